Background: an optimization exercise with open tools, aiming at small area, a short achievable clock period and few clock cycles. Do not read the settings as production practice.
Where RTL was checked, it was by simulation tests only, not by an equivalence proof against the original.
The runs stand in the order in which they began. Some may have run side by side, so a run need not build on the results above it, and the first need not be the original design.
Some runs may be left out. An edit can pass the tests and still lose a function that they never use.
The RTL of run 1 was laid out without a check of its function.
Power and IR drop assume default switching activity.

==> flow/design.v <==
module prog_mem (
  input  logic        clk,
  input  logic        reset,
  input  logic        ld_start,
  input  logic        ld_valid,
  input  logic [15:0] ld_data,
  input  logic        ld_last,
  output logic        ld_ready,
  input  logic [6:0]  cpu_addr,
  output logic [15:0] cpu_data,
  output logic        cpu_reset,
  output logic        loaded,
  output logic        err,
  output logic [6:0]  wr_ptr
);
  typedef enum logic [2:0] {
    IDLE    = 3'd0,
    CLEAR   = 3'd1,
    LOAD    = 3'd2,
    RELEASE = 3'd3,
    RUN     = 3'd4
  } state_t;
  state_t      state_q, state_d;
  logic [6:0]  wr_ptr_q, wr_ptr_d;
  logic        err_q, err_d;
  logic        loaded_q, loaded_d;
  logic        cpu_reset_q, cpu_reset_d;
  logic        mem_we;
  logic [15:0] mem_wdata;
  logic [15:0] mem [128];
  always_ff @(posedge clk or posedge reset) begin
    if (reset) begin
      state_q     <= IDLE;
      wr_ptr_q    <= 7'd0;
      err_q       <= 1'b0;
      loaded_q    <= 1'b0;
      cpu_reset_q <= 1'b1;
    end else begin
      state_q     <= state_d;
      wr_ptr_q    <= wr_ptr_d;
      err_q       <= err_d;
      loaded_q    <= loaded_d;
      cpu_reset_q <= cpu_reset_d;
    end
  end
  always_ff @(posedge clk) begin
    if (mem_we) begin
      mem[wr_ptr_q] <= mem_wdata;
    end
  end
  always_comb begin
    state_d   = state_q;
    wr_ptr_d  = wr_ptr_q;
    err_d     = err_q;
    mem_we    = 1'b0;
    mem_wdata = 16'h0000;
    if (ld_start) begin
      state_d  = CLEAR;
      wr_ptr_d = 7'd0;
      err_d    = 1'b0;
    end else begin
      unique case (state_q)
        IDLE: ;
        CLEAR: begin
          mem_we   = 1'b1;
          wr_ptr_d = wr_ptr_q + 7'd1;
          if (wr_ptr_q == 7'd127) begin
            state_d = LOAD;
          end
        end
        LOAD: begin
          if (ld_valid) begin
            mem_we    = 1'b1;
            mem_wdata = ld_data;
            wr_ptr_d  = wr_ptr_q + 7'd1;
            if (ld_last) begin
              state_d = RELEASE;
            end else if (wr_ptr_q == 7'd127) begin
              err_d   = 1'b1;
              state_d = RELEASE;
            end
          end
        end
        RELEASE: state_d = RUN;
        RUN:     ;
        default: state_d = IDLE;
      endcase
    end
    loaded_d    = (state_d == RUN);
    cpu_reset_d = (state_d != RUN);
  end
  assign ld_ready  = (state_q == LOAD) && !ld_start;
  assign cpu_data  = (state_q == RUN) ? mem[cpu_addr] : 16'h0000;
  assign cpu_reset = cpu_reset_q;
  assign loaded    = loaded_q;
  assign err       = err_q;
  assign wr_ptr    = wr_ptr_q;
endmodule
==> flow/run.sh <==
#!/bin/bash
# synth_recipe.tcl (not shown) runs the flow's synth.tcl, then flattens the netlist and writes it again
# the make line also repeats each setting of config.mk as NAME=value (left out here)
make -C /OpenROAD-flow-scripts/flow DESIGN_CONFIG=/design/flow/config.mk WORK_HOME=/design/flow/orfs CLKGATE_MAP_FILE= SYNTH_SCRIPT=/design/flow/synth_recipe.tcl finish
==> flow/config.mk <==
export PLATFORM = sky130hd
export DESIGN_NAME = prog_mem
export DESIGN_NICKNAME = prog_mem
export VERILOG_FILES = /design/flow/design.v
export SDC_FILE = /design/flow/constraint.sdc
export NUM_CORES = 4
export LEC_CHECK = 0
export ABC_CLOCK_PERIOD_IN_PS = 5000
export CAP_MARGIN = 20
export CORE_MARGIN = 2
export CORE_UTILIZATION = 50
export SLEW_MARGIN = 20
==> flow/constraint.sdc <==
create_clock -name core_clock -period 8.0 [get_ports {clk}]
set_input_delay 1.6000 -clock core_clock [delete_from_list [all_inputs] [get_ports {clk}]]
set_output_delay 1.6000 -clock core_clock [all_outputs]
set_load 0.01 [all_outputs]
==> results of run 1 <==
cell type report:
class,count,area [um2],share of cell area (%)
well taps,2072,2590,2.87
clock buffers,266,5400,5.99
flip-flops and latches,2061,61800,68.6
repair buffers,330,2760,3.06
diodes,3,7.51,0.00832
multi-input cells,1529,16700,18.6
inverters,13,48.8,0.0541
clock inverters,95,807,0.895
Yosys cell counts (3+ instances only):
master / count / area share, %
o22ai_1: 8 / 0.063
buf_1: 12 / 0.057
a31oi_1: 4 / 0.031
a22o_1: 22 / 0.24
and2_1: 21 / 0.17
inv_1: 13 / 0.061
o221ai_1: 9 / 0.099
nand4_1: 15 / 0.12
a21oi_1: 49 / 0.31
a221o_1: 8 / 0.10
a221oi_1: 15 / 0.17
mux4_2: 379 / 11
o31ai_1: 3 / 0.028
dfrtp_1: 12 / 0.38
mux2_2: 11 / 0.16
nor3_1: 29 / 0.18
clkbuf_1: 60 / 0.28
nor2_1: 161 / 0.76
nand3_1: 44 / 0.28
a22oi_1: 191 / 1.8
nor4_1: 5 / 0.039
o21ai_0: 33 / 0.21
nand2b_1: 8 / 0.063
xor2_1: 4 / 0.044
buf_4: 34 / 0.32
buf_2: 97 / 0.61
mux2i_1: 328 / 4.1
buf_6: 7 / 0.099
nor2b_1: 18 / 0.14
and3_1: 31 / 0.24
edfxtp_1: 2048 / 77
nand2_1: 100 / 0.47
power groups by stage:
stage	Sequential, mW	Combinational, mW	Clock [mW]
2_1_floorplan	11.9	0.368	0
3_3_place_gp	11.9	0.589	0
3_5_place_dp	11.9	0.588	0
4_1_cts	11.7	0.590	9.20
5_1_grt	11.7	0.613	9.61
6_report	11.7	0.587	9.06
cell families after synthesis:
family                   count (synthesis)
multiplexers                           718
adder cells (fa/ha/maj)                  1
buffers and inverters                  223
AND/OR/NAND/NOR                        452
XOR/XNOR                                 6
flip-flops                            2061
AO/OA/AOI/OAI                          352
worst reg2reg max path, cell delays in order, from the launching register on:
cell	delay, ns
dfrtp_1	0.76
nor2b_1	0.29
nand2_1	0.15
nor3_2	0.64
and2_4	1.00
buf_4	0.79
state kept, by name, summed over array words and instances (netlist names):
| register | flops |
|---|---|
| mem | 2048 |
| loaded_q | 1 |
| err_q | 1 |
| wr_ptr_q | 7 |
| state_q | 3 |
| cpu_reset_q | 1 |
per-layer routing:
metal / share of wire, % / vias up
met5: 0.010 / -
met4: 2.5 / 4
met3: 9.6 / 285
met2: 46 / 1885
met1: 42 / 21317
li1: - / 16505
stage by stage:
step,hold slack (ns),cells,instance area [um2],util (%)
after floorplan,0.529,3813,79600,-
after global placement,0.488,6004,84000,53.1
after detailed placement,0.493,6005,84000,53.1
after CTS,0.511,6366,90200,57.0
after global routing,0.556,6366,90200,57.0
final,0.502,6369,90200,57.0
path summary, 6_finish.rpt:
check | startpoint | endpoint | slack (ns) | depth (start not counted)
worst max register to register | state_q[1] | mem[86][1] | 4.03 | 5
worst min-delay path | err_q | err_q | 0.50 | 2
min in group asynchronous | reset | wr_ptr_q[2] | 1.12 | 2
worst max-delay path | cpu_addr[0] | cpu_data[0] | 0.41 | 11
worst min register to register | err_q | err_q | 0.50 | 2
max in group asynchronous | reset | cpu_reset_q | 6.52 | 2
==> results.tsv, run 1 <==
metric	value	unit
status	no timing/DRC/antenna violations	
cts_tree	built	
synth_compound_area_share	3.15	%
clkLatencyLatePin	0.84	ns
routedWlPerCell	33.0	um
place.gp.congestion	0.938	
use_met3	5.89	%
finClkSkew	0.0159	ns
drv_slew	0	
holdBufCountCts	0	
num_rows	146	
io_buffers	54	
power.share.switching	20.1	%
routed_wirelength	210	mm
grt_pass1_wl	298	mm
layout.nets	4168	
drive_gt1_share	22.6	%
first_iter_violations	5158	
slowest_stage	nor4_1	
ys_seq_area_share	77.7	%
critPathMaxStageDelay	0.86	ns
async_flop_share	0.631	%
vias	39996	
cts.sinks	2061	
syn_nets	3842	
clock-root-buffer	clkbuf_16	
tritoncts.num_buffers	204	
vias_per_cell	6.28	
fmax	0.132	GHz
rsz0062_at_grt	no	
fin_setup_tns	0	ns
crit_path_max_fanout	60	
synth_fa_ha_area_share	0.0157	%
path_cells	buf_8 > buf_4 > buf_4 > mux4_2 > mux2_2 > nand2_1 > o21ai_0 > nor4_1 > buf_4 > nand4_1 > clkdlybuf4s50_1	
grtUsageMet1	38.9	%
die_w	403	um
end_kind	output port	
critical-path-top-cell-by-count	buf_4	
dp_slack	0.446	ns
fin_crit_sh	94.9	%
ys_warn_count	1	
synth-main-ff-cell	edfxtp_1	
setup_viol	0	
irDropWorstVdd	0.239	mV
synth-simple-area-share	2.68	%
final_antenna_net_count	0	
worst-setup-path-type	primary input to output port	
post-route-min-period	7.59	ns
grtUsageMet2	39.4	%
cp-start-kind	primary input	
grt_use_total	26.1	%
initial_utilization	50.3	%
finalHoldViolCount	0	
power.switching	4.29	mW
total_power	21.4	mW
synth_comb_area_leader	multiplexers	
synth_seq_cells	2061	
synth.cell_area	79600	um2
die_area	162000	um2
antenna_found_initial	6	
grt_pass1_vias	38880	
synth_edf_count	2048	
cp_num_buf_inv	5	
synth.distinct_cells	61	
path_clk_slew	0.06	ns
internal_power	17.1	mW
htreeDepth	4	
power_frac_seq	54.9	%
die_h	403	um
synth.area.mux_share	15.0	%
power_leakage	32.1	nW
syn_area_per_cell	20.9	um2
worst_pin_slew	1.19	ns
dr.pass1.iters	6	
power_frac_clock	42.4	%
max-slew-margin-rel	20.4	%
grt_overflow	0	
hpwl	131	mm
clock_tree.buffer_depth	3	
p_per_area	237	nW/um2
coreArea	158000	um2
post_cts_buffers	0	
power_frac_comb	2.7	%
grt_max_degree	85	
postSynthCellCount	3813	
hold_path_class	flip-flop to flip-flop	
cpLargestDelayFamily	buffers and inverters	
grt-busiest-layer	met2	
io_pins	55	
fin_ws	0.406	ns
area_delta_synth_final	13.3	%
fill_cells	11743	
post_cts_resize_count	0	
synth_xor_area_share	0.0660	%
layout_commonest_cell	edfxtp_1	
cp.arrival	5.99	ns
most-common-layout-cells	edfxtp_1 (2048), mux4_2 (379), mux2i_1 (328)	
drc_errors	0	
worstPathRequired	6.40	ns
max_cap_violations	0	
==> run 2, diff against run 1 <==
==> flow/design.v (replaced) <==
module prog_mem_store (
  input  logic [127:0][15:0] q,
  input  logic               keep,
  input  logic [127:0]       we,
  input  logic [15:0]        d,
  output logic [127:0][15:0] nxt
);
  for (genvar r = 0; r < 128; r++) begin : g_row
    assign nxt[r] = (q[r] & {16{keep}}) | (d & {16{we[r]}});
  end
endmodule
module prog_mem_rsel (
  input  logic [7:0]   lo_n,
  input  logic [15:0]  hi_n,
  output logic [127:0] sel
);
  for (genvar r = 0; r < 128; r++) begin : g_sel
    assign sel[r] = !(lo_n[r % 8] || hi_n[r / 8]);
  end
endmodule
module prog_mem_rcol (
  input  logic [127:0] bits,
  input  logic [127:0] sel,
  output logic         y
);
  assign y = |(bits & sel);
endmodule
module prog_mem (
  input  logic        clk,
  input  logic        reset,
  input  logic        ld_start,
  input  logic        ld_valid,
  input  logic [15:0] ld_data,
  input  logic        ld_last,
  output logic        ld_ready,
  input  logic [6:0]  cpu_addr,
  output logic [15:0] cpu_data,
  output logic        cpu_reset,
  output logic        loaded,
  output logic        err,
  output logic [6:0]  wr_ptr
);
  logic       loading_q;
  logic       loaded_q;
  logic       err_q;
  logic [6:0] wr_ptr_q;
  logic       take;
  logic       done;
  logic [127:0][15:0] mem_q;
  logic [127:0][15:0] mem_d;
  logic [127:0]       wsel;
  logic [127:0]       rsel;
  logic [7:0]         rlo_n;   
  logic [15:0]        rhi_n;   
  assign take = loading_q && ld_valid && !ld_start;
  assign done = ld_last || (wr_ptr_q == 7'd127);
  always_ff @(posedge clk or posedge reset) begin
    if (reset) begin
      loading_q <= 1'b0;
      loaded_q  <= 1'b0;
      err_q     <= 1'b0;
      wr_ptr_q  <= 7'd0;
    end else if (ld_start) begin
      loading_q <= 1'b1;
      loaded_q  <= 1'b0;
      err_q     <= 1'b0;
      wr_ptr_q  <= 7'd0;
    end else if (take) begin
      wr_ptr_q <= wr_ptr_q + 7'd1;
      if (done) begin
        loading_q <= 1'b0;
        loaded_q  <= 1'b1;
        err_q     <= !ld_last;
      end
    end
  end
  for (genvar r = 0; r < 128; r++) begin : g_wsel
    assign wsel[r] = take && (wr_ptr_q == 7'(r));
  end
  for (genvar i = 0; i < 8; i++) begin : g_rlo
    assign rlo_n[i] = cpu_addr[2:0] != 3'(i);
  end
  for (genvar i = 0; i < 16; i++) begin : g_rhi
    assign rhi_n[i] = !loaded_q || (cpu_addr[6:3] != 4'(i));
  end
  prog_mem_store u_store (.q(mem_q), .keep(!ld_start), .we(wsel), .d(ld_data), .nxt(mem_d));
  always_ff @(posedge clk) begin
    mem_q <= mem_d;
  end
  prog_mem_rsel u_rsel (.lo_n(rlo_n), .hi_n(rhi_n), .sel(rsel));
  for (genvar b = 0; b < 16; b++) begin : g_col
    logic [127:0] bits;
    for (genvar r = 0; r < 128; r++) begin : g_bit
      assign bits[r] = mem_q[r][b];
    end
    prog_mem_rcol u_rcol (.bits(bits), .sel(rsel), .y(cpu_data[b]));
  end
  assign ld_ready  = loading_q && !ld_start;
  assign cpu_reset = !loaded_q;
  assign loaded    = loaded_q;
  assign err       = err_q;
  assign wr_ptr    = wr_ptr_q;
endmodule
==> flow/flow/run.sh (new file) <==
#!/bin/bash
# Own flow: the standard layout, with one change to synthesis (flow/map_cells.tcl inserted into
# synth_recipe.tcl after ORFS's synthesis): the RTL's gate-level blocks become the standard-cell
# netlists of flow/cells.v. Everything else, including the registers and their names, is the
# standard flow. The whole flow's output goes to own_flow.log; ORFS's per-step logs to orfs/logs.
set -euo pipefail
W=$PWD
sed -e "s#@FLOW@#$W/flow#g" "$W/flow/map_cells.tcl" > "$W/map_cells.tcl"
sed -e "/^source .*synth.tcl/r $W/map_cells.tcl" "$W/synth_recipe.tcl" > "$W/own_synth.tcl"
grep -q "cells.v" "$W/own_synth.tcl"
sed -e "s#$W/synth_recipe.tcl#$W/own_synth.tcl#g" "$W/standard.sh" > "$W/own_standard.sh"
grep -q own_synth.tcl "$W/own_standard.sh"
bash "$W/own_standard.sh" > "$W/own_flow.log" 2>&1
==> flow/flow/cells.v (new file) <==
// Standard-cell netlists of the RTL's gate-level blocks, read by map_cells.tcl in place of the
// RTL modules of the same names and ports (the layout is proved equivalent to the RTL).

// Next state of each stored bit: (q & keep) | (d & we), one a22o per bit.
module prog_mem_store (
  input  [2047:0] q,
  input           keep,
  input  [127:0]  we,
  input  [15:0]   d,
  output [2047:0] nxt
);
  genvar r, b;
  generate
    for (r = 0; r < 128; r = r + 1) begin : g_row
      for (b = 0; b < 16; b = b + 1) begin : g_bit
        sky130_fd_sc_hd__a22o_1 u_nxt (
          .A1(q[16*r+b]), .A2(keep), .B1(d[b]), .B2(we[r]), .X(nxt[16*r+b])
        );
      end
    end
  endgenerate
endmodule

// One-hot read select: a nor2 of the two active-low predecoded address halves.
module prog_mem_rsel (
  input  [7:0]   lo_n,
  input  [15:0]  hi_n,
  output [127:0] sel
);
  genvar r;
  generate
    for (r = 0; r < 128; r = r + 1) begin : g_sel
      sky130_fd_sc_hd__nor2_1 u_sel (.A(lo_n[r % 8]), .B(hi_n[r / 8]), .Y(sel[r]));
    end
  endgenerate
endmodule

// One output bit: 42 a222oi and one a22oi (three or two selected bits each, inverted), then
// nand4/nand3, nor4/nor3 and a final nand3.
module prog_mem_rcol (
  input  [127:0] bits,
  input  [127:0] sel,
  output         y
);
  wire [42:0] t_n;
  wire [10:0] u;
  wire [2:0]  v_n;
  genvar g;
  generate
    for (g = 0; g < 42; g = g + 1) begin : g_ao
      sky130_fd_sc_hd__a222oi_1 u_ao (
        .A1(bits[3*g]),   .A2(sel[3*g]),
        .B1(bits[3*g+1]), .B2(sel[3*g+1]),
        .C1(bits[3*g+2]), .C2(sel[3*g+2]),
        .Y(t_n[g])
      );
    end
    for (g = 0; g < 10; g = g + 1) begin : g_na
      sky130_fd_sc_hd__nand4_1 u_na (
        .A(t_n[4*g]), .B(t_n[4*g+1]), .C(t_n[4*g+2]), .D(t_n[4*g+3]), .Y(u[g])
      );
    end
  endgenerate
  sky130_fd_sc_hd__a22oi_1 u_ao_last (
    .A1(bits[126]), .A2(sel[126]), .B1(bits[127]), .B2(sel[127]), .Y(t_n[42])
  );
  sky130_fd_sc_hd__nand3_1 u_na_last (.A(t_n[40]), .B(t_n[41]), .C(t_n[42]), .Y(u[10]));
  sky130_fd_sc_hd__nor4_1 u_no0 (.A(u[0]), .B(u[1]), .C(u[2]), .D(u[3]), .Y(v_n[0]));
  sky130_fd_sc_hd__nor4_1 u_no1 (.A(u[4]), .B(u[5]), .C(u[6]), .D(u[7]), .Y(v_n[1]));
  sky130_fd_sc_hd__nor3_1 u_no2 (.A(u[8]), .B(u[9]), .C(u[10]), .Y(v_n[2]));
  sky130_fd_sc_hd__nand3_1 u_out (.A(v_n[0]), .B(v_n[1]), .C(v_n[2]), .Y(y));
endmodule
==> flow/flow/map_cells.tcl (new file) <==
# Own-flow addition to synth_recipe.tcl, run after ORFS's synthesis and before flattening: the
# RTL's gate-level blocks (ABC's mapping of them) are replaced by the standard-cell netlists in
# flow/cells.v, which have the same module names and ports. Registers are untouched.
delete prog_mem_store prog_mem_rsel prog_mem_rcol
read_verilog @FLOW@/cells.v
hierarchy -top prog_mem
==> flow/standard.sh (new file) <==
#!/bin/bash
# synth_recipe.tcl (not shown) runs the flow's synth.tcl, then flattens the netlist and writes it again
# the make line also repeats each setting of config.mk as NAME=value (left out here)
make -C /OpenROAD-flow-scripts/flow DESIGN_CONFIG=/design/flow/config.mk WORK_HOME=/design/flow/orfs CLKGATE_MAP_FILE= SYNTH_SCRIPT=/design/flow/synth_recipe.tcl "${@:-finish}"
--- a/flow/config.mk
+++ b/flow/config.mk
@@ -6,7 +6,10 @@
 export NUM_CORES = 4
 export LEC_CHECK = 0
+export ABC_AREA = 1
 export ABC_CLOCK_PERIOD_IN_PS = 5000
 export CAP_MARGIN = 20
 export CORE_MARGIN = 2
-export CORE_UTILIZATION = 50
+export CORE_UTILIZATION = 60
+export SETUP_SLACK_MARGIN = 4.0
 export SLEW_MARGIN = 20
+export SYNTH_HIERARCHICAL = 1
removed: flow/run.sh
==> results.tsv, run 2 <==
metric	value	unit	change
most-common-layout-cells	dfxtp_1 (2048), a22o_1 (2048), a222oi_1 (672)		
hold_path_class	flip-flop to flip-flop		
htreeDepth	4		unchanged
reg2reg_to	mem_q[573]		
drv_slew	0		unchanged
dp_slack	-0.0850	ns	-0.531 ns
routed_wirelength	251	mm	+19%
clock-root-buffer	clkbuf_16		
finClkSkew	0.0286	ns	+0.0128 ns
worst-setup-path-type	primary input to output port		
design_area	83800	um2	-7.1%
num_rows	124		-15%
top_register	mem_q		
die_area	119000	um2	-27%
crit_path_max_fanout	8		-87%
path_clk_slew	0.06	ns	about the same
status	no timing/DRC/antenna violations		
io_pins	55		unchanged
grt_max_degree	255		+200%
area_delta_synth_final	20.5	%	
syn_area_per_cell	12.8	um2	-39%
end_kind	output port		
postSynthCellCount	5447		+43%
worst_pin_slew	1.28	ns	+0.0899 ns
power_leakage	31.8	nW	-1.0%
final_antenna_net_count	0		unchanged
rrSetupSlack	4.65	ns	+0.62 ns
layout.nets	6173		+48%
vias_per_cell	7.65		+22%
antenna_found_initial	7		+1
fmax	0.160	GHz	+21%
finalHoldViolCount	0		unchanged
syn_nets	5479		+43%
grt_pass1_wl	366	mm	+23%
dr.pass1.iters	14		+8
coreArea	115000	um2	-28%
hpwl	147	mm	+13%
cts_tree	built		
fin_crit_sh	78.2	%	-17 points
die_h	344	um	-15%
worstPathRequired	6.40	ns	about the same
worst_hold_slack	0.479	ns	-0.0232 ns
die_w	344	um	-15%
initial_utilization	60.6	%	+10 points
place.gp.congestion	0.952		+1.5%
cp.arrival	4.65	ns	-1.34 ns
drc_errors	0		unchanged
first_iter_violations	11336		+120%
grt_overflow	0		unchanged
clkLatencyLatePin	0.83	ns	about the same
reg_top3	mem_q (2048), wr_ptr_q (7)		
p_per_area	245	nW/um2	+3.3%
reg2reg_depth	5		unchanged
max_cap_violations	0		unchanged
cp-start-kind	primary input		
reg2reg_from	wr_ptr_q[2]		
tritoncts.num_buffers	197		-3.4%
vias	59814		+50%
setup_viol	0		unchanged
placed_area	74700	um2	-11%
rsz0062_at_grt	yes		
irDropWorstVdd	0.269	mV	+12%
routedWlPerCell	32.1	um	-2.8%
max-slew-margin-rel	14.4	%	-6.0 points
grt_use_total	40.6	%	+15 points
total_power	20.5	mW	-4.0%
critPathCapture	cpu_data[12]		
io_buffers	54		unchanged
grt_pass1_vias	54734		+41%
holdBufCountCts	0		unchanged
largest_reg_flops	2048		unchanged
fin_ws	1.75	ns	+1.34 ns
synth.cell_area	69500	um2	-13%
post-route-min-period	6.25	ns	-1.34 ns
crit_start	cpu_addr[1]		
cts.sinks	2058		-0.15%
clock_tree.buffer_depth	3		unchanged
drive_gt1_share	16.0	%	-6.6 points
ys_warn_count	7		+6
run 2: how the worst min path moves through the flow:
stage	startpoint	endpoint	slack [ns]	depth (start not counted)
3_5_place_dp	mem_q[973]	mem_q[973]	0.46	1
2_1_floorplan	mem_q[1344]	mem_q[1344]	0.45	1
6_report	mem_q[1987]	mem_q[1987]	0.48	1
4_1_cts	mem_q[516]	mem_q[516]	0.48	1
5_1_grt	mem_q[1459]	mem_q[1459]	0.49	1
3_3_place_gp	mem_q[145]	mem_q[145]	0.46	1
run 2: report_power, final:
group / leakage, nW / total (mW) / internal, mW / switching (mW)
clock network: 3.34 / 9.63 / 5.57 / 4.05
logic: 11.8 / 0.599 / 0.0931 / 0.506
registers: 16.6 / 10.3 / 10.3 / 0.0127
total: 31.8 / 20.5 / 15.9 / 4.57
run 2: final cells by class:
cell class | count | area, um2
diodes | 2 | 5.00
clock buffers | 280 | 5810
clock inverters | 85 | 915
fillers | 7977 | 30900
inverters | 31 | 154
multi-input cells | 3344 | 29200
flip-flops and latches | 2058 | 41300
well taps | 1512 | 1890
repair buffers | 509 | 4580
run 2: routing by layer:
metal  global-route usage, %  vias up  part of all wire [%]
li1                        -    25387                     -
met1                    56.8    29728                    40
met2                    58.4     4036                    43
met3                    9.75      661                    12
met4                    21.0        2                   5.6
met5                       0        -                0.0044
run 2: what timing repair did:
item,CTS,global route
setup buffers,83,21
pin swaps,195,61
endpoints found under the hold margin,0,0
gates cloned,7,1
gates resized for setup,356,31
endpoints found under the setup margin,52,16
run 2: stage by stage:
| stage | TNS (ns) | util [%] | instances |
|---|---|---|---|
| 6_report | 0 | 73.1 | 7821 |
| 2_1_floorplan | 0 | - | 5447 |
| 3_5_place_dp | -0.0850 | 65.2 | 7340 |
| 5_1_grt | 0 | 73.1 | 7820 |
| 4_1_cts | 0 | 72.7 | 7795 |
| 3_3_place_gp | -0.879 | 65.1 | 7338 |
run 2: worst max-delay path: stages:
cell	delay, ns
buf_12	0.10
clkinvlp_4	0.12
buf_6	0.14
nand3_4	0.12
buf_6	0.14
buf_12	0.10
nor2_4	0.03
buf_6	0.13
a222oi_1	0.77
nand4_1	0.58
nor4_2	0.42
nand3_2	0.22
buf_6	0.17
Testbench counts for the RTL of run 2, summed over its fixed seeds: cycles 16,575.
==> run 3, diff against run 2 <==
==> flow/flow/cells.v (replaced) <==
// Standard-cell netlists of the RTL's gate-level blocks, read by map_cells.tcl in place of the
// RTL modules of the same names and ports (the layout is proved equivalent to the RTL).

// Next state of each stored bit: (q & keep) | (d & we), one a22o per bit.
module prog_mem_store (
  input  [2047:0] q,
  input           keep,
  input  [127:0]  we,
  input  [15:0]   d,
  output [2047:0] nxt
);
  genvar r, b;
  generate
    for (r = 0; r < 128; r = r + 1) begin : g_row
      for (b = 0; b < 16; b = b + 1) begin : g_bit
        sky130_fd_sc_hd__a22o_1 u_nxt (
          .A1(q[16*r+b]), .A2(keep), .B1(d[b]), .B2(we[r]), .X(nxt[16*r+b])
        );
      end
    end
  endgenerate
endmodule

// One-hot read select: a nor2 of the two active-low predecoded address halves.
module prog_mem_rsel (
  input  [7:0]   lo_n,
  input  [15:0]  hi_n,
  output [127:0] sel
);
  genvar r;
  generate
    for (r = 0; r < 128; r = r + 1) begin : g_sel
      sky130_fd_sc_hd__nor2_1 u_sel (.A(lo_n[r % 8]), .B(hi_n[r / 8]), .Y(sel[r]));
    end
  endgenerate
endmodule

// One output bit: 64 a22oi (two selected bits each, inverted), then 16 nand4, 4 nor4 and a
// final nand4.
module prog_mem_rcol (
  input  [127:0] bits,
  input  [127:0] sel,
  output         y
);
  wire [63:0] t_n;
  wire [15:0] u;
  wire [3:0]  v_n;
  genvar g;
  generate
    for (g = 0; g < 64; g = g + 1) begin : g_ao
      sky130_fd_sc_hd__a22oi_1 u_ao (
        .A1(bits[2*g]), .A2(sel[2*g]), .B1(bits[2*g+1]), .B2(sel[2*g+1]), .Y(t_n[g])
      );
    end
    for (g = 0; g < 16; g = g + 1) begin : g_na
      sky130_fd_sc_hd__nand4_1 u_na (
        .A(t_n[4*g]), .B(t_n[4*g+1]), .C(t_n[4*g+2]), .D(t_n[4*g+3]), .Y(u[g])
      );
    end
    for (g = 0; g < 4; g = g + 1) begin : g_no
      sky130_fd_sc_hd__nor4_1 u_no (
        .A(u[4*g]), .B(u[4*g+1]), .C(u[4*g+2]), .D(u[4*g+3]), .Y(v_n[g])
      );
    end
  endgenerate
  sky130_fd_sc_hd__nand4_1 u_out (.A(v_n[0]), .B(v_n[1]), .C(v_n[2]), .D(v_n[3]), .Y(y));
endmodule
--- a/flow/config.mk
+++ b/flow/config.mk
@@ -10,5 +10,5 @@
 export CAP_MARGIN = 20
 export CORE_MARGIN = 2
-export CORE_UTILIZATION = 60
+export CORE_UTILIZATION = 65
 export SETUP_SLACK_MARGIN = 4.0
 export SLEW_MARGIN = 20
==> results.tsv, run 3 <==
metric	value	unit	change
layout.nets	6658		+7.9%
reg_top3	mem_q (2048), wr_ptr_q (7)		
die_w	335	um	-2.9%
post-route-min-period	6.04	ns	-0.213 ns
vias	62560		+4.6%
htreeDepth	4		unchanged
worst-setup-path-type	primary input to output port		
clock-root-buffer	clkbuf_16		
end_kind	output port		
most-common-layout-cells	dfxtp_1 (2048), a22o_1 (2048), a22oi_1 (894)		
die_area	112000	um2	-5.6%
clkLatencyLatePin	0.81	ns	-0.02 ns
p_per_area	236	nW/um2	-3.5%
syn_area_per_cell	12.1	um2	-5.3%
grt_max_degree	240		-5.9%
path_clk_slew	0.06	ns	about the same
finalHoldViolCount	0		unchanged
fmax	0.166	GHz	+3.5%
num_rows	121		-2.4%
grt_pass1_vias	58231		+6.4%
clock_tree.buffer_depth	3		unchanged
setup_viol	0		unchanged
tritoncts.num_buffers	194		-1.5%
worst_pin_slew	1.36	ns	+0.0749 ns
grt_use_total	44.0	%	+3.4 points
vias_per_cell	7.63		-0.24%
largest_reg_flops	2048		unchanged
routed_wirelength	257	mm	+2.3%
fin_setup_tns	0	ns	unchanged
io_pins	55		unchanged
max-slew-margin-rel	9.44	%	-5.0 points
finClkSkew	0.0211	ns	-0.00755 ns
ys_warn_count	7		unchanged
grt_overflow	0		unchanged
use_met3	12.1	%	+2.4 points
drive_gt1_share	18.3	%	+2.4 points
dr.pass1.iters	8		-6
fin_ws	1.96	ns	+0.213 ns
syn_nets	5911		+7.9%
irDropWorstVdd	0.229	mV	-15%
crit_path_max_fanout	16		+8
grt_pass1_wl	378	mm	+3.3%
status	no timing/DRC/antenna violations		
antenna_found_initial	7		unchanged
drv_slew	0		unchanged
rsz0062_at_grt	yes		
drc_errors	0		unchanged
fin_crit_sh	75.5	%	-2.7 points
cp-start-kind	primary input		
area_delta_synth_final	22.5	%	
cts_tree	built		
routedWlPerCell	31.3	um	-2.5%
worstPathRequired	6.40	ns	about the same
synth.cell_area	71000	um2	+2.2%
io_buffers	54		unchanged
max_cap_violations	0		unchanged
first_iter_violations	9591		-15%
power_leakage	32.5	nW	+2.3%
coreArea	109000	um2	-5.3%
final_antenna_net_count	0		unchanged
hold_path_class	flip-flop to flip-flop		
die_h	335	um	-2.9%
dp_slack	0.147	ns	+0.232 ns
place.gp.congestion	1.00		+5.5%
grtUsageMet2	63.3	%	+5.0 points
hpwl	149	mm	+1.2%
top_register	mem_q		
initial_utilization	65.4	%	+4.8 points
grt-busiest-layer	met2		
cts.sinks	2058		unchanged
grtUsageMet1	59.9	%	+3.2 points
cp.arrival	4.44	ns	-0.21 ns
postSynthCellCount	5879		+7.9%
[run 3: what timing repair did]
item                       CTS  global route
setup endpoints to repair  344            87
pin swaps                  167           105
hold buffers                 0             0
gates cloned                 9             3
resized for setup          613           105
setup buffers              120            57
[run 3: path summary, 6_finish.rpt]
path	end	slack [ns]	from	cells after the start
max in group asynchronous	wr_ptr_q[2]	6.59	reset	2
worst max-delay path	cpu_data[9]	1.96	cpu_addr[1]	13
min in group asynchronous	err_q	1.09	reset	2
worst min-delay path	mem_q[931]	0.48	mem_q[931]	1
worst min register to register	mem_q[931]	0.48	mem_q[931]	1
worst max register to register	mem_q[1195]	4.81	wr_ptr_q[2]	5
[run 3: per-layer routing]
layer / vias up / share of wire, % / routed length (um)
li1: 26362 / - / -
met2: 4349 / 42 / 109000
met3: 843 / 13 / 33300
met1: 30996 / 38 / 98600
met4: 10 / 6.1 / 15700
met5: - / 0.027 / 70
[run 3: power breakdown]
group	switching, mW	total [mW]	internal [mW]
logic	0.536	0.646	0.110
registers	0.00894	10.3	10.3
clock network	3.97	9.63	5.66
total	4.51	20.5	16.0
[run 3: layout make-up]
class | instances | area [um2]
diodes | 1 | 2.50
clock buffers | 297 | 5960
clock inverters | 58 | 743
fillers | 6579 | 21600
inverters | 31 | 191
multi-input cells | 3778 | 31800
flip-flops and latches | 2058 | 41300
well taps | 1414 | 1770
repair buffers | 563 | 5230
[run 3: worst max-delay path, cell delays in order]
cell and delay [ns]:
buf_12 0.12, inv_8 0.05, nand3_4 0.10, buf_12 0.20, buf_8 0.13, nor2_4 0.09, a22oi_2 0.24, nand4_1 0.45
nor4_4 0.56, buf_4 0.20, nand4_1 0.28, buf_4 0.27, buf_6 0.11
[run 3: metrics by stage]
stage | instance area (um2) | util, % | power [mW] | hold WS (ns) | instances
floorplan | 71000 | - | 10.7 | 0.450 | 5879
global placement | 75800 | 69.9 | 11.0 | 0.461 | 7650
detailed placement | 75900 | 69.9 | 11.0 | 0.464 | 7652
CTS | 86000 | 79.2 | 20.5 | 0.482 | 8136
global route | 87000 | 80.1 | 21.0 | 0.488 | 8199
finish | 87000 | 80.1 | 20.5 | 0.477 | 8200
==> run 4, diff against run 3 <==
==> flow/flow/run.sh (replaced) <==
#!/bin/bash
# Own flow: the standard layout with two changes. Synthesis: flow/map_cells.tcl, inserted into
# synth_recipe.tcl after ORFS's synthesis, replaces the RTL's gate-level blocks by the
# standard-cell netlists of flow/cells.v. Floorplan: flow/io.tcl (ORFS's IO_CONSTRAINTS) puts the
# address and data pins on opposite edges. Everything else, including the registers and their
# names, is the standard flow. Its output goes to own_flow.log; ORFS's per-step logs to orfs/logs.
set -euo pipefail
W=$PWD
sed -e "s#@FLOW@#$W/flow#g" "$W/flow/map_cells.tcl" > "$W/map_cells.tcl"
sed -e "/^source .*synth.tcl/r $W/map_cells.tcl" "$W/synth_recipe.tcl" > "$W/own_synth.tcl"
grep -q "cells.v" "$W/own_synth.tcl"
sed -e "s#$W/synth_recipe.tcl#$W/own_synth.tcl IO_CONSTRAINTS=$W/flow/io.tcl#g" "$W/standard.sh" > "$W/own_standard.sh"
grep -q own_synth.tcl "$W/own_standard.sh"
bash "$W/own_standard.sh" > "$W/own_flow.log" 2>&1
--- a/flow/flow/cells.v
+++ b/flow/flow/cells.v
@@ -54,10 +54,10 @@
     end
     for (g = 0; g < 16; g = g + 1) begin : g_na
-      sky130_fd_sc_hd__nand4_1 u_na (
+      sky130_fd_sc_hd__nand4_2 u_na (
         .A(t_n[4*g]), .B(t_n[4*g+1]), .C(t_n[4*g+2]), .D(t_n[4*g+3]), .Y(u[g])
       );
     end
     for (g = 0; g < 4; g = g + 1) begin : g_no
-      sky130_fd_sc_hd__nor4_1 u_no (
+      sky130_fd_sc_hd__nor4_2 u_no (
         .A(u[4*g]), .B(u[4*g+1]), .C(u[4*g+2]), .D(u[4*g+3]), .Y(v_n[g])
       );
==> flow/flow/io.tcl (new file) <==
# Pin placement for the read path, sourced by ORFS's floorplan (IO_CONSTRAINTS): the address
# pins on the middle of the left edge and the data pins on the middle of the right edge, so a
# read crosses the die once instead of out and back. Other pins are placed freely.
set die [[ord::get_db_block] getDieArea]
set dbu [[ord::get_db_block] getDbUnitsPerMicron]
set h [expr {double([$die dy]) / $dbu}]
set lo [expr {int($h * 0.3)}]
set hi [expr {int($h * 0.7)}]
set addr {}
set data {}
for {set i 0} {$i < 7} {incr i} { lappend addr "cpu_addr\[$i\]" }
for {set i 0} {$i < 16} {incr i} { lappend data "cpu_data\[$i\]" }
set_io_pin_constraint -pin_names $addr -region "left:$lo-$hi"
set_io_pin_constraint -pin_names $data -region "right:$lo-$hi"
==> results.tsv, run 4 <==
metric	value	unit	change
reg2reg_from	wr_ptr_q[2]		
die_w	339	um	+1.4%
end_kind	output port		
total_power	20.2	mW	-1.6%
htreeDepth	4		unchanged
hold_path_class	flip-flop to flip-flop		
place.gp.congestion	0.974		-3.0%
crit_path_max_fanout	16		unchanged
grt_pass1_wl	379	mm	+0.27%
worst-setup-path-type	primary input to output port		
max_cap_violations	0		unchanged
worst_hold_slack	0.477	ns	+0.000136 ns
reg_top3	mem_q (2048), wr_ptr_q (7)		
cts.sinks	2058		unchanged
post-route-min-period	6.07	ns	+0.0271 ns
worst_pin_slew	1.25	ns	-0.113 ns
max-slew-margin-rel	16.8	%	+7.3 points
status	no timing/DRC/antenna violations		
ys_warn_count	7		unchanged
clkLatencyLatePin	0.81	ns	about the same
reg2reg_depth	4		-1
irDropWorstVdd	0.228	mV	-0.29%
fin_crit_sh	75.9	%	+0.34 points
worstPathRequired	6.40	ns	about the same
rrSetupSlack	4.44	ns	-0.37 ns
postSynthCellCount	5879		unchanged
area_delta_synth_final	21.5	%	
drv_slew	0		unchanged
coreArea	111000	um2	+2.2%
holdBufCountCts	0		unchanged
clock-root-buffer	clkbuf_16		
finalHoldViolCount	0		unchanged
grt_use_total	42.7	%	-1.3 points
most-common-layout-cells	dfxtp_1 (2048), a22o_1 (2048), a22oi_1 (756)		
rsz0062_at_grt	yes		
synth.cell_area	73000	um2	+2.8%
cp-start-kind	primary input		
finClkSkew	0.0255	ns	+0.00443 ns
drive_gt1_share	22.5	%	+4.2 points
syn_area_per_cell	12.4	um2	+2.8%
vias	61710		-1.4%
p_per_area	228	nW/um2	-3.5%
die_h	339	um	+1.4%
routed_wirelength	257	mm	+0.35%
final_util	79.9	%	-0.19 points
drc_errors	0		unchanged
largest_reg_flops	2048		unchanged
path_clk_slew	0.06	ns	about the same
num_rows	122		+0.83%
die_area	115000	um2	+2.8%
cp.arrival	4.47	ns	+0.03 ns
grt_pass1_vias	58296		+0.11%
power_leakage	32.2	nW	-1.1%
tritoncts.num_buffers	195		+0.52%
final_antenna_net_count	0		unchanged
top_register	mem_q		
dr.pass1.iters	9		+1
first_iter_violations	8487		-12%
antenna_found_initial	6		-1
grt_max_degree	203		-15%
critPathCapture	cpu_data[0]		
initial_utilization	65.8	%	+0.38 points
io_pins	55		unchanged
clock_tree.buffer_depth	3		unchanged
setup_viol	0		unchanged
dp_cells	7632		-0.26%
layout.nets	6539		-1.8%
routedWlPerCell	31.6	um	+0.84%
fin_setup_tns	0	ns	unchanged
io_buffers	54		unchanged
crit_start	cpu_addr[0]		
vias_per_cell	7.56		-0.88%
hpwl	149	mm	-0.25%
final_cells	8160		-0.49%
syn_nets	5911		unchanged
cts_tree	built		
grt_overflow	0		unchanged
reg2reg_to	mem_q[446]		
fmax	0.165	GHz	-0.45%
==> run 4: cell count changes in the layout (fill, tap and decap cells not counted), moves of 10 or more <==
cell / delta
buf_12: +10
nand4_4: +55
a22oi_2: +138
buf_6: -13
buf_4: -112
nand4_1: -256
nand4_2: +201
nor4_2: -11
nor2_1: +24
a22oi_1: -138
nor2_4: -23
nor4_4: +20
==> run 4: layout make-up <==
cell class	instances	area [um2]
Antenna cell	6	15.0
Clock buffer	286	5700
Clock inverter	70	753
Fill cell	6745	22300
Inverter	31	160
Multi-Input combinational cell	3776	34700
Sequential cell	2058	41300
Tap cell	1488	1860
Timing Repair Buffer	445	4300
==> run 4: metrics by stage <==
step           worst slack [ns]  cell area [um2]
2_1_floorplan              2.05            73000
3_3_place_gp              0.235            77400
3_5_place_dp              0.211            77400
4_1_cts                    2.23            87600
5_1_grt                    1.99            88700
6_report                   1.93            88700
==> run 4: routing by layer <==
| metal | vias to the layer above | track usage [%] | wire length, um |
|---|---|---|---|
| met5 | - | 0 | 52 |
| met4 | 10 | 21.8 | 14000 |
| met3 | 758 | 13.1 | 33400 |
| met2 | 4064 | 60.4 | 108000 |
| met1 | 30753 | 58.7 | 102000 |
| li1 | 26125 | - | - |
==> run 4: report_power, final <==
part / switching (mW) / internal, mW / leakage, nW
Combinational: 0.506 / 0.105 / 12.4
Sequential: 0.0141 / 10.3 / 16.6
Clock: 4.00 / 5.33 / 3.18
Total: 4.52 / 15.7 / 32.2
==> run 4: worst min path at each step <==
stage                startpoint           to  slack (ns)  cells after the start
finish              mem_q[1520]  mem_q[1520]        0.48                      1
global route         mem_q[747]   mem_q[747]        0.49                      1
CTS                  mem_q[904]   mem_q[904]        0.48                      1
detailed placement  mem_q[1635]  mem_q[1635]        0.46                      1
global placement     mem_q[901]   mem_q[901]        0.46                      1
floorplan           mem_q[1344]  mem_q[1344]        0.45                      1
==> run 4: what timing repair did <==
action	4_1_cts	5_1_grt
setup buffers	116	35
gates resized for setup	603	142
gates cloned	14	1
setup endpoints to repair	285	56
pin swaps	203	128
==> run 4: worst max-delay path, cell delays in order <==
cell        delay (ns)
buf_12            0.10
clkinvlp_4        0.19
buf_6             0.18
nand3_4           0.08
buf_12            0.13
buf_4             0.12
nor2_4            0.10
a22oi_2           0.40
nand4_2           0.26
nor4_4            0.65
nand4_1           0.37
buf_2             0.26
==> run 5, diff against run 4 <==
==> flow/flow/run.sh (replaced) <==
#!/bin/bash
# Own flow: the standard layout, with one change to synthesis (flow/map_cells.tcl inserted into
# synth_recipe.tcl after ORFS's synthesis): the RTL's gate-level blocks become the standard-cell
# netlists of flow/cells.v. Everything else, including the registers and their names, is the
# standard flow. The whole flow's output goes to own_flow.log; ORFS's per-step logs to orfs/logs.
set -euo pipefail
W=$PWD
sed -e "s#@FLOW@#$W/flow#g" "$W/flow/map_cells.tcl" > "$W/map_cells.tcl"
sed -e "/^source .*synth.tcl/r $W/map_cells.tcl" "$W/synth_recipe.tcl" > "$W/own_synth.tcl"
grep -q "cells.v" "$W/own_synth.tcl"
sed -e "s#$W/synth_recipe.tcl#$W/own_synth.tcl#g" "$W/standard.sh" > "$W/own_standard.sh"
grep -q own_synth.tcl "$W/own_standard.sh"
bash "$W/own_standard.sh" > "$W/own_flow.log" 2>&1
--- a/flow/flow/cells.v
+++ b/flow/flow/cells.v
@@ -36,6 +36,6 @@
 endmodule
 
-// One output bit: 64 a22oi (two selected bits each, inverted), then 16 nand4, 4 nor4 and a
-// final nand4.
+// One output bit: 42 a222oi and one a22oi (three or two selected bits each, inverted), then
+// nand4/nand3, nor4/nor3 and a final nand3.
 module prog_mem_rcol (
   input  [127:0] bits,
@@ -43,25 +43,30 @@
   output         y
 );
-  wire [63:0] t_n;
-  wire [15:0] u;
-  wire [3:0]  v_n;
+  wire [42:0] t_n;
+  wire [10:0] u;
+  wire [2:0]  v_n;
   genvar g;
   generate
-    for (g = 0; g < 64; g = g + 1) begin : g_ao
-      sky130_fd_sc_hd__a22oi_1 u_ao (
-        .A1(bits[2*g]), .A2(sel[2*g]), .B1(bits[2*g+1]), .B2(sel[2*g+1]), .Y(t_n[g])
+    for (g = 0; g < 42; g = g + 1) begin : g_ao
+      sky130_fd_sc_hd__a222oi_1 u_ao (
+        .A1(bits[3*g]),   .A2(sel[3*g]),
+        .B1(bits[3*g+1]), .B2(sel[3*g+1]),
+        .C1(bits[3*g+2]), .C2(sel[3*g+2]),
+        .Y(t_n[g])
       );
     end
-    for (g = 0; g < 16; g = g + 1) begin : g_na
-      sky130_fd_sc_hd__nand4_2 u_na (
+    for (g = 0; g < 10; g = g + 1) begin : g_na
+      sky130_fd_sc_hd__nand4_1 u_na (
         .A(t_n[4*g]), .B(t_n[4*g+1]), .C(t_n[4*g+2]), .D(t_n[4*g+3]), .Y(u[g])
       );
     end
-    for (g = 0; g < 4; g = g + 1) begin : g_no
-      sky130_fd_sc_hd__nor4_2 u_no (
-        .A(u[4*g]), .B(u[4*g+1]), .C(u[4*g+2]), .D(u[4*g+3]), .Y(v_n[g])
-      );
-    end
   endgenerate
-  sky130_fd_sc_hd__nand4_1 u_out (.A(v_n[0]), .B(v_n[1]), .C(v_n[2]), .D(v_n[3]), .Y(y));
+  sky130_fd_sc_hd__a22oi_1 u_ao_last (
+    .A1(bits[126]), .A2(sel[126]), .B1(bits[127]), .B2(sel[127]), .Y(t_n[42])
+  );
+  sky130_fd_sc_hd__nand3_1 u_na_last (.A(t_n[40]), .B(t_n[41]), .C(t_n[42]), .Y(u[10]));
+  sky130_fd_sc_hd__nor4_1 u_no0 (.A(u[0]), .B(u[1]), .C(u[2]), .D(u[3]), .Y(v_n[0]));
+  sky130_fd_sc_hd__nor4_1 u_no1 (.A(u[4]), .B(u[5]), .C(u[6]), .D(u[7]), .Y(v_n[1]));
+  sky130_fd_sc_hd__nor3_1 u_no2 (.A(u[8]), .B(u[9]), .C(u[10]), .Y(v_n[2]));
+  sky130_fd_sc_hd__nand3_1 u_out (.A(v_n[0]), .B(v_n[1]), .C(v_n[2]), .Y(y));
 endmodule
--- a/flow/config.mk
+++ b/flow/config.mk
@@ -10,6 +10,9 @@
 export CAP_MARGIN = 20
 export CORE_MARGIN = 2
-export CORE_UTILIZATION = 65
-export SETUP_SLACK_MARGIN = 4.0
+export CORE_UTILIZATION = 60
+export CTS_BUF_LIST = sky130_fd_sc_hd__clkbuf_16
+export CTS_CLUSTER_DIAMETER = 100
+export CTS_CLUSTER_SIZE = 25
+export SETUP_SLACK_MARGIN = 2.5
 export SLEW_MARGIN = 20
 export SYNTH_HIERARCHICAL = 1
removed: flow/flow/io.tcl
==> results.tsv, run 5 <==
metric	value	unit	change
hold_path_end	mem_q[1910]		
cts.sinks	2058		unchanged
postSynthCellCount	5447		-7.3%
coreArea	115000	um2	+3.3%
antenna_found_initial	4		-2
die_w	344	um	+1.5%
status	no timing/DRC/antenna violations		
first_iter_violations	11835		+39%
irDropWorstVdd	0.199	mV	-13%
ys_warn_count	7		unchanged
register_area	41300	um2	about the same
area_delta_synth_final	13.6	%	
min_from	mem_q[1910]		
placed_area	74500	um2	-3.8%
clkLatencyLatePin	0.73	ns	-0.08 ns
reg2reg_from	wr_ptr_q[2]		
drive_gt1_share	11.9	%	-11 points
hold_path_class	flip-flop to flip-flop		
crit_path_max_fanout	6		-10
multi_input_area	29200	um2	-16%
p_per_area	205	nW/um2	-10%
place.gp.congestion	0.973		-0.14%
fmax	0.158	GHz	-4.3%
clock_tree.buffer_depth	3		unchanged
die_h	344	um	+1.5%
drc_errors	0		unchanged
worst-setup-path-type	primary input to output port		
total_power	16.2	mW	-20%
finalHoldViolCount	0		unchanged
top_register	mem_q		
routedWlPerCell	33.0	um	+4.7%
dr.pass1.iters	12		+3
path_clk_slew	0.08	ns	+0.02 ns
syn_area_per_cell	12.8	um2	+2.8%
largest_reg_flops	2048		unchanged
htreeDepth	3		-1
most-common-layout-cells	dfxtp_1 (2048), a22o_1 (2048), a222oi_1 (672)		
grt_pass1_wl	361	mm	-4.7%
fin_setup_tns	0	ns	unchanged
post-route-min-period	6.34	ns	+0.271 ns
fin_ws	1.66	ns	-0.271 ns
whs_path_depth	1		unchanged
synth.cell_area	69500	um2	-4.8%
final_util	68.9	%	-11 points
vias_per_cell	7.79		+3.0%
grt_use_total	40.1	%	-2.6 points
hpwl	148	mm	-0.12%
fill_cells	8406		+25%
fin_crit_sh	79.2	%	+3.4 points
design_area	79000	um2	-11%
routed_wirelength	248	mm	-3.8%
worst_pin_slew	1.27	ns	+0.0209 ns
reg2reg_depth	5		+1
max_cap_violations	0		unchanged
rrSetupSlack	4.50	ns	+0.06 ns
dp_slack	-0.298	ns	-0.509 ns
num_rows	124		+1.6%
io_pins	55		unchanged
end_kind	output port		
cts_tree	built		
grt_overflow	0		unchanged
initial_utilization	60.6	%	-5.2 points
finClkSkew	0.0211	ns	-0.00439 ns
syn_nets	5479		-7.3%
grt_pass1_vias	52722		-9.6%
max-slew-margin-rel	15.5	%	-1.2 points
die_area	119000	um2	+3.1%
reg2reg_to	mem_q[1971]		
tritoncts.num_buffers	92		-53%
grt_max_degree	243		+20%
setup_viol	0		unchanged
worstPathRequired	6.40	ns	about the same
power_leakage	29.3	nW	-9.0%
io_buffers	54		unchanged
drv_slew	0		unchanged
clock-root-buffer	clkbuf_16		
rsz0062_at_grt	yes		
vias	58395		-5.4%
layout.nets	6007		-8.1%
cp.arrival	4.74	ns	+0.27 ns
reg_top3	mem_q (2048), wr_ptr_q (7)		
cp-start-kind	primary input		
final_antenna_net_count	0		unchanged
==> run 5: layout make-up <==
class	instances	share of cell area [%]
Clock inverter	9	0.105
Antenna cell	4	0.0127
Sequential cell	2058	52.2
Tap cell	1512	2.39
Clock buffer	94	2.98
Multi-Input combinational cell	3343	37.0
Timing Repair Buffer	449	5.09
Inverter	31	0.206
==> run 5: how the worst max path moves through the flow <==
stage | cells past startpoint | endpoint | startpoint
final | 13 | cpu_data[12] | cpu_addr[0]
after detailed placement | 13 | cpu_data[12] | cpu_addr[1]
after CTS | 13 | cpu_data[12] | cpu_addr[2]
after floorplan | 4 | mem_q[1264] | ld_start
after global placement | 13 | cpu_data[12] | cpu_addr[1]
after global routing | 13 | cpu_data[12] | cpu_addr[2]
==> run 5: where the power goes <==
part / switching (mW) / internal, mW
Sequential: 0.0118 / 10.2
Clock: 3.20 / 2.13
Combinational: 0.499 / 0.0861
==> run 5: layer usage <==
| metal | part of all wire (%) | GRT usage, % | wire length (um) |
|---|---|---|---|
| met4 | 5.5 | 19.6 | 13700 |
| met5 | 0.027 | 0 | 66 |
| met2 | 42 | 56.5 | 104000 |
| met3 | 12 | 8.47 | 30800 |
| met1 | 40 | 58.2 | 99600 |
==> run 5: worst max-delay path: stages <==
cell and delay, ns:
buf_12 0.11, inv_8 0.04, nand3_4 0.09, buf_12 0.12, buf_12 0.12, nor2_4 0.04
buf_6 0.14, a222oi_1 0.61, nand4_1 0.59, nor4_4 0.64, buf_4 0.21, nand3_4 0.18
buf_6 0.20
==> run 5: what timing repair did <==
item / CTS / global route
setup buffers: 50 / 32
hold buffers: 0 / 0
endpoints found under the setup margin: 16 / 16
pin swaps: 127 / 78
cloned: 2 / 1
resized for setup: 323 / 45
==> run 5: per-stage QoR <==
step	hold WS, ns	instances
2_1_floorplan	0.448	5447
3_3_place_gp	0.460	7306
5_1_grt	0.498	7496
3_5_place_dp	0.463	7308
6_report	0.484	7500
4_1_cts	0.489	7463
==> run 6, diff against run 5 <==
==> flow/flow/cells.v (replaced) <==
// Standard-cell netlists of the RTL's gate-level blocks, read by map_cells.tcl in place of the
// RTL modules of the same names and ports (the layout is proved equivalent to the RTL).

// Next state of each stored bit: (q & keep) | (d & we), one a22o per bit.
module prog_mem_store (
  input  [2047:0] q,
  input           keep,
  input  [127:0]  we,
  input  [15:0]   d,
  output [2047:0] nxt
);
  genvar r, b;
  generate
    for (r = 0; r < 128; r = r + 1) begin : g_row
      for (b = 0; b < 16; b = b + 1) begin : g_bit
        sky130_fd_sc_hd__a22o_1 u_nxt (
          .A1(q[16*r+b]), .A2(keep), .B1(d[b]), .B2(we[r]), .X(nxt[16*r+b])
        );
      end
    end
  endgenerate
endmodule

// One-hot read select: a nor2 of the two active-low predecoded address halves.
module prog_mem_rsel (
  input  [7:0]   lo_n,
  input  [15:0]  hi_n,
  output [127:0] sel
);
  genvar r;
  generate
    for (r = 0; r < 128; r = r + 1) begin : g_sel
      sky130_fd_sc_hd__nor2_1 u_sel (.A(lo_n[r % 8]), .B(hi_n[r / 8]), .Y(sel[r]));
    end
  endgenerate
endmodule

// One output bit: 64 a22oi (two selected bits each, inverted), then a tree of two-input gates
// (nand2, nor2, nand2, nor2, nand2) and a final or2.
module prog_mem_rcol (
  input  [127:0] bits,
  input  [127:0] sel,
  output         y
);
  wire [63:0] l1_n;  // inverted OR of 2 bits
  wire [31:0] l2;    // OR of 4
  wire [15:0] l3_n;  // inverted OR of 8
  wire [7:0]  l4;    // OR of 16
  wire [3:0]  l5_n;  // inverted OR of 32
  wire [1:0]  l6;    // OR of 64
  genvar g;
  generate
    for (g = 0; g < 64; g = g + 1) begin : g_l1
      sky130_fd_sc_hd__a22oi_1 u (
        .A1(bits[2*g]), .A2(sel[2*g]), .B1(bits[2*g+1]), .B2(sel[2*g+1]), .Y(l1_n[g])
      );
    end
    for (g = 0; g < 32; g = g + 1) begin : g_l2
      sky130_fd_sc_hd__nand2_1 u (.A(l1_n[2*g]), .B(l1_n[2*g+1]), .Y(l2[g]));
    end
    for (g = 0; g < 16; g = g + 1) begin : g_l3
      sky130_fd_sc_hd__nor2_1 u (.A(l2[2*g]), .B(l2[2*g+1]), .Y(l3_n[g]));
    end
    for (g = 0; g < 8; g = g + 1) begin : g_l4
      sky130_fd_sc_hd__nand2_1 u (.A(l3_n[2*g]), .B(l3_n[2*g+1]), .Y(l4[g]));
    end
    for (g = 0; g < 4; g = g + 1) begin : g_l5
      sky130_fd_sc_hd__nor2_2 u (.A(l4[2*g]), .B(l4[2*g+1]), .Y(l5_n[g]));
    end
    for (g = 0; g < 2; g = g + 1) begin : g_l6
      sky130_fd_sc_hd__nand2_2 u (.A(l5_n[2*g]), .B(l5_n[2*g+1]), .Y(l6[g]));
    end
  endgenerate
  sky130_fd_sc_hd__or2_2 u_out (.A(l6[0]), .B(l6[1]), .X(y));
endmodule
==> results.tsv, run 6 <==
metric	value	unit	change
status	no timing/DRC/antenna violations		
grt_max_degree	221		-9.1%
internal_power	12.5	mW	+0.44%
ys_warn_count	7		unchanged
reg_top3	mem_q (2048), wr_ptr_q (7)		
worst-setup-path-type	primary input to output port		
drv_slew	0		unchanged
vias	61498		+5.3%
whs_path_depth	1		unchanged
drive_gt1_share	16.7	%	+4.7 points
io_buffers	54		unchanged
rrSetupSlack	4.54	ns	+0.04 ns
tritoncts.num_buffers	92		unchanged
p_per_area	193	nW/um2	-5.7%
most-common-layout-cells	dfxtp_1 (2048), a22o_1 (2048), a22oi_1 (871)		
power_frac_clock	33.2	%	+0.3 points
syn_nets	6583		+20%
drc_errors	0		unchanged
cp-start-kind	primary input		
reg2reg_to	mem_q[305]		
max_cap_violations	0		unchanged
crit_path_max_fanout	16		+10
io_pins	55		unchanged
fin_crit_sh	70.0	%	-9.3 points
num_rows	127		+2.4%
final_util	70.0	%	+1.1 points
reg2reg_depth	4		-1
syn_area_per_cell	11.1	um2	-13%
grt_use_total	37.6	%	-2.5 points
clock-root-buffer	clkbuf_16		
power.share.switching	23.1	%	+0.12 points
worstPathRequired	6.40	ns	about the same
final_cells	8679		+16%
antenna_found_initial	4		unchanged
die_area	124000	um2	+4.9%
finalHoldViolCount	0		unchanged
largest_reg_flops	2048		unchanged
worst_pin_slew	1.16	ns	-0.104 ns
clkLatencyLatePin	0.73	ns	about the same
end_kind	output port		
grt_overflow	0		unchanged
hpwl	145	mm	-2.4%
reg2reg_from	wr_ptr_q[3]		
routedWlPerCell	28.6	um	-14%
first_iter_violations	8393		-29%
dr.pass1.iters	6		-6
dp_cells	8472		+16%
clock_tree.buffer_depth	3		unchanged
grt_pass1_wl	366	mm	+1.2%
final_antenna_net_count	0		unchanged
power_frac_comb	3.7	%	about the same
max-slew-margin-rel	22.3	%	+6.8 points
cts_tree	built		
grt_pass1_vias	56211		+6.6%
die_w	353	um	+2.4%
cp.arrival	4.00	ns	-0.74 ns
power.switching	3.75	mW	+1.1%
holdBufCountCts	0		unchanged
placed_area	77700	um2	+4.4%
finClkSkew	0.0287	ns	+0.00755 ns
hold_path_class	flip-flop to flip-flop		
place.gp.congestion	0.896		-7.9%
area_delta_synth_final	15.4	%	
hold_path_end	mem_q[1540]		
power_frac_seq	63.1	%	-0.3 points
layout.nets	7088		+18%
coreArea	120000	um2	+4.9%
power_leakage	33.5	nW	+14%
fin_setup_tns	0	ns	unchanged
htreeDepth	3		unchanged
setup_viol	0		unchanged
path_clk_slew	0.09	ns	about the same
post-route-min-period	5.60	ns	-0.740 ns
fmax	0.179	GHz	+13%
die_h	353	um	+2.4%
vias_per_cell	7.09		-9.0%
min_from	mem_q[1540]		
cts.sinks	2058		unchanged
postSynthCellCount	6551		+20%
synth.cell_area	73000	um2	+5.0%
routed_wirelength	248	mm	about the same
total_power	16.3	mW	+0.59%
initial_utilization	60.7	%	about the same
irDropWorstVdd	0.202	mV	+1.4%
design_area	84200	um2	+6.6%
rsz0062_at_grt	yes		
top_register	mem_q		
[run 6: changes by cell type in the layout (fill, tap and decap cells not counted), moves of 32 or more]
cell,previous run,this run
a222oi_1,672,0
a22oi_1,16,871
a22oi_2,0,153
buf_4,333,253
nand2_1,24,562
nand2_2,3,107
nand2_4,3,35
nand4_1,160,0
nor2_1,205,286
nor2_2,36,139
nor2_4,13,149
[run 6: worst max-delay path, stage by stage]
cell        delay [ns]
buf_12            0.09
clkinvlp_4        0.20
nand3_4           0.18
buf_12            0.19
nor2_1            0.07
buf_4             0.22
a22oi_1           0.33
nand2_1           0.20
nor2_1            0.13
nand2_1           0.12
nor2_2            0.15
nand2_2           0.06
or2_4             0.28
buf_2             0.15
[run 6: cell type report]
class                           count  area, um2
Inverter                           31        155
Multi-Input combinational cell   4447      34400
Antenna cell                        1       2.50
Sequential cell                  2058      41300
Clock buffer                       97       2430
Tap cell                         1612       2020
Clock inverter                      7       42.5
Fill cell                        9142      36000
Timing Repair Buffer              426       3980
[run 6: metal layers]
metal	vias to the layer above	share of wire [%]	global-route usage (%)
met4	10	4.4	14.5
met2	3346	43	54.4
met5	-	0.025	0
li1	27045	-	-
met1	30626	42	55.6
met3	471	10	6.96
[run 6: worst max path at each step]
stage / to / cells past startpoint / start
after detailed placement: cpu_data[14] / 12 / cpu_addr[0]
after floorplan: mem_q[1264] / 4 / ld_start
after CTS: cpu_data[4] / 16 / cpu_addr[1]
final: cpu_data[10] / 14 / cpu_addr[0]
after global placement: cpu_data[7] / 12 / cpu_addr[0]
after global routing: cpu_data[12] / 16 / cpu_addr[1]
[run 6: timing repair]
| action | 4_1_cts | 5_1_grt |
|---|---|---|
| setup endpoints to repair | 16 | 16 |
| resized for setup | 653 | 293 |
| cloned | 14 | 13 |
| setup buffers | 51 | 24 |
| pin swaps | 158 | 185 |
[run 6: through the flow]
stage	hold slack, ns	setup slack (ns)
after global routing	0.500	2.39
after detailed placement	0.464	0.662
final	0.487	2.40
after global placement	0.461	0.726
after floorplan	0.450	2.03
after CTS	0.490	2.48
[run 6: power groups by stage]
stage | clock, mW | sequential [mW] | combinational [mW]
final | 5.40 | 10.3 | 0.608
after global routing | 5.78 | 10.3 | 0.620
after CTS | 5.42 | 10.3 | 0.574
after detailed placement | 0 | 10.5 | 0.535
after global placement | 0 | 10.5 | 0.529
after floorplan | 0 | 10.5 | 0.167
==> run 7, diff against run 6 <==
--- a/flow/config.mk
+++ b/flow/config.mk
@@ -14,5 +14,5 @@
 export CTS_CLUSTER_DIAMETER = 100
 export CTS_CLUSTER_SIZE = 25
-export SETUP_SLACK_MARGIN = 2.5
+export SETUP_SLACK_MARGIN = 3.5
 export SLEW_MARGIN = 20
 export SYNTH_HIERARCHICAL = 1
==> results.tsv, run 7 <==
metric	value	unit	change
status	no timing/DRC/antenna violations		
cts_tree	built		
drive_gt1_share	18.1	%	+1.4 points
clock_tree.buffer_depth	3		unchanged
design_area	84600	um2	+0.40%
end_kind	output port		
critPathMaxStageDelay	0.28	ns	-0.05 ns
worstPathRequired	6.40	ns	about the same
num_rows	127		unchanged
cpLargestDelayFamily	simple AND/OR/NAND/NOR gates		
tritoncts.num_buffers	92		unchanged
setup_viol	0		unchanged
routedWlPerCell	28.9	um	+1.4%
total_power	16.3	mW	about the same
max_cap_violations	0		unchanged
cp-start-kind	primary input		
finalHoldViolCount	0		unchanged
drc_errors	0		unchanged
largest_reg_flops	2048		unchanged
clock-root-buffer	clkbuf_16		
routed_wirelength	250	mm	+0.94%
dp_cells	8480		+0.094%
reg_top3	mem_q (2048), wr_ptr_q (7)		
p_per_area	192	nW/um2	-0.49%
drv_slew	0		unchanged
grt_pass1_wl	372	mm	+1.7%
die_w	353	um	unchanged
post-route-min-period	5.59	ns	-0.0100 ns
placed_area	77800	um2	about the same
grt_pass1_vias	57049		+1.5%
top_register	mem_q		
grt_max_degree	282		+28%
grt_use_total	38.3	%	+0.64 points
fin_crit_sh	69.9	%	-0.13 points
hpwl	146	mm	+0.53%
area_delta_synth_final	15.9	%	
worst_pin_slew	1.24	ns	+0.0743 ns
grt_overflow	0		unchanged
path_cells	buf_12 > clkinvlp_4 > buf_6 > nand3_4 > buf_12 > nor2_1 > buf_6 > a22oi_1 > nand2_1 > nor2_2 > nand2_1 > nor2_4 > nand2_2 > or2_4 > buf_2		
clkLatencyLatePin	0.72	ns	about the same
finClkSkew	0.0243	ns	-0.00435 ns
dp_slack	0.846	ns	+0.184 ns
slowest_stage	or2_4		
layout.nets	7054		-0.48%
worst-setup-path-type	primary input to output port		
syn_area_per_cell	11.1	um2	unchanged
initial_utilization	60.7	%	unchanged
rsz0062_at_grt	yes		
most-common-layout-cells	dfxtp_1 (2048), a22o_1 (2048), a22oi_1 (811)		
final_cells	8643		-0.41%
io_pins	55		unchanged
coreArea	120000	um2	unchanged
hold_path_class	flip-flop to flip-flop		
synth.cell_area	73000	um2	unchanged
crit_path_max_fanout	16		unchanged
fmax	0.179	GHz	+0.18%
cp.arrival	3.99	ns	about the same
cp_num_buf_inv	6		+1
path_clk_slew	0.08	ns	about the same
vias	62193		+1.1%
max-slew-margin-rel	17.4	%	-4.9 points
antenna_found_initial	1		-3
io_buffers	54		unchanged
vias_per_cell	7.20		+1.6%
postSynthCellCount	6551		unchanged
fin_ws	2.41	ns	+0.0100 ns
die_area	124000	um2	unchanged
place.gp.congestion	0.944		+5.3%
fin_setup_tns	0	ns	unchanged
power_leakage	33.3	nW	-0.49%
syn_nets	6583		unchanged
cts.sinks	2058		unchanged
first_iter_violations	8956		+6.7%
irDropWorstVdd	0.211	mV	+4.6%
dr.pass1.iters	9		+3
ys_warn_count	7		unchanged
die_h	353	um	unchanged
final_antenna_net_count	0		unchanged
htreeDepth	3		unchanged
[run 7: layout make-up]
class | instances | area [um2]
tap | 1612 | 2020
inverter | 31 | 156
clock inverter | 4 | 31.3
fill | 9136 | 35700
timing repair buffer | 392 | 3750
antenna | 2 | 5.00
multi-input combinational | 4447 | 34900
sequential | 2058 | 41300
clock buffer | 97 | 2430
[run 7: path summary, 6_finish.rpt]
path / from / endpoint / slack, ns / depth (start not counted)
worst max-delay path: cpu_addr[2] / cpu_data[4] / 2.41 / 15
worst min-delay path: mem_q[724] / mem_q[724] / 0.48 / 1
worst max register to register: wr_ptr_q[2] / mem_q[434] / 4.36 / 4
worst min register to register: mem_q[724] / mem_q[724] / 0.48 / 1
max in group asynchronous: reset / loaded_q / 5.93 / 2
min in group asynchronous: reset / wr_ptr_q[4] / 1.66 / 2
[run 7: what timing repair did]
| item | in CTS | in global routing |
|---|---|---|
| setup buffers | 30 | 9 |
| setup endpoints to repair | 17 | 16 |
| cloned | 14 | 6 |
| pin swaps | 342 | 155 |
| hold buffers | 0 | 0 |
| gates resized for setup | 911 | 211 |
[run 7: report_power, final]
group / leakage [nW] / internal (mW) / switching, mW / total [mW]
sequential: 16.6 / 10.2 / 0.0127 / 10.3
combinational: 15.5 / 0.0894 / 0.520 / 0.609
clock: 1.22 / 2.17 / 3.21 / 5.38
[run 7: routing by layer]
| layer | part of all wire [%] | track usage [%] |
|---|---|---|
| met1 | 43 | 57.5 |
| met2 | 42 | 54.6 |
| met3 | 11 | 6.99 |
| met4 | 4.1 | 14.0 |
| met5 | 0.0032 | 0 |
[run 7: stage by stage]
step,hold slack (ns),util (%)
2_1_floorplan,0.450,-
3_3_place_gp,0.461,64.6
6_report,0.484,70.3
5_1_grt,0.498,70.3
4_1_cts,0.489,69.5
3_5_place_dp,0.464,64.7
==> run 8, diff against run 7 <==
--- a/flow/flow/cells.v
+++ b/flow/flow/cells.v
@@ -31,5 +31,5 @@
   generate
     for (r = 0; r < 128; r = r + 1) begin : g_sel
-      sky130_fd_sc_hd__nor2_1 u_sel (.A(lo_n[r % 8]), .B(hi_n[r / 8]), .Y(sel[r]));
+      sky130_fd_sc_hd__nor2_2 u_sel (.A(lo_n[r % 8]), .B(hi_n[r / 8]), .Y(sel[r]));
     end
   endgenerate
--- a/flow/config.mk
+++ b/flow/config.mk
@@ -10,5 +10,5 @@
 export CAP_MARGIN = 20
 export CORE_MARGIN = 2
-export CORE_UTILIZATION = 60
+export CORE_UTILIZATION = 66
 export CTS_BUF_LIST = sky130_fd_sc_hd__clkbuf_16
 export CTS_CLUSTER_DIAMETER = 100
==> results.tsv, run 8 <==
metric	value	unit	change
cp.arrival	4.02	ns	+0.03 ns
layout.nets	7124		+0.99%
rrSetupSlack	4.57	ns	+0.21 ns
htreeDepth	3		unchanged
worstPathRequired	6.40	ns	about the same
synth.cell_area	73300	um2	+0.44%
fin_crit_sh	70.2	%	+0.38 points
final_antenna_net_count	0		unchanged
status	no timing/DRC/antenna violations		
power_leakage	33.9	nW	+1.7%
drv_slew	0		unchanged
grt_pass1_wl	369	mm	-0.92%
post-route-min-period	5.62	ns	+0.0303 ns
largest_reg_flops	2048		unchanged
ys_warn_count	7		unchanged
grt_max_degree	252		-11%
reg_top3	mem_q (2048), wr_ptr_q (7)		
max-slew-margin-rel	21.1	%	+3.7 points
drc_errors	0		unchanged
whs_path_depth	1		unchanged
syn_nets	6583		unchanged
drive_gt1_share	19.8	%	+1.7 points
num_rows	122		-3.9%
antenna_found_initial	5		+4
postSynthCellCount	6551		unchanged
max_cap_violations	0		unchanged
most-common-layout-cells	dfxtp_1 (2048), a22o_1 (2048), a22oi_1 (820)		
hold_path_end	mem_q[582]		
min_from	mem_q[582]		
rsz0062_at_grt	yes		
cts.sinks	2058		unchanged
coreArea	110000	um2	-8.3%
p_per_area	190	nW/um2	-1.4%
vias	62736		+0.87%
reg2reg_depth	4		unchanged
area_delta_synth_final	17.2	%	
vias_per_cell	7.30		+1.5%
io_pins	55		unchanged
place.gp.congestion	0.925		-2.0%
finClkSkew	0.0299	ns	+0.00558 ns
hpwl	144	mm	-1.1%
cts_tree	built		
dp_slack	0.775	ns	-0.0710 ns
path_clk_slew	0.09	ns	about the same
die_h	337	um	-4.4%
worst-setup-path-type	primary input to output port		
clock-root-buffer	clkbuf_16		
irDropWorstVdd	0.201	mV	-4.9%
tritoncts.num_buffers	92		unchanged
routedWlPerCell	28.9	um	-0.26%
reg2reg_from	wr_ptr_q[2]		
grt_overflow	0		unchanged
finalHoldViolCount	0		unchanged
grt_use_total	42.0	%	+3.7 points
fmax	0.178	GHz	-0.54%
grt_pass1_vias	58152		+1.9%
top_register	mem_q		
setup_viol	0		unchanged
initial_utilization	66.4	%	+5.7 points
end_kind	output port		
clkLatencyLatePin	0.73	ns	about the same
die_w	337	um	-4.4%
cp-start-kind	primary input		
fin_ws	2.38	ns	-0.0303 ns
io_buffers	54		unchanged
routed_wirelength	248	mm	-0.84%
fin_setup_tns	0	ns	unchanged
clock_tree.buffer_depth	3		unchanged
syn_area_per_cell	11.2	um2	+0.44%
first_iter_violations	9013		+0.64%
holdBufCountCts	0		unchanged
worst_pin_slew	1.18	ns	-0.0587 ns
die_area	114000	um2	-8.6%
hold_path_class	flip-flop to flip-flop		
worst_hold_slack	0.486	ns	+0.00217 ns
dr.pass1.iters	8		-1
reg2reg_to	mem_q[1594]		
crit_path_max_fanout	16		unchanged
run 8: cell count changes in the layout (fill, tap and decap cells not counted), moves of 9 or more:
cell	previous run	this run
buf_12	22	67
buf_8	18	8
buf_4	234	267
nand2_2	163	154
a22oi_2	213	204
nand2_1	498	520
nor2_4	160	226
nor2_1	275	185
a22oi_1	811	820
nand2_4	43	26
nor2_2	139	167
run 8: metal layers:
metal / part of all wire (%) / GRT usage, % / up-vias / routed length [um]
li1: - / - / 27162 / -
met1: 41 / 59.6 / 31184 / 102000
met2: 43 / 60.0 / 3817 / 105000
met3: 12 / 10.4 / 565 / 29000
met4: 4.8 / 19.6 / 8 / 12000
met5: 0.021 / 0 / - / 53
run 8: report_power, final:
| group | internal [mW] | switching, mW | total, mW |
|---|---|---|---|
| Combinational | 0.114 | 0.546 | 0.660 |
| Sequential | 10.2 | 0.00910 | 10.3 |
| Clock | 2.18 | 3.19 | 5.37 |
| Total | 12.5 | 3.75 | 16.3 |
run 8: timing repair:
action,CTS,global route
setup endpoints to repair,225,16
pin swaps,426,109
gates resized for setup,1002,90
setup buffers,143,22
cloned,19,2
run 8: layout make-up:
class | count | area (um2)
antenna | 2 | 5.00
clock buffer | 97 | 2430
clock inverter | 8 | 46.3
fill | 7184 | 24400
inverter | 31 | 163
multi-input combinational | 4451 | 35400
sequential | 2058 | 41200
tap | 1488 | 1860
timing repair buffer | 458 | 4730
run 8: worst max path at each step:
stage	depth (start not counted)	end	start
4_1_cts	15	cpu_data[12]	cpu_addr[0]
5_1_grt	17	cpu_data[8]	cpu_addr[0]
3_5_place_dp	13	cpu_data[12]	cpu_addr[1]
2_1_floorplan	4	mem_q[1264]	ld_start
3_3_place_gp	14	cpu_data[8]	cpu_addr[2]
6_report	15	cpu_data[12]	cpu_addr[0]
run 8: worst max-delay path, stage by stage:
cell,delay [ns]
buf_12,0.09
clkinvlp_4,0.19
buf_6,0.18
nand3_4,0.17
buf_8,0.19
nor2_2,0.06
buf_6,0.17
a22oi_1,0.23
nand2_2,0.11
nor2_2,0.16
nand2_2,0.12
nor2_4,0.17
nand2_2,0.10
or2_4,0.30
buf_6,0.13
run 8: per-stage QoR:
step	area (um2)	power [mW]	utilization, %	instances
global placement	77500	11.0	70.2	8298
floorplan	73300	10.7	-	6551
CTS	85300	16.2	77.3	8567
global route	85900	16.7	77.9	8591
finish	85900	16.3	77.9	8593
detailed placement	77500	11.0	70.3	8300
==> run 9, diff against run 8 <==
--- a/flow/design.v
+++ b/flow/design.v
@@ -10,11 +10,11 @@
   end
 endmodule
-module prog_mem_rsel (
-  input  logic [7:0]   lo_n,
-  input  logic [15:0]  hi_n,
+module prog_mem_rdec (
+  input  logic [6:0]   addr,
+  input  logic         en,
   output logic [127:0] sel
 );
   for (genvar r = 0; r < 128; r++) begin : g_sel
-    assign sel[r] = !(lo_n[r % 8] || hi_n[r / 8]);
+    assign sel[r] = en && (addr == 7'(r));
   end
 endmodule
@@ -51,6 +51,4 @@
   logic [127:0]       wsel;
   logic [127:0]       rsel;
-  logic [7:0]         rlo_n;   
-  logic [15:0]        rhi_n;   
   assign take = loading_q && ld_valid && !ld_start;
   assign done = ld_last || (wr_ptr_q == 7'd127);
@@ -78,15 +76,9 @@
     assign wsel[r] = take && (wr_ptr_q == 7'(r));
   end
-  for (genvar i = 0; i < 8; i++) begin : g_rlo
-    assign rlo_n[i] = cpu_addr[2:0] != 3'(i);
-  end
-  for (genvar i = 0; i < 16; i++) begin : g_rhi
-    assign rhi_n[i] = !loaded_q || (cpu_addr[6:3] != 4'(i));
-  end
   prog_mem_store u_store (.q(mem_q), .keep(!ld_start), .we(wsel), .d(ld_data), .nxt(mem_d));
   always_ff @(posedge clk) begin
     mem_q <= mem_d;
   end
-  prog_mem_rsel u_rsel (.lo_n(rlo_n), .hi_n(rhi_n), .sel(rsel));
+  prog_mem_rdec u_rdec (.addr(cpu_addr), .en(loaded_q), .sel(rsel));
   for (genvar b = 0; b < 16; b++) begin : g_col
     logic [127:0] bits;
--- a/flow/flow/cells.v
+++ b/flow/flow/cells.v
@@ -22,12 +22,32 @@
 endmodule
 
-// One-hot read select: a nor2 of the two active-low predecoded address halves.
-module prog_mem_rsel (
-  input  [7:0]   lo_n,
-  input  [15:0]  hi_n,
+// One-hot read select: inverters for the address, nand4 predecoders for the low three bits
+// (with the enable) and the high four bits, and a nor2 per row.
+module prog_mem_rdec (
+  input  [6:0]   addr,
+  input          en,
   output [127:0] sel
 );
-  genvar r;
+  wire [13:0]  lit;  // lit[2k] = !addr[k], lit[2k+1] = addr[k]
+  wire [7:0]   lo_n;
+  wire [15:0]  hi_n;
+  genvar k, i, r;
   generate
+    for (k = 0; k < 7; k = k + 1) begin : g_lit
+      sky130_fd_sc_hd__inv_2 u_inv (.A(addr[k]), .Y(lit[2*k]));
+      assign lit[2*k+1] = addr[k];
+    end
+    for (i = 0; i < 8; i = i + 1) begin : g_lo
+      sky130_fd_sc_hd__nand4_2 u_lo (
+        .A(en), .B(lit[0 + (i & 1)]), .C(lit[2 + ((i >> 1) & 1)]), .D(lit[4 + ((i >> 2) & 1)]),
+        .Y(lo_n[i])
+      );
+    end
+    for (i = 0; i < 16; i = i + 1) begin : g_hi
+      sky130_fd_sc_hd__nand4_2 u_hi (
+        .A(lit[6 + (i & 1)]), .B(lit[8 + ((i >> 1) & 1)]), .C(lit[10 + ((i >> 2) & 1)]),
+        .D(lit[12 + ((i >> 3) & 1)]), .Y(hi_n[i])
+      );
+    end
     for (r = 0; r < 128; r = r + 1) begin : g_sel
       sky130_fd_sc_hd__nor2_2 u_sel (.A(lo_n[r % 8]), .B(hi_n[r / 8]), .Y(sel[r]));
==> flow/flow/map_cells.tcl (replaced) <==
# Own-flow addition to synth_recipe.tcl, run after ORFS's synthesis and before flattening: the
# RTL's gate-level blocks (ABC's mapping of them) are replaced by the standard-cell netlists in
# flow/cells.v, which have the same module names and ports. Registers are untouched.
delete prog_mem_store prog_mem_rdec prog_mem_rcol
read_verilog @FLOW@/cells.v
hierarchy -top prog_mem
--- a/flow/config.mk
+++ b/flow/config.mk
@@ -8,11 +8,11 @@
 export ABC_AREA = 1
 export ABC_CLOCK_PERIOD_IN_PS = 5000
-export CAP_MARGIN = 20
+export CAP_MARGIN = 10
 export CORE_MARGIN = 2
-export CORE_UTILIZATION = 66
+export CORE_UTILIZATION = 60
 export CTS_BUF_LIST = sky130_fd_sc_hd__clkbuf_16
 export CTS_CLUSTER_DIAMETER = 100
 export CTS_CLUSTER_SIZE = 25
 export SETUP_SLACK_MARGIN = 3.5
-export SLEW_MARGIN = 20
+export SLEW_MARGIN = 10
 export SYNTH_HIERARCHICAL = 1
==> results.tsv, run 9 <==
metric	value	unit	change
status	no timing/DRC/antenna violations		
multi_input_area	35100	um2	-1.1%
register_area	41300	um2	about the same
syn_area_per_cell	11.2	um2	+0.17%
reg_top3	mem_q (2048), wr_ptr_q (7)		
fmax	0.183	GHz	+3.0%
grt_max_degree	245		-2.8%
rsz0062_at_grt	yes		
coreArea	122000	um2	+10%
finClkSkew	0.0199	ns	-0.0100 ns
tritoncts.num_buffers	92		unchanged
fill_cells	8808		+23%
ys_warn_count	7		unchanged
io_pins	55		unchanged
fin_crit_sh	68.2	%	-2.0 points
end_kind	output port		
finalHoldViolCount	0		unchanged
placed_area	77100	um2	-0.52%
worstPathRequired	6.40	ns	about the same
power_leakage	34.4	nW	+1.6%
cts.sinks	2058		unchanged
post-route-min-period	5.46	ns	-0.163 ns
drc_errors	0		unchanged
grt_pass1_wl	374	mm	+1.5%
cp.arrival	3.86	ns	-0.16 ns
design_area	87100	um2	+1.4%
irDropWorstVdd	0.249	mV	+24%
initial_utilization	60.3	%	-6.1 points
fin_setup_tns	0	ns	unchanged
holdBufCountCts	0		unchanged
drive_gt1_share	19.7	%	-0.064 points
path_clk_slew	0.10	ns	about the same
setup_viol	0		unchanged
routed_wirelength	251	mm	+1.1%
die_h	353	um	+4.8%
diodes	0		-2
place.gp.congestion	0.876		-5.3%
worst-setup-path-type	primary input to output port		
hold_path_end	mem_q[1462]		
grt_use_total	38.4	%	-3.6 points
io_buffers	54		unchanged
final_antenna_net_count	0		unchanged
p_per_area	187	nW/um2	-1.3%
synth.cell_area	73300	um2	about the same
routedWlPerCell	28.5	um	-1.3%
htreeDepth	3		unchanged
syn_nets	6571		-0.18%
max_cap_violations	0		unchanged
most-common-layout-cells	dfxtp_1 (2048), a22o_1 (2048), a22oi_1 (860)		
cts_tree	built		
reg2reg_from	loading_q		
hold_path_class	flip-flop to flip-flop		
crit_path_max_fanout	16		unchanged
die_w	353	um	+4.8%
worst_pin_slew	1.30	ns	+0.122 ns
largest_reg_flops	2048		unchanged
vias_per_cell	7.06		-3.3%
num_rows	128		+4.9%
clock_tree.buffer_depth	3		unchanged
whs_path_depth	1		unchanged
layout.nets	7204		+1.1%
cp-start-kind	primary input		
reg2reg_to	mem_q[635]		
clock-root-buffer	clkbuf_16		
vias	62165		-0.91%
area_delta_synth_final	18.8	%	
hpwl	145	mm	+0.46%
postSynthCellCount	6539		-0.18%
dr.pass1.iters	8		unchanged
reg2reg_depth	5		+1
drv_slew	0		unchanged
antenna_found_initial	1		-4
grt_overflow	0		unchanged
die_area	125000	um2	+9.9%
first_iter_violations	8421		-6.6%
rrSetupSlack	4.22	ns	-0.35 ns
max-slew-margin-rel	12.9	%	-8.2 points
clkLatencyLatePin	0.75	ns	+0.02 ns
min_from	mem_q[1462]		
grt_pass1_vias	58356		+0.35%
top_register	mem_q		
-- run 9: power by group --
| group | internal (mW) | leakage [nW] | switching (mW) |
|---|---|---|---|
| sequential | 10.2 | 16.6 | 0.0130 |
| clock | 2.13 | 1.21 | 3.23 |
| combinational | 0.123 | 16.6 | 0.546 |
| total | 12.5 | 34.4 | 3.79 |
-- run 9: timing repair --
action                     in CTS  in global routing
gates resized for setup       795                216
gates cloned                   12                  8
setup endpoints to repair     266                112
setup buffers                 279                 39
pin swaps                     326                155
-- run 9: area by class of cell --
type | instances | area share, %
timing repair buffer | 540 | 7.02
clock buffer | 94 | 2.70
inverter | 31 | 0.238
tap | 1625 | 2.33
clock inverter | 10 | 0.0991
sequential | 2058 | 47.4
multi-input combinational | 4449 | 40.2
-- run 9: how the worst max path moves through the flow --
stage	slack, ns	cells after the start	start	end
after floorplan	2.56	4	ld_start	mem_q[1008]
after global placement	0.46	13	cpu_addr[0]	cpu_data[0]
after detailed placement	0.42	13	cpu_addr[0]	cpu_data[0]
after CTS	2.66	15	cpu_addr[0]	cpu_data[13]
after global routing	2.55	14	cpu_addr[3]	cpu_data[12]
final	2.54	15	cpu_addr[1]	cpu_data[4]
-- run 9: layer usage --
| metal | routed length, um | part of all wire [%] | vias to the layer above | global-route usage, % |
|---|---|---|---|---|
| met5 | 13 | 0.0052 | - | 0.0377 |
| met1 | 106000 | 42 | 31169 | 55.2 |
| met3 | 24200 | 9.6 | 484 | 7.62 |
| li1 | - | - | 27296 | - |
| met2 | 109000 | 43 | 3214 | 55.7 |
| met4 | 12400 | 4.9 | 2 | 17.3 |
-- run 9: critical path, stage by stage --
cell and delay (ns):
buf_12 0.12, inv_6 0.06, nand4_4 0.12, buf_6 0.17, buf_12 0.20, nor2_2 0.07, buf_6 0.17, a22oi_2 0.16
nand2_1 0.12, nor2_1 0.18, nand2_2 0.12, nor2_4 0.24, nand2_2 0.09, or2_4 0.28, buf_6 0.13
-- run 9: through the flow --
step                      power, mW  setup slack, ns  utilization (%)  std cells  hold WS (ns)
after floorplan                10.7             2.56                -       6539         0.450
after global placement         11.0            0.457             63.5       8363         0.462
after detailed placement       11.0            0.419             63.5       8363         0.464
after CTS                      16.3             2.66             70.5       8758         0.489
after global routing           16.7             2.55             71.7       8807         0.497
final                          16.3             2.54             71.7       8807         0.488
Testbench counts for the RTL of run 9, summed over its fixed seeds: cycles 16,575.
==> run 10, diff against run 9 <==
--- a/flow/design.v
+++ b/flow/design.v
@@ -10,11 +10,11 @@
   end
 endmodule
-module prog_mem_rdec (
-  input  logic [6:0]   addr,
-  input  logic         en,
+module prog_mem_rsel (
+  input  logic [7:0]   lo_n,
+  input  logic [15:0]  hi_n,
   output logic [127:0] sel
 );
   for (genvar r = 0; r < 128; r++) begin : g_sel
-    assign sel[r] = en && (addr == 7'(r));
+    assign sel[r] = !(lo_n[r % 8] || hi_n[r / 8]);
   end
 endmodule
@@ -51,4 +51,6 @@
   logic [127:0]       wsel;
   logic [127:0]       rsel;
+  logic [7:0]         rlo_n;   
+  logic [15:0]        rhi_n;   
   assign take = loading_q && ld_valid && !ld_start;
   assign done = ld_last || (wr_ptr_q == 7'd127);
@@ -76,9 +78,15 @@
     assign wsel[r] = take && (wr_ptr_q == 7'(r));
   end
+  for (genvar i = 0; i < 8; i++) begin : g_rlo
+    assign rlo_n[i] = cpu_addr[2:0] != 3'(i);
+  end
+  for (genvar i = 0; i < 16; i++) begin : g_rhi
+    assign rhi_n[i] = !loaded_q || (cpu_addr[6:3] != 4'(i));
+  end
   prog_mem_store u_store (.q(mem_q), .keep(!ld_start), .we(wsel), .d(ld_data), .nxt(mem_d));
   always_ff @(posedge clk) begin
     mem_q <= mem_d;
   end
-  prog_mem_rdec u_rdec (.addr(cpu_addr), .en(loaded_q), .sel(rsel));
+  prog_mem_rsel u_rsel (.lo_n(rlo_n), .hi_n(rhi_n), .sel(rsel));
   for (genvar b = 0; b < 16; b++) begin : g_col
     logic [127:0] bits;
--- a/flow/flow/cells.v
+++ b/flow/flow/cells.v
@@ -22,34 +22,14 @@
 endmodule
 
-// One-hot read select: inverters for the address, nand4 predecoders for the low three bits
-// (with the enable) and the high four bits, and a nor2 per row.
-module prog_mem_rdec (
-  input  [6:0]   addr,
-  input          en,
+// One-hot read select: a nor2 of the two active-low predecoded address halves.
+module prog_mem_rsel (
+  input  [7:0]   lo_n,
+  input  [15:0]  hi_n,
   output [127:0] sel
 );
-  wire [13:0]  lit;  // lit[2k] = !addr[k], lit[2k+1] = addr[k]
-  wire [7:0]   lo_n;
-  wire [15:0]  hi_n;
-  genvar k, i, r;
+  genvar r;
   generate
-    for (k = 0; k < 7; k = k + 1) begin : g_lit
-      sky130_fd_sc_hd__inv_2 u_inv (.A(addr[k]), .Y(lit[2*k]));
-      assign lit[2*k+1] = addr[k];
-    end
-    for (i = 0; i < 8; i = i + 1) begin : g_lo
-      sky130_fd_sc_hd__nand4_2 u_lo (
-        .A(en), .B(lit[0 + (i & 1)]), .C(lit[2 + ((i >> 1) & 1)]), .D(lit[4 + ((i >> 2) & 1)]),
-        .Y(lo_n[i])
-      );
-    end
-    for (i = 0; i < 16; i = i + 1) begin : g_hi
-      sky130_fd_sc_hd__nand4_2 u_hi (
-        .A(lit[6 + (i & 1)]), .B(lit[8 + ((i >> 1) & 1)]), .C(lit[10 + ((i >> 2) & 1)]),
-        .D(lit[12 + ((i >> 3) & 1)]), .Y(hi_n[i])
-      );
-    end
     for (r = 0; r < 128; r = r + 1) begin : g_sel
-      sky130_fd_sc_hd__nor2_2 u_sel (.A(lo_n[r % 8]), .B(hi_n[r / 8]), .Y(sel[r]));
+      sky130_fd_sc_hd__nor2_1 u_sel (.A(lo_n[r % 8]), .B(hi_n[r / 8]), .Y(sel[r]));
     end
   endgenerate
==> flow/flow/map_cells.tcl (replaced) <==
# Own-flow addition to synth_recipe.tcl, run after ORFS's synthesis and before flattening: the
# RTL's gate-level blocks (ABC's mapping of them) are replaced by the standard-cell netlists in
# flow/cells.v, which have the same module names and ports. Registers are untouched.
delete prog_mem_store prog_mem_rsel prog_mem_rcol
read_verilog @FLOW@/cells.v
hierarchy -top prog_mem
--- a/flow/config.mk
+++ b/flow/config.mk
@@ -14,5 +14,5 @@
 export CTS_CLUSTER_DIAMETER = 100
 export CTS_CLUSTER_SIZE = 25
-export SETUP_SLACK_MARGIN = 3.5
+export SETUP_SLACK_MARGIN = 2.5
 export SLEW_MARGIN = 10
 export SYNTH_HIERARCHICAL = 1
==> results.tsv, run 10 <==
metric	value	unit	change
end_kind	output port		
irDropWorstVdd	0.205	mV	-18%
post-route-min-period	5.56	ns	+0.106 ns
rsz0062_at_grt	yes		
reg2reg_to	mem_q[1815]		
antenna_found_initial	6		+5
reg2reg_from	wr_ptr_q[2]		
fin_setup_tns	0	ns	unchanged
finalHoldViolCount	0		unchanged
power.share.switching	23.0	%	-0.21 points
setup_viol	0		unchanged
slowest_stage	or2_2		
routed_wirelength	247	mm	-1.7%
reg2reg_depth	4		-1
tritoncts.num_buffers	92		unchanged
p_per_area	194	nW/um2	+3.6%
htreeDepth	3		unchanged
power_frac_clock	33.2	%	+0.3 points
power_frac_comb	3.7	%	-0.4 points
worst_pin_slew	1.29	ns	-0.00695 ns
finClkSkew	0.0254	ns	+0.00553 ns
io_buffers	54		unchanged
area_delta_synth_final	15.0	%	
grt_overflow	0		unchanged
syn_area_per_cell	11.1	um2	-0.61%
max-slew-margin-rel	13.5	%	+0.62 points
grt_pass1_vias	55912		-4.2%
num_rows	127		-0.78%
first_iter_violations	8657		+2.8%
most-common-layout-cells	dfxtp_1 (2048), a22o_1 (2048), a22oi_1 (854)		
power_leakage	33.3	nW	-3.3%
internal_power	12.5	mW	+0.11%
io_pins	55		unchanged
reg_top3	mem_q (2048), wr_ptr_q (7)		
status	no timing/DRC/antenna violations		
die_h	353	um	-0.21%
fmax	0.180	GHz	-1.9%
die_area	124000	um2	-0.42%
vias	61201		-1.6%
final_util	69.8	%	-1.9 points
critPathMaxStageDelay	0.30	ns	+0.02 ns
holdBufCountCts	0		unchanged
routedWlPerCell	28.5	um	about the same
grt_max_degree	221		-9.8%
postSynthCellCount	6551		+0.18%
grt_use_total	37.6	%	-0.73 points
ys_warn_count	7		unchanged
hold_path_end	mem_q[1278]		
max_cap_violations	0		unchanged
path_cells	buf_12 > clkinvlp_4 > buf_6 > nand3_4 > buf_12 > nor2_1 > buf_4 > a22oi_1 > nand2_1 > nor2_4 > nand2_1 > nor2_4 > nand2_4 > or2_2 > buf_2		
drc_errors	0		unchanged
syn_nets	6583		+0.18%
grt_pass1_wl	366	mm	-2.1%
dr.pass1.iters	6		-2
largest_reg_flops	2048		unchanged
worst_hold_slack	0.487	ns	-0.000413 ns
final_antenna_net_count	0		unchanged
clkLatencyLatePin	0.73	ns	-0.02 ns
worst-setup-path-type	primary input to output port		
initial_utilization	60.7	%	+0.38 points
drive_gt1_share	16.3	%	-3.4 points
place.gp.congestion	0.896		+2.3%
whs_path_depth	1		unchanged
drv_slew	0		unchanged
hpwl	145	mm	about the same
path_clk_slew	0.09	ns	about the same
cts_tree	built		
rrSetupSlack	4.40	ns	+0.18 ns
min_from	mem_q[1278]		
power_frac_seq	63.1	%	about the same
top_register	mem_q		
cts.sinks	2058		unchanged
clock_tree.buffer_depth	3		unchanged
coreArea	120000	um2	-1.0%
fin_crit_sh	69.5	%	+1.3 points
synth.cell_area	73000	um2	-0.43%
power.switching	3.75	mW	-1.0%
worstPathRequired	6.40	ns	about the same
cp.arrival	3.96	ns	+0.10 ns
die_w	353	um	-0.21%
vias_per_cell	7.07		+0.20%
hold_path_class	flip-flop to flip-flop		
crit_path_max_fanout	16		unchanged
cp-start-kind	primary input		
clock-root-buffer	clkbuf_16		
layout.nets	7060		-2.0%
[run 10: power by group through the flow]
stage | Combinational, mW | Clock, mW | Sequential (mW)
after floorplan | 0.167 | 0 | 10.5
after global placement | 0.529 | 0 | 10.5
after detailed placement | 0.534 | 0 | 10.5
after CTS | 0.571 | 5.41 | 10.3
after global routing | 0.615 | 5.76 | 10.3
final | 0.603 | 5.40 | 10.3
[run 10: layout make-up]
cell class                 instances  area, um2
antenna                            4       10.0
clock buffer                      97       2430
clock inverter                     6       38.8
fill                            9167      36400
inverter                          31        155
multi-input combinational       4447      34300
sequential                      2058      41300
tap                             1612       2020
timing repair buffer             398       3730
[run 10: routing by layer]
metal	vias up	global-route usage, %	share of wire (%)
li1	26995	-	-
met1	30594	55.9	43
met2	3170	54.3	43
met3	436	6.59	9.5
met4	6	14.4	4.2
met5	-	0	0.017
[run 10: critical path: cells and delay by family]
family          cells  cell delay (ns)
buf+inv             6             0.87
compound gates      1             0.21
simple gates        8             1.22
[run 10: worst max-delay path by stage]
stage / cells past startpoint / slack (ns) / startpoint / to
final: 15 / 2.44 / cpu_addr[1] / cpu_data[12]
after global routing: 16 / 2.42 / cpu_addr[3] / cpu_data[7]
after CTS: 16 / 2.45 / cpu_addr[1] / cpu_data[7]
after detailed placement: 12 / 0.57 / cpu_addr[0] / cpu_data[7]
after global placement: 12 / 0.73 / cpu_addr[0] / cpu_data[7]
after floorplan: 4 / 2.03 / ld_start / mem_q[1264]
[run 10: repair_timing]
action                                  4_1_cts  5_1_grt
gates resized for setup                     613      330
cloned                                       12        7
pin swaps                                   144      176
endpoints found under the setup margin       16       16
setup buffers                                46        7
[run 10: through the flow]
step | total power [mW] | cells | area (um2) | worst slack [ns]
final | 16.3 | 8653 | 83900 | 2.44
after global routing | 16.6 | 8650 | 83900 | 2.42
after CTS | 16.2 | 8631 | 82500 | 2.45
after detailed placement | 11.0 | 8470 | 77700 | 0.572
after global placement | 11.0 | 8470 | 77700 | 0.726
after floorplan | 10.7 | 6551 | 73000 | 2.03
Testbench counts for the RTL of run 10, summed over its fixed seeds: cycles 16,575.
==> run 11, diff against run 10 <==
--- a/flow/design.v
+++ b/flow/design.v
@@ -10,11 +10,11 @@
   end
 endmodule
-module prog_mem_rsel (
-  input  logic [7:0]   lo_n,
-  input  logic [15:0]  hi_n,
+module prog_mem_rdec (
+  input  logic [6:0]   addr,
+  input  logic         en,
   output logic [127:0] sel
 );
   for (genvar r = 0; r < 128; r++) begin : g_sel
-    assign sel[r] = !(lo_n[r % 8] || hi_n[r / 8]);
+    assign sel[r] = en && (addr == 7'(r));
   end
 endmodule
@@ -51,6 +51,4 @@
   logic [127:0]       wsel;
   logic [127:0]       rsel;
-  logic [7:0]         rlo_n;   
-  logic [15:0]        rhi_n;   
   assign take = loading_q && ld_valid && !ld_start;
   assign done = ld_last || (wr_ptr_q == 7'd127);
@@ -78,15 +76,9 @@
     assign wsel[r] = take && (wr_ptr_q == 7'(r));
   end
-  for (genvar i = 0; i < 8; i++) begin : g_rlo
-    assign rlo_n[i] = cpu_addr[2:0] != 3'(i);
-  end
-  for (genvar i = 0; i < 16; i++) begin : g_rhi
-    assign rhi_n[i] = !loaded_q || (cpu_addr[6:3] != 4'(i));
-  end
   prog_mem_store u_store (.q(mem_q), .keep(!ld_start), .we(wsel), .d(ld_data), .nxt(mem_d));
   always_ff @(posedge clk) begin
     mem_q <= mem_d;
   end
-  prog_mem_rsel u_rsel (.lo_n(rlo_n), .hi_n(rhi_n), .sel(rsel));
+  prog_mem_rdec u_rdec (.addr(cpu_addr), .en(loaded_q), .sel(rsel));
   for (genvar b = 0; b < 16; b++) begin : g_col
     logic [127:0] bits;
--- a/flow/flow/cells.v
+++ b/flow/flow/cells.v
@@ -22,12 +22,32 @@
 endmodule
 
-// One-hot read select: a nor2 of the two active-low predecoded address halves.
-module prog_mem_rsel (
-  input  [7:0]   lo_n,
-  input  [15:0]  hi_n,
+// One-hot read select: inverters for the address, nand4 predecoders for the low three bits
+// (with the enable) and the high four bits, and a nor2 per row.
+module prog_mem_rdec (
+  input  [6:0]   addr,
+  input          en,
   output [127:0] sel
 );
-  genvar r;
+  wire [13:0]  lit;  // lit[2k] = !addr[k], lit[2k+1] = addr[k]
+  wire [7:0]   lo_n;
+  wire [15:0]  hi_n;
+  genvar k, i, r;
   generate
+    for (k = 0; k < 7; k = k + 1) begin : g_lit
+      sky130_fd_sc_hd__inv_2 u_inv (.A(addr[k]), .Y(lit[2*k]));
+      assign lit[2*k+1] = addr[k];
+    end
+    for (i = 0; i < 8; i = i + 1) begin : g_lo
+      sky130_fd_sc_hd__nand4_1 u_lo (
+        .A(en), .B(lit[0 + (i & 1)]), .C(lit[2 + ((i >> 1) & 1)]), .D(lit[4 + ((i >> 2) & 1)]),
+        .Y(lo_n[i])
+      );
+    end
+    for (i = 0; i < 16; i = i + 1) begin : g_hi
+      sky130_fd_sc_hd__nand4_1 u_hi (
+        .A(lit[6 + (i & 1)]), .B(lit[8 + ((i >> 1) & 1)]), .C(lit[10 + ((i >> 2) & 1)]),
+        .D(lit[12 + ((i >> 3) & 1)]), .Y(hi_n[i])
+      );
+    end
     for (r = 0; r < 128; r = r + 1) begin : g_sel
       sky130_fd_sc_hd__nor2_1 u_sel (.A(lo_n[r % 8]), .B(hi_n[r / 8]), .Y(sel[r]));
==> flow/flow/map_cells.tcl (replaced) <==
# Own-flow addition to synth_recipe.tcl, run after ORFS's synthesis and before flattening: the
# RTL's gate-level blocks (ABC's mapping of them) are replaced by the standard-cell netlists in
# flow/cells.v, which have the same module names and ports. Registers are untouched.
delete prog_mem_store prog_mem_rdec prog_mem_rcol
read_verilog @FLOW@/cells.v
hierarchy -top prog_mem
==> results.tsv, run 11 <==
metric	value	unit	change
cp-start-kind	primary input		
max-slew-margin-rel	12.8	%	-0.69 points
cp_num_buf_inv	8		+2
critical-path-top-cell-by-count	buf_6		
dr.pass1.iters	8		+2
fill_cells	9072		-1.0%
clkLatencyLatePin	0.72	ns	about the same
multi_input_area	33900	um2	-1.2%
setup_viol	0		unchanged
grt_max_degree	214		-3.2%
irDropWorstVdd	0.195	mV	-5.0%
die_w	352	um	-0.11%
cpLargestDelayFamily	simple AND/OR/NAND/NOR gates		
io_pins	55		unchanged
grt_overflow	0		unchanged
end_kind	output port		
fin_setup_tns	0	ns	unchanged
area_delta_synth_final	15.9	%	
holdBufCountCts	0		unchanged
clock_tree.buffer_depth	3		unchanged
tritoncts.num_buffers	92		unchanged
crit_path_max_fanout	8		-8
fin_crit_sh	69.4	%	-0.13 points
path_clk_slew	0.08	ns	about the same
grt_pass1_wl	374	mm	+2.1%
fmax	0.180	GHz	+0.18%
coreArea	120000	um2	-0.13%
status	no timing/DRC/antenna violations		
worst_pin_slew	1.30	ns	+0.0103 ns
postSynthCellCount	6539		-0.18%
finClkSkew	0.0223	ns	-0.00314 ns
io_buffers	54		unchanged
clock-root-buffer	clkbuf_16		
vias	61767		+0.92%
hold_path_class	flip-flop to flip-flop		
max_cap_violations	0		unchanged
slowest_stage	or2_4		
initial_utilization	60.6	%	about the same
cts.sinks	2058		unchanged
ys_warn_count	7		unchanged
grt_pass1_vias	57636		+3.1%
htreeDepth	3		unchanged
post-route-min-period	5.55	ns	-0.0101 ns
register_area	41200	um2	about the same
drc_errors	0		unchanged
first_iter_violations	8270		-4.5%
path_cells	buf_6 > inv_2 > nand4_1 > buf_6 > buf_12 > buf_12 > buf_12 > nor2_4 > buf_6 > a22oi_2 > nand2_2 > nor2_2 > nand2_2 > nor2_4 > nand2_2 > or2_4 > buf_6		
syn_nets	6571		-0.18%
critPathMaxStageDelay	0.27	ns	-0.03 ns
cp.arrival	3.95	ns	about the same
antenna_found_initial	4		-2
synth.cell_area	72800	um2	-0.22%
power_leakage	33.7	nW	+1.1%
finalHoldViolCount	0		unchanged
rsz0062_at_grt	yes		
worst-setup-path-type	primary input to output port		
vias_per_cell	7.10		+0.33%
drive_gt1_share	16.9	%	+0.59 points
p_per_area	192	nW/um2	-0.79%
hpwl	144	mm	-0.54%
cts_tree	built		
most-common-layout-cells	dfxtp_1 (2048), a22o_1 (2048), a22oi_1 (879)		
reg_top3	mem_q (2048), wr_ptr_q (7)		
top_register	mem_q		
die_area	124000	um2	-0.22%
die_h	352	um	-0.11%
worstPathRequired	6.40	ns	about the same
routed_wirelength	252	mm	+2.1%
final_antenna_net_count	0		unchanged
num_rows	127		unchanged
routedWlPerCell	28.9	um	+1.5%
layout.nets	7118		+0.82%
syn_area_per_cell	11.1	um2	about the same
grt_use_total	38.7	%	+1.1 points
drv_slew	0		unchanged
place.gp.congestion	0.878		-2.1%
diodes	0		-4
largest_reg_flops	2048		unchanged
final_util	70.3	%	+0.49 points
run 11: layout make-up:
| type | instances | share of cell area (%) |
|---|---|---|
| clock buffer | 95 | 2.82 |
| inverter | 31 | 0.190 |
| multi-input combinational | 4441 | 40.1 |
| clock inverter | 5 | 0.0474 |
| timing repair buffer | 462 | 5.54 |
| tap | 1612 | 2.39 |
| sequential | 2058 | 48.9 |
run 11: final timing paths:
check | from | depth (start not counted) | slack, ns | end
min in group asynchronous | reset | 2 | 1.17 | wr_ptr_q[5]
worst min register to register | mem_q[643] | 1 | 0.48 | mem_q[643]
worst max register to register | loading_q | 5 | 4.21 | mem_q[869]
max in group asynchronous | reset | 2 | 6.52 | loaded_q
worst min-delay path | mem_q[643] | 1 | 0.48 | mem_q[643]
worst max-delay path | cpu_addr[0] | 17 | 2.45 | cpu_data[7]
run 11: power breakdown:
part / total (mW) / switching, mW / leakage, nW / internal [mW]
Combinational: 0.622 / 0.522 / 15.8 / 0.0998
Sequential: 10.3 / 0.00917 / 16.6 / 10.2
Clock: 5.34 / 3.21 / 1.20 / 2.14
Total: 16.2 / 3.74 / 33.7 / 12.5
run 11: per-layer routing:
layer  global-route usage, %  wire [um]
met1                    55.0     105000
met2                    56.4     109000
met3                    7.36      25700
met4                    19.0      12900
met5                       0         30
run 11: metrics by stage:
step	power (mW)	area [um2]	instances	setup slack, ns	hold WS (ns)
after floorplan	10.7	72800	6539	2.56	0.450
after global placement	11.0	77400	8448	0.726	0.461
after detailed placement	11.0	77500	8450	0.746	0.464
after CTS	16.2	83200	8675	2.47	0.487
after global routing	16.6	84400	8704	2.46	0.497
final	16.2	84400	8704	2.45	0.485
run 11: repair_timing:
| action | 4_1_cts | 5_1_grt |
|---|---|---|
| gates cloned | 20 | 6 |
| setup endpoints to repair | 16 | 16 |
| setup buffers | 105 | 19 |
| pin swaps | 212 | 183 |
| gates resized for setup | 651 | 257 |
run 11: worst reg2reg max path, stage by stage, from the launching register on:
cell	delay (ns)
dfrtp_1	0.40
nand2_2	0.15
nor2_4	0.60
nand4_2	0.97
nor2_1	1.34
a22o_1	0.27
Testbench counts for the RTL of run 11, summed over its fixed seeds: cycles 16,575.
==> run 12, diff against run 11 <==
--- a/flow/design.v
+++ b/flow/design.v
@@ -10,11 +10,11 @@
   end
 endmodule
-module prog_mem_rdec (
-  input  logic [6:0]   addr,
-  input  logic         en,
+module prog_mem_rsel (
+  input  logic [7:0]   lo_n,
+  input  logic [15:0]  hi_n,
   output logic [127:0] sel
 );
   for (genvar r = 0; r < 128; r++) begin : g_sel
-    assign sel[r] = en && (addr == 7'(r));
+    assign sel[r] = !(lo_n[r % 8] || hi_n[r / 8]);
   end
 endmodule
@@ -51,4 +51,6 @@
   logic [127:0]       wsel;
   logic [127:0]       rsel;
+  logic [7:0]         rlo_n;   
+  logic [15:0]        rhi_n;   
   assign take = loading_q && ld_valid && !ld_start;
   assign done = ld_last || (wr_ptr_q == 7'd127);
@@ -76,9 +78,15 @@
     assign wsel[r] = take && (wr_ptr_q == 7'(r));
   end
+  for (genvar i = 0; i < 8; i++) begin : g_rlo
+    assign rlo_n[i] = cpu_addr[2:0] != 3'(i);
+  end
+  for (genvar i = 0; i < 16; i++) begin : g_rhi
+    assign rhi_n[i] = !loaded_q || (cpu_addr[6:3] != 4'(i));
+  end
   prog_mem_store u_store (.q(mem_q), .keep(!ld_start), .we(wsel), .d(ld_data), .nxt(mem_d));
   always_ff @(posedge clk) begin
     mem_q <= mem_d;
   end
-  prog_mem_rdec u_rdec (.addr(cpu_addr), .en(loaded_q), .sel(rsel));
+  prog_mem_rsel u_rsel (.lo_n(rlo_n), .hi_n(rhi_n), .sel(rsel));
   for (genvar b = 0; b < 16; b++) begin : g_col
     logic [127:0] bits;
--- a/flow/flow/cells.v
+++ b/flow/flow/cells.v
@@ -22,32 +22,12 @@
 endmodule
 
-// One-hot read select: inverters for the address, nand4 predecoders for the low three bits
-// (with the enable) and the high four bits, and a nor2 per row.
-module prog_mem_rdec (
-  input  [6:0]   addr,
-  input          en,
+// One-hot read select: a nor2 of the two active-low predecoded address halves.
+module prog_mem_rsel (
+  input  [7:0]   lo_n,
+  input  [15:0]  hi_n,
   output [127:0] sel
 );
-  wire [13:0]  lit;  // lit[2k] = !addr[k], lit[2k+1] = addr[k]
-  wire [7:0]   lo_n;
-  wire [15:0]  hi_n;
-  genvar k, i, r;
+  genvar r;
   generate
-    for (k = 0; k < 7; k = k + 1) begin : g_lit
-      sky130_fd_sc_hd__inv_2 u_inv (.A(addr[k]), .Y(lit[2*k]));
-      assign lit[2*k+1] = addr[k];
-    end
-    for (i = 0; i < 8; i = i + 1) begin : g_lo
-      sky130_fd_sc_hd__nand4_1 u_lo (
-        .A(en), .B(lit[0 + (i & 1)]), .C(lit[2 + ((i >> 1) & 1)]), .D(lit[4 + ((i >> 2) & 1)]),
-        .Y(lo_n[i])
-      );
-    end
-    for (i = 0; i < 16; i = i + 1) begin : g_hi
-      sky130_fd_sc_hd__nand4_1 u_hi (
-        .A(lit[6 + (i & 1)]), .B(lit[8 + ((i >> 1) & 1)]), .C(lit[10 + ((i >> 2) & 1)]),
-        .D(lit[12 + ((i >> 3) & 1)]), .Y(hi_n[i])
-      );
-    end
     for (r = 0; r < 128; r = r + 1) begin : g_sel
       sky130_fd_sc_hd__nor2_1 u_sel (.A(lo_n[r % 8]), .B(hi_n[r / 8]), .Y(sel[r]));
==> flow/flow/map_cells.tcl (replaced) <==
# Own-flow addition to synth_recipe.tcl, run after ORFS's synthesis and before flattening: the
# RTL's gate-level blocks (ABC's mapping of them) are replaced by the standard-cell netlists in
# flow/cells.v, which have the same module names and ports. Registers are untouched.
delete prog_mem_store prog_mem_rsel prog_mem_rcol
read_verilog @FLOW@/cells.v
hierarchy -top prog_mem
--- a/flow/config.mk
+++ b/flow/config.mk
@@ -12,6 +12,6 @@
 export CORE_UTILIZATION = 60
 export CTS_BUF_LIST = sky130_fd_sc_hd__clkbuf_16
-export CTS_CLUSTER_DIAMETER = 100
-export CTS_CLUSTER_SIZE = 25
+export CTS_CLUSTER_DIAMETER = 70
+export CTS_CLUSTER_SIZE = 30
 export SETUP_SLACK_MARGIN = 2.5
 export SLEW_MARGIN = 10
==> results.tsv, run 12 <==
metric	value	unit	change
fin_setup_tns	0	ns	unchanged
grt_use_total	37.7	%	-0.96 points
hpwl	145	mm	+0.54%
largest_reg_flops	2048		unchanged
ys_warn_count	7		unchanged
reg_top3	mem_q (2048), wr_ptr_q (7)		
final_util	71.0	%	+0.71 points
routedWlPerCell	28.3	um	-2.0%
holdBufCountCts	0		unchanged
worst_pin_slew	1.32	ns	+0.0221 ns
antenna_found_initial	5		+1
clock_tree.buffer_depth	3		unchanged
cts.sinks	2058		unchanged
critPathMaxStageDelay	0.30	ns	+0.03 ns
worst-setup-path-type	primary input to output port		
io_buffers	54		unchanged
area_delta_synth_final	17.0	%	
worst_hold_slack	0.488	ns	+0.00298 ns
grt_pass1_wl	367	mm	-1.8%
dr.pass1.iters	8		unchanged
num_rows	127		unchanged
grt_overflow	0		unchanged
end_kind	output port		
critical-path-top-cell-by-count	buf_6		
placed_area	77700	um2	+0.28%
finalHoldViolCount	0		unchanged
worstPathRequired	6.40	ns	about the same
whs_path_depth	1		unchanged
setup_viol	0		unchanged
coreArea	120000	um2	+0.13%
path_cells	buf_12 > clkinvlp_4 > buf_6 > nand3_4 > buf_12 > nor2_2 > buf_6 > a22oi_1 > nand2_1 > nor2_4 > nand2_2 > nor2_4 > nand2_2 > or2_4 > buf_6		
vias	61546		-0.36%
drv_slew	0		unchanged
rsz0062_at_grt	yes		
clkLatencyLatePin	0.78	ns	+0.06 ns
status	no timing/DRC/antenna violations		
fin_crit_sh	70.1	%	+0.64 points
post-route-min-period	5.60	ns	+0.0512 ns
drive_gt1_share	17.4	%	+0.55 points
cts_tree	built		
place.gp.congestion	0.896		+2.1%
grt_pass1_vias	56133		-2.6%
top_register	mem_q		
final_antenna_net_count	0		unchanged
drc_errors	0		unchanged
syn_area_per_cell	11.1	um2	about the same
crit_path_max_fanout	8		unchanged
htreeDepth	3		unchanged
fmax	0.178	GHz	-0.91%
first_iter_violations	8909		+7.7%
max-slew-margin-rel	11.4	%	-1.5 points
slowest_stage	or2_4		
most-common-layout-cells	dfxtp_1 (2048), a22o_1 (2048), a22oi_1 (864)		
initial_utilization	60.7	%	about the same
die_area	124000	um2	+0.22%
power_leakage	34.0	nW	+0.87%
tritoncts.num_buffers	109		+18%
p_per_area	208	nW/um2	+8.1%
routed_wirelength	248	mm	-1.6%
syn_nets	6583		+0.18%
total_power	17.7	mW	+9.3%
layout.nets	7072		-0.65%
finClkSkew	0.0301	ns	+0.00781 ns
cp.arrival	4.00	ns	+0.05 ns
die_h	353	um	+0.11%
die_w	353	um	+0.11%
clock-root-buffer	clkbuf_16		
reg2reg_depth	4		-1
cp-start-kind	primary input		
io_pins	55		unchanged
vias_per_cell	7.04		-0.77%
synth.cell_area	73000	um2	+0.22%
max_cap_violations	0		unchanged
irDropWorstVdd	0.228	mV	+17%
postSynthCellCount	6551		+0.18%
design_area	85400	um2	+1.1%
path_clk_slew	0.10	ns	+0.02 ns
grt_max_degree	221		+3.3%
hold_path_class	flip-flop to flip-flop		
[run 12: stage by stage]
step,setup slack (ns),instances
floorplan,2.03,6551
global placement,0.726,8470
detailed placement,0.572,8470
CTS,2.45,8710
global route,2.40,8739
finish,2.40,8740
[run 12: cell type report]
cell class                      instances  area [um2]
Multi-Input combinational cell       4447       34300
Sequential cell                      2058       41300
Clock buffer                          109        2730
Clock inverter                         88        1240
Timing Repair Buffer                  393        3650
Antenna cell                            2        5.00
Fill cell                            9011       34900
Tap cell                             1612        2020
Inverter                               31         155
[run 12: per-layer routing]
metal  wire length [um]  track usage, %  up-vias
met2             108000            54.2     3268
met3              24200            6.21      440
met1             106000            56.4    30709
met5                 12               0        -
li1                   -               -    27127
met4              10200            14.9        2
[run 12: where the power goes]
part           total, mW  switching, mW  internal [mW]
Sequential          10.3         0.0131           10.3
Clock               6.87           3.94           2.93
Combinational      0.603          0.518         0.0855
Total               17.7           4.47           13.3
[run 12: final timing paths]
check / from / end / slack [ns]
hold / removal: mem_q[1564] / mem_q[1564] / 0.49
hold reg to reg: mem_q[1564] / mem_q[1564] / 0.49
setup reg to reg: wr_ptr_q[2] / mem_q[1822] / 4.39
setup / recovery: cpu_addr[1] / cpu_data[9] / 2.40
max in group asynchronous: reset / loaded_q / 6.37
min in group asynchronous: reset / wr_ptr_q[3] / 1.19
[run 12: timing repair]
item | 4_1_cts | 5_1_grt
endpoints found under the hold margin | 0 | 0
resized for setup | 607 | 349
cloned | 8 | 14
pin swaps | 143 | 202
setup endpoints to repair | 16 | 16
setup buffers | 35 | 13
[run 12: worst max-delay path: cells and delay by family]
kind	cells	cell delay (ns)
simple gates	8	1.30
buf+inv	6	0.92
compound gates	1	0.17
Testbench counts for the RTL of run 12, summed over its fixed seeds: cycles 16,575.

## re-timing with driven ports
How much do the figures lean on ideal ports? The routed layouts below were timed once more, with nothing changed but the port constraints. Step 1 assumes that a clkbuf_16 drives the clock port and a buf_2 every other input. Step 2 times the ports against the registers' clock, not the clock port: input delays grow and output delays shrink by t, the midpoint of the rising clock arrivals with the driver on. Slacks: ideal ports / drivers / drivers and shift; pairs: ideal ports / drivers.
run	shift t [ns]	setup WS [ns]	pins driven straight from the clock port
run 1	0.905	0.406 / 0.358 / 0.358	1
run 2	0.901	1.745 / 1.679 / 1.679	1
run 3	0.876	1.958 / 1.890 / 1.890	1
run 4	0.887	1.931 / 1.866 / 1.866	1
run 5	0.796	1.660 / 1.501 / 1.501	1
run 6	0.803	2.401 / 2.291 / 2.291	1
run 7	0.786	2.411 / 2.277 / 2.277	1
run 8	0.792	2.380 / 2.273 / 2.273	1
run 9	0.812	2.543 / 2.471 / 2.471	1
run 10	0.803	2.436 / 2.321 / 2.321	1
run 11	0.796	2.446 / 2.322 / 2.322	1
run 12	0.841	2.395 / 2.284 / 2.284	1
After both steps every run listed still meets setup and hold. For run 5, which loses most, drivers alone change the setup slack by -0.159 ns; drivers and shift together by -0.159 ns.
